Context: an optimization exercise on an open-source flow, tuned for small area. The choices shown serve that exercise and are no tape-out recipe.
RTL that was checked went through simulation tests only; none was proved equivalent to the original.
Order is by start time. A run may have started before the one above it ended, and the first run may already hold edits.
Some runs may be left out. An edit can pass the tests and still lose a function that they never use.
Function not checked in runs 1 to 3: the RTL went through the layout flow alone.
Power and IR drop assume default switching activity.

--- design.v ---
module psum_write_back #(
   parameter int DATA_W   = 25,
   parameter int DEPTH    = 8,
   parameter int ADDR_W   = 3,
   parameter int NUM_ROWS = 5
) (
   input  logic                         clk,
   input  logic                         rst_n,
   input  logic                         start_init,
   input  logic                         p_valid_data,
   input  logic                         p_filter_end,
   input  logic [NUM_ROWS*4*DATA_W-1:0] pe_data,
   output logic [DATA_W-1:0]            out_port0,
   output logic [DATA_W-1:0]            out_port1,
   output logic                         port0_valid,
   output logic                         port1_valid,
   output logic                         start_conv
);
   localparam logic [2:0] S_IDLE = 3'd0, S_INIT = 3'd1, S_ACCUM = 3'd2, S_DRAIN = 3'd3, S_DONE = 3'd4;
   logic [2:0]        r_state;
   logic [2:0]        r_cnt;      
   logic [1:0]        r_phase;
   logic [DATA_W-1:0] r_buf [NUM_ROWS][DEPTH];    
   logic run, st_init, st_accum, st_drain, st_done, beat, cnt_last, ph_last, shift;
   logic [DATA_W-1:0] w_acc [NUM_ROWS];
   logic [DATA_W-1:0] w_tail [NUM_ROWS];
   logic [DATA_W-1:0] s1, c1, d, s2, c2, e, s3, c3;
   assign run      = !rst_n && !start_init;
   assign st_init  = (r_state == S_INIT);
   assign st_accum = (r_state == S_ACCUM);
   assign st_drain = (r_state == S_DRAIN);
   assign st_done  = (r_state == S_DONE);
   assign beat     = st_accum && p_valid_data;
   assign cnt_last = (r_cnt == 3'd7);
   assign ph_last  = (r_phase == 2'd2);
   assign shift    = run && (st_init || st_drain || beat);
   always_ff @(posedge clk) begin
      if (rst_n) begin
         r_state <= S_IDLE;
         r_cnt   <= '0;
         r_phase <= '0;
      end else if (start_init) begin
         r_state <= S_INIT;
         r_cnt   <= '0;
         r_phase <= '0;
      end else begin
         if (st_init || st_drain || beat) r_cnt <= r_cnt + 3'd1;
         if (st_drain && cnt_last) r_phase <= ph_last ? 2'd0 : r_phase + 2'd1;
         case (r_state)
            S_INIT:  if (cnt_last) r_state <= S_DONE;
            S_DONE:  r_state <= S_ACCUM;
            S_ACCUM: if (beat && p_filter_end && cnt_last) r_state <= S_DRAIN;
            S_DRAIN: if (cnt_last && ph_last) r_state <= S_DONE;
            default: r_state <= r_state;
         endcase
      end
   end
   always_comb begin
      for (int r = 0; r < NUM_ROWS; r++) begin
         s1 = pe_data[(r*4+0)*DATA_W +: DATA_W] ^ pe_data[(r*4+1)*DATA_W +: DATA_W] ^ pe_data[(r*4+2)*DATA_W +: DATA_W];
         c1 = ((pe_data[(r*4+0)*DATA_W +: DATA_W] & pe_data[(r*4+1)*DATA_W +: DATA_W]) |
               (pe_data[(r*4+0)*DATA_W +: DATA_W] & pe_data[(r*4+2)*DATA_W +: DATA_W]) |
               (pe_data[(r*4+1)*DATA_W +: DATA_W] & pe_data[(r*4+2)*DATA_W +: DATA_W])) << 1;
         d  = pe_data[(r*4+3)*DATA_W +: DATA_W];
         s2 = s1 ^ c1 ^ d;
         c2 = ((s1 & c1) | (s1 & d) | (c1 & d)) << 1;
         e  = r_buf[r][0];
         s3 = s2 ^ c2 ^ e;
         c3 = ((s2 & c2) | (s2 & e) | (c2 & e)) << 1;
         w_acc[r] = s3 + c3;
         if (beat)
            w_tail[r] = w_acc[r];
         else if (st_drain && r + 2 < NUM_ROWS)
            w_tail[r] = r_buf[r+2][0];
         else
            w_tail[r] = '0;
      end
   end
   always_ff @(posedge clk) begin
      if (shift) begin
         for (int r = 0; r < NUM_ROWS; r++) begin
            for (int i = 0; i < DEPTH - 1; i++) r_buf[r][i] <= r_buf[r][i+1];
            r_buf[r][DEPTH-1] <= w_tail[r];
         end
      end
   end
   always_ff @(posedge clk) begin
      port0_valid <= run && st_drain;
      port1_valid <= run && st_drain && !ph_last;
      start_conv  <= run && st_done;
      out_port0   <= (run && st_drain) ? r_buf[0][0] : '0;
      out_port1   <= (run && st_drain) ? r_buf[1][0] : '0;
   end
endmodule
--- run.sh ---
#!/bin/bash
# synth_recipe.tcl (not shown) runs the flow's synth.tcl, then flattens the netlist and writes it again
# the make line also repeats each setting of config.mk as NAME=value (left out here)
make -C /OpenROAD-flow-scripts/flow DESIGN_CONFIG=/design/flow/config.mk WORK_HOME=/design/flow/orfs CLKGATE_MAP_FILE= SYNTH_SCRIPT=/design/flow/synth_recipe.tcl finish
--- config.mk ---
export PLATFORM = sky130hd
export DESIGN_NAME = psum_write_back
export DESIGN_NICKNAME = psum_write_back
export VERILOG_FILES = /design/flow/design.v
export SDC_FILE = /design/flow/constraint.sdc
export NUM_CORES = 4
export LEC_CHECK = 0
export CAP_MARGIN = 20
export CORE_MARGIN = 2
export CORE_UTILIZATION = 45
export SLEW_MARGIN = 20
--- constraint.sdc ---
create_clock -name core_clock -period 7.5 [get_ports {clk}]
set_input_delay 1.5000 -clock core_clock [delete_from_list [all_inputs] [get_ports {clk}]]
set_output_delay 1.5000 -clock core_clock [all_outputs]
set_load 0.01 [all_outputs]
==> impl_metrics.toml, run 1 <==
[cells_and_area]
final_cells = 5075
mostFrequentLayoutCells = "edfxtp_1 (1000), clkdlybuf4s50_1 (557), inv_1 (539), fa_1 (355), ha_1 (127)"
most_common_cell_after_layout_fill_and_taps_aside = "edfxtp_1"
final_nets = 4591
n_fill_cell = 8243
layout-drive-gt1-share_pct = 5.34
area_delta_synth_final_pct = 23.1

[global_routing]
pin_count_of_the_biggest_net_entering_global_routing = 172
gr_ovfl_total = 0
antenna_found_initial = 5
grt.total_usage_pct = 17.2
grt_pass1_wl_mm = 143
number_of_global_route_vias_before_repair = 26300

[route]
routed_wire_length_mm = 91.1
drt-pass1-iter-count = 5
route.antenna.remaining_nets = 0
vias_per_cell = 4.79
drt_iter0_markers = 1650
num_vias = 24300
drt-wirelength-per-cell_um = 18.0
drc = 0

[timing]
slew_viol_final = 0
finalSetupViolCount = 0
final.setup_skew_ps = 17.6
min_period_over_period_pct = 78.2
max_freq_ghz = 0.171
worst_slew_margin_rel_pct = 25.8
hold-worst-slack_ps = 404
max_slew.worst_pin.slew_ps = 1110
final-hold-violation-count = 0
min_cycle_time_layout_ps = 5860
rsz0062_at_grt = "false"

[synth]
asyncSetResetFlopFracSynth_pct = 0
ys_ff_latch = 1061
synth_fp_nets = 3942
synth_top_flop_cell = "edfxtp_1"
ys.warnings.count = 4
synth-seq-area-share_pct = 66.1
post_synth_inst_count = 2955
syn-mean-instance-area_um2 = 16.0
netlist_area_um2 = 47300
synth-edff-count = 1000
yosysUniqueCellTypes = 67

[critical_path]
critical_path_required_ps = 7900
critical_path.reg2reg.startpoint = "r_buf[32][1]"
timing.critical_path.from_type = "input port"
cpPeakStageDelay_ps = 590
cp_slowest_cell = "fa_1"
worstPathMaxFanout = 3
sort_of_element_at_the_end_of_the_critical_path = "flop"
cpMostUsedCell = "fa_1"
path_class = "in2reg"
r2r_cells = 12
worst-endpoint-arrival_ps = 6260
crit_path_cell_trace = "clkdlybuf4s50_1 > fa_1 > fa_1 > fa_1 > ha_1 > fa_1 > a21o_1 > a221oi_2 > a21oi_2 > a221o_2 > a221oi_4 > o21ai_2 > a311oi_2 > xor2_1 > o21ai_1"
rr_endpoint = "r_buf[39][23]"
reg2reg_setup_slack_ps = 3380

[power_and_ir_drop]
clock_power_share_pct = 31.8
post-layout-total-power_uw = 16600
power_switching_share_pct = 29.8
power.leakage_uw = 0.0221
cellPowerDensity_nw_per_um2 = 285
power.switching_uw = 4940
vdd_drop_max_mv = 0.187
internal_power_contribution_uw = 11700
combinationalPowerShare_pct = 28.5
power.share.sequential_pct = 39.7

[floorplanning]
num_rows = 118
placeableCoreArea_um2 = 104000
floorplan.die.width_um = 328
chipHeight_um = 328
floorplan.initialDensity_pct = 45.5
design.die.area_um2 = 108000
ioPinCount = 558

[clock_tree]
clk_root_buffer_cell = "clkbuf_16"
postCtsSetupRepairBufs = 0
ctsResizeCount = 0
clock_tree.buffer_depth = 3
clock_tree.htree_level_count = 3
hold_buffers = 0
clock_tree_from_tritoncts = "built"
clkLatencyLatePin_ps = 680
numCtsBuffers = 108
cts.reportedPaths.clkPinSlew_ps = 60
number_of_clock_sinks = 1061

[placement]
post-place-cells = 4874
gp_routability_congestion = 0.872
placement.io_buffers = 557
dp_hpwl_mm = 66.8

[hold_path]
hold_depth = 0
min-delay-start = "r_buf[38][2]"
hp-class = "reg2reg"
hold-path-endpoint = "r_buf[37][2]"

[outcome]
status = "timing/DRC/antenna clean"

[job]
drv.max_cap_violation_count = 0
[synth_stat cells (10+ instances only)]
master	n	area share, %
a31oi_1	14	0.19
fa_1	355	15
edfxtp_1	1000	64
clkbuf_1	34	0.27
nand3_1	18	0.19
and3_1	11	0.15
o21ai_0	92	0.97
nor3_1	19	0.20
nand2b_1	12	0.16
o21a_1	13	0.21
a22o_1	15	0.28
inv_1	539	4.3
dfxtp_1	61	2.6
nand2_1	101	0.80
a21o_1	46	0.73
a21oi_1	88	0.93
or2_2	10	0.13
a211oi_1	11	0.17
xnor2_1	79	1.5
and2_1	68	0.90
ha_1	127	3.4
nor2_1	88	0.70
xor2_1	51	0.94
[how the worst max path moves through the flow]
stage                            start             to  depth (start not counted)
after floorplan           p_valid_data    r_buf[0][0]                          4
after global placement      pe_data[1]   r_buf[7][23]                         15
after detailed placement    pe_data[1]   r_buf[7][23]                         15
after CTS                 pe_data[401]  r_buf[39][23]                         15
after global routing      pe_data[401]  r_buf[39][23]                         15
final                       pe_data[1]   r_buf[7][23]                         15
[sequential cells by signal, indices dropped and copies added (netlist names)]
name         cells
r_buf         1000
out_port0       25
out_port1       25
r_cnt            3
r_state          3
r_phase          2
port0_valid      1
port1_valid      1
start_conv       1
[power by group through the flow]
stage               registers (µW)  clock network [µW]  logic, µW
CTS                           6600                5440       4760
floorplan                     6780                   0       3190
detailed placement            6720                   0       4690
finish                        6600                5280       4730
global placement              6720                   0       4630
global route                  6610                5680       5300
[cell families (layout without fill, tap and decap cells)]
logic type	after synthesis	after routing	synth area share (%)
fa+ha+maj	482	482	18.4
buf+inv	574	1311	4.56
mux	4	4	0.0847
flops	1061	1061	66.1
xor+xnor	130	130	2.41
other cells	0	3	0
simple gates	362	362	3.76
compound gates	342	342	4.68
[cell type report]
class / instances / area [µm²] / area share [%]
diodes: 3 / 7.51 / 0.0129
well taps: 1380 / 1730 / 2.97
inverters: 539 / 2020 / 3.48
clock buffers: 130 / 2790 / 4.79
flip-flops and latches: 1061 / 31300 / 53.7
repair buffers: 574 / 5780 / 9.93
multi-input cells: 1320 / 13900 / 23.9
clock inverters: 68 / 726 / 1.25
[through the flow]
step                      cell area, µm²  utilization [%]  TNS (ps)  setup WS (ps)
after floorplan                    47300                -  -9673840          -9670
after global placement             54700             52.7         0           1040
after detailed placement           54700             52.7         0            965
after CTS                          58200             56.1         0           1670
after global routing               58200             56.1         0           1350
final                              58200             56.1         0           1640
[worst max-delay path: cells and delay by family]
kind / cells / cell delay, ps
buffers and inverters: 1 / 430
adder cells (fa/ha/maj): 5 / 2170
XOR/XNOR: 1 / 180
AO/OA/AOI/OAI: 8 / 1960
[per-layer routing]
metal,vias up,track usage (%),share of wire [%]
met5,-,0,0.012
met4,2,4.82,2.4
met3,144,2.94,4.9
met2,665,26.8,47
met1,12100,25.0,46
li1,11400,-,-
==> run 2, diff against run 1 <==
--- a/design.v
+++ b/design.v
@@ -19,10 +19,14 @@
    localparam logic [2:0] S_IDLE = 3'd0, S_INIT = 3'd1, S_ACCUM = 3'd2, S_DRAIN = 3'd3, S_DONE = 3'd4;
+   localparam int NB = 3;                        
    logic [2:0]        r_state;
-   logic [2:0]        r_cnt;      
+   logic [2:0]        r_cnt;                     
    logic [1:0]        r_phase;
-   logic [DATA_W-1:0] r_buf [NUM_ROWS][DEPTH];    
+   logic [DATA_W-1:0] r_buf [NUM_ROWS][DEPTH];   
+   logic [NB-1:0]     r_bc  [NUM_ROWS];          
    logic run, st_init, st_accum, st_drain, st_done, beat, cnt_last, ph_last, shift;
    logic [DATA_W-1:0] w_acc [NUM_ROWS];
+   logic [NB-1:0]     w_acc_bc [NUM_ROWS];
    logic [DATA_W-1:0] w_tail [NUM_ROWS];
-   logic [DATA_W-1:0] s1, c1, d, s2, c2, e, s3, c3;
+   logic [NB-1:0]     w_tail_bc [NUM_ROWS];
+   logic [DATA_W-1:0] w_fix [NUM_ROWS];
    assign run      = !rst_n && !start_init;
@@ -57,15 +61,12 @@
    end
+   for (genvar r = 0; r < NUM_ROWS; r++) begin : g_row
+      psum_add5 #(.W(DATA_W)) u_add (
+         .a(pe_data[(r*4+0)*DATA_W +: DATA_W]), .b(pe_data[(r*4+1)*DATA_W +: DATA_W]),
+         .c(pe_data[(r*4+2)*DATA_W +: DATA_W]), .d(pe_data[(r*4+3)*DATA_W +: DATA_W]),
+         .e(r_buf[r][0]), .y(w_acc[r]), .bc(w_acc_bc[r]));
+      psum_fix #(.W(DATA_W)) u_fix (.x(r_buf[r][DEPTH-1]), .bc(r_bc[r]), .y(w_fix[r]));
+   end
    always_comb begin
       for (int r = 0; r < NUM_ROWS; r++) begin
-         s1 = pe_data[(r*4+0)*DATA_W +: DATA_W] ^ pe_data[(r*4+1)*DATA_W +: DATA_W] ^ pe_data[(r*4+2)*DATA_W +: DATA_W];
-         c1 = ((pe_data[(r*4+0)*DATA_W +: DATA_W] & pe_data[(r*4+1)*DATA_W +: DATA_W]) |
-               (pe_data[(r*4+0)*DATA_W +: DATA_W] & pe_data[(r*4+2)*DATA_W +: DATA_W]) |
-               (pe_data[(r*4+1)*DATA_W +: DATA_W] & pe_data[(r*4+2)*DATA_W +: DATA_W])) << 1;
-         d  = pe_data[(r*4+3)*DATA_W +: DATA_W];
-         s2 = s1 ^ c1 ^ d;
-         c2 = ((s1 & c1) | (s1 & d) | (c1 & d)) << 1;
-         e  = r_buf[r][0];
-         s3 = s2 ^ c2 ^ e;
-         c3 = ((s2 & c2) | (s2 & e) | (c2 & e)) << 1;
-         w_acc[r] = s3 + c3;
+         w_tail_bc[r] = beat ? w_acc_bc[r] : '0;
          if (beat)
@@ -81,4 +82,6 @@
          for (int r = 0; r < NUM_ROWS; r++) begin
-            for (int i = 0; i < DEPTH - 1; i++) r_buf[r][i] <= r_buf[r][i+1];
+            for (int i = 0; i < DEPTH - 2; i++) r_buf[r][i] <= r_buf[r][i+1];
+            r_buf[r][DEPTH-2] <= w_fix[r];
             r_buf[r][DEPTH-1] <= w_tail[r];
+            r_bc[r]           <= w_tail_bc[r];
          end
@@ -94 +97,51 @@
 endmodule
+module psum_add5 #(parameter int W = 25) (
+   input  logic [W-1:0] a, b, c, d, e,
+   output logic [W-1:0] y,
+   output logic [2:0]   bc
+);
+   logic [W-1:0] s1, c1, s2, c2, s3, c3;
+   logic [W:0]   k;
+   psum_csa #(.W(W)) u1 (.a(a),  .b(b),  .c(c), .s(s1), .cy(c1));
+   psum_csa #(.W(W)) u2 (.a(s1), .b(c1), .c(d), .s(s2), .cy(c2));
+   psum_csa #(.W(W)) u3 (.a(s2), .b(c2), .c(e), .s(s3), .cy(c3));
+   always_comb begin
+      k[0] = 1'b0;
+      for (int i = 0; i < W; i++) begin
+         y[i]   = s3[i] ^ c3[i] ^ k[i];
+         k[i+1] = (s3[i] & c3[i]) | (s3[i] & k[i]) | (c3[i] & k[i]);
+         if (i + 1 == 7 || i + 1 == 13 || i + 1 == 19) k[i+1] = 1'b0;
+      end
+   end
+   assign bc = {(s3[18] & c3[18]) | (s3[18] & k[18]) | (c3[18] & k[18]),
+                (s3[12] & c3[12]) | (s3[12] & k[12]) | (c3[12] & k[12]),
+                (s3[6]  & c3[6])  | (s3[6]  & k[6])  | (c3[6]  & k[6])};
+endmodule
+module psum_fix #(parameter int W = 25) (
+   input  logic [W-1:0] x,
+   input  logic [2:0]   bc,
+   output logic [W-1:0] y
+);
+   logic [W:0] k;
+   always_comb begin
+      k = '0;
+      for (int i = 0; i < W; i++) begin
+         if (i == 7 || i == 13 || i == 19) begin
+            y[i]   = x[i] ^ k[i] ^ bc[(i - 7) / 6];
+            k[i+1] = (x[i] & k[i]) | (x[i] & bc[(i - 7) / 6]) | (k[i] & bc[(i - 7) / 6]);
+         end else begin
+            y[i]   = x[i] ^ k[i];
+            k[i+1] = x[i] & k[i];
+         end
+      end
+   end
+endmodule
+module psum_csa #(parameter int W = 25) (
+   input  logic [W-1:0] a, b, c,
+   output logic [W-1:0] s, cy
+);
+   logic [W-1:0] m;
+   assign s  = a ^ b ^ c;
+   assign m  = (a & b) | (a & c) | (b & c);
+   assign cy = {m[W-2:0], 1'b0};
+endmodule
--- a/config.mk
+++ b/config.mk
@@ -10,2 +10,5 @@
 export CORE_UTILIZATION = 45
+export CTS_BUF_LIST = sky130_fd_sc_hd__clkbuf_4
 export SLEW_MARGIN = 20
+export SYNTH_HIERARCHICAL = 1
+export SYNTH_MINIMUM_KEEP_SIZE = 0
==> run 2 against run 1 <==
  * Synthesized cell count decreased by 29%
  * Total power decreased by 12%
  * Register-to-register slack got worse by 350 ps
  * Via count decreased by 14%
  * First-iteration DRC count decreased by 26%
  * Worst setup slack improved by 580 ps
  * Clock power decreased by 4.5%
  * Sequential power increased by 1%
  * Final cell count decreased by 14%
  * Global-route usage decreased by 0.27 points
  * Combinational power decreased by about 40%
  * Critical endpoint is now r_buf[23][6]
  * Largest power group unchanged
==> impl_metrics.toml, run 2 <==
[outcome]
status = "timing/DRC/antenna clean"

[critical_path]
crit_path_cell_trace = "clkdlybuf4s50_1 > fa_1 > fa_1 > fa_1 > fa_1 > fa_1 > fa_1 > fa_1 > fa_1 > inv_1 > fa_1 > inv_1 > a22o_1"
cp.buffers_inverters = 3
sort_of_element_at_the_end_of_the_critical_path = "flop"
cpPeakStageDelay_ps = 540
timing.critical_path.from_type = "input port"
worstPathMaxFanout = 1
path_class = "in2reg"
critical-path-top-delay-family = "adder cells"
cp_slowest_cell = "fa_1"
cpMostUsedCell = "fa_1"
critical_path_required_ps = 8430
worst-endpoint-arrival_ps = 6210

[route]
drt-wirelength-per-cell_um = 19.2
drc = 0
drt_iter0_markers = 1223
drt-pass1-iter-count = 4
routed_wire_length_mm = 84.4
num_vias = 20900
vias_per_cell = 4.77
route.antenna.remaining_nets = 0

[clock_tree]
clk_root_buffer_cell = "clkbuf_4"
ctsResizeCount = 0
number_of_clock_sinks = 1076
clkLatencyLatePin_ps = 1090
cts.reportedPaths.clkPinSlew_ps = 70
clock_tree.htree_level_count = 5
numCtsBuffers = 302
clock_tree_from_tritoncts = "built"
hold_buffers = 0
postCtsSetupRepairBufs = 0
clock_tree.buffer_depth = 4

[timing]
finalSetupViolCount = 0
min_period_over_period_pct = 70.4
min_cycle_time_layout_ps = 5280
slew_viol_final = 0
final.setup_skew_ps = 68.4
max_freq_ghz = 0.189
final-hold-violation-count = 0
max_slew.worst_pin.slew_ps = 1090
timing.setup.tns_ps = 0
rsz0062_at_grt = "false"
worst_slew_margin_rel_pct = 27.2

[floorplanning]
chipHeight_um = 322
design.die.area_um2 = 103000
ioPinCount = 558
floorplan.initialDensity_pct = 45.4
placeableCoreArea_um2 = 100000
num_rows = 116
floorplan.die.width_um = 322

[placement]
gp_routability_congestion = 0.819
placement.io_buffers = 557
dp_hpwl_mm = 58.4
dpl-instance-area_um2 = 52400

[power_and_ir_drop]
power.leakage_uw = 0.0204
vdd_drop_max_mv = 0.113
cellPowerDensity_nw_per_um2 = 261
post-layout-total-power_uw = 14600

[cells_and_area]
most_common_cell_after_layout_fill_and_taps_aside = "edfxtp_1"
layout-drive-gt1-share_pct = 15.5
largest_register_ff_count = 1000
final_nets = 3963
top_regs = "r_buf x1000, out_port0 x25, out_port1 x25"
final_core_utilization_pct = 56.0
regMostFlops = "r_buf"
mostFrequentLayoutCells = "edfxtp_1 (1015), clkdlybuf4s50_1 (557), fa_1 (470), clkbuf_4 (442), inv_1 (102)"
post_route_cell_area_um2 = 56000
area_delta_synth_final_pct = 23.3

[synth]
netlist_area_um2 = 45400
synth_fp_nets = 3169
asyncSetResetFlopFracSynth_pct = 0
ys_ff_latch = 1076
synth-seq-area-share_pct = 69.8
netlist_top_cells_count = "edfxtp_1 (1015), fa_1 (470), inv_1 (102)"
yosysMostFrequentCell = "edfxtp_1"
syn-mean-instance-area_um2 = 21.6
synth-edff-count = 1015
yosys.area.top_type_share_pct = 67.1
synth_top_flop_cell = "edfxtp_1"
post_synth_inst_count = 2097
synth_top_cell_by_area = "edfxtp_1"
ys.warnings.count = 20
yosysUniqueCellTypes = 31
synth.area.top_cells = "edfxtp_1 (67%), fa_1 (21%), dfxtp_1 (2.7%), ha_1 (2.7%), a22o_1 (1.4%)"

[global_routing]
grt.total_usage_pct = 16.9
gr_ovfl_total = 0
grt_pass1_wl_mm = 132
pin_count_of_the_biggest_net_entering_global_routing = 141
number_of_global_route_vias_before_repair = 24000
antenna_found_initial = 4

[job]
drv.max_cap_violation_count = 0

[hold_path]
hp-class = "reg2reg"
==> run 2: cell count changes after synthesis, sizes merged, moves of 58 or more <==
cell	delta
fa	+115
nand2	-94
xnor2	-78
a21oi	-82
o21ai	-91
a22o	+60
inv	-437
nor2	-84
buf	+58
==> run 2: routing by layer <==
metal	GRT usage, %	routed length [µm]	vias to the layer above
met3	4.43	4740	131
li1	-	-	9346
met2	26.5	41200	594
met5	0	0	-
met1	22.8	36800	10800
met4	6.44	1660	0
==> run 2: cell type report <==
class / count / area (µm²)
inverter: 102 / 383
timing repair buffer: 576 / 5860
multi-input combinational: 833 / 12800
tap: 1298 / 1620
clock buffer: 442 / 3320
clock inverter: 50 / 269
sequential: 1076 / 31700
antenna: 8 / 20.0
fill: 7758 / 44000
==> run 2: cells by family after synthesis <==
logic type               count (synthesis)  synth area share (%)
flip-flops                            1076                  69.8
adder cells (fa/ha/maj)                567                  23.4
buffers and inverters                  188                  2.02
AND/OR/NAND/NOR                        137                  1.85
AO/OA/AOI/OAI                           88                  1.61
XOR/XNOR                                26                  1.16
other                                   15                 0.124
==> run 2: final timing paths <==
kind                   end         start  slack [ps]  cells past startpoint
max           r_buf[23][6]  pe_data[201]        2220                     13
min           r_buf[28][0]  r_buf[29][0]         370                      0
max reg2reg  r_buf[14][24]    r_bc[1][0]        3030                     18
min reg2reg   r_buf[28][0]  r_buf[29][0]         370                      0
==> run 2: stage by stage <==
step                hold slack [ps]  setup slack (ps)  std cells
detailed placement              405              1020       3885
global placement                400              1160       3885
floorplan                       400            -18770       2097
finish                          371              2220       4385
CTS                             370              2340       4377
global route                    378              2240       4385
==> run 2: power breakdown <==
| group | total, µW | switching, µW | internal, µW |
|---|---|---|---|
| clock | 5040 | 2270 | 2770 |
| sequential | 6680 | 35.6 | 6650 |
| combinational | 2860 | 1470 | 1390 |
==> run 3, diff against run 2 <==
--- a/config.mk
+++ b/config.mk
@@ -10,3 +10,4 @@
 export CORE_UTILIZATION = 45
-export CTS_BUF_LIST = sky130_fd_sc_hd__clkbuf_4
+export CTS_BUF_LIST = sky130_fd_sc_hd__clkbuf_8
+export CTS_CLUSTER_SIZE = 30
 export SLEW_MARGIN = 20
==> run 3 against run 2 <==
  * Sequential cell count stayed put
  * Hold slack improved by 21 ps
  * Count of clock-buffer cells in the layout fell by 257
  * Still clean
  * Sequential share of layout area rose by 0.35 points
  * Utilization fell by 0.35 points
  * First-iteration DRC count up 6.8%
  * Worst setup slack worse by 250 ps
  * Critical path type unchanged
  * Via count fell by 3.2%
  * Die area stayed put
  * Clock skew fell by 33 ps
  * Combinational power hardly changed
==> impl_metrics.toml, run 3 <==
[synth]
ys_ff_latch = 1076
asyncSetResetFlopFracSynth_pct = 0
ys.warnings.count = 20
synth_fp_nets = 3169
synth_top_cell_by_area = "edfxtp_1"
syn-mean-instance-area_um2 = 21.6
yosys.area.top_type_share_pct = 67.1
post_synth_inst_count = 2097
netlist_area_um2 = 45400
synth-seq-area-share_pct = 69.8
synth.area.top_cells = "edfxtp_1 (67%), fa_1 (21%), dfxtp_1 (2.7%), ha_1 (2.7%), a22o_1 (1.4%)"
netlist_top_cells_count = "edfxtp_1 (1015), fa_1 (470), inv_1 (102)"
yosysUniqueCellTypes = 31
synth-edff-count = 1015
yosysMostFrequentCell = "edfxtp_1"
synth_top_flop_cell = "edfxtp_1"

[timing]
finalSetupViolCount = 0
timing.setup.tns_ps = 0
final-hold-violation-count = 0
final.setup_skew_ps = 35.3
min_period_over_period_pct = 73.8
rsz0062_at_grt = "false"
max_freq_ghz = 0.181
worst_slew_margin_rel_pct = 27.7
postLayoutSetupSlackWorst_ps = 1960
slew_viol_final = 0
max_slew.worst_pin.slew_ps = 1080
min_cycle_time_layout_ps = 5540

[clock_tree]
hold_buffers = 0
cts.reportedPaths.clkPinSlew_ps = 60
clkLatencyLatePin_ps = 830
clock_tree.buffer_depth = 3
clock_tree.htree_level_count = 4
postCtsSetupRepairBufs = 0
clock_tree_from_tritoncts = "built"
ctsResizeCount = 0
numCtsBuffers = 175
clk_root_buffer_cell = "clkbuf_8"
number_of_clock_sinks = 1076

[route]
drt-wirelength-per-cell_um = 19.9
route.antenna.remaining_nets = 0
drt-pass1-iter-count = 4
drc = 0
drt_iter0_markers = 1306
vias_per_cell = 4.82
routed_wire_length_mm = 83.7
num_vias = 20200

[cells_and_area]
n_fill_cell = 7635
most_common_cell_after_layout_fill_and_taps_aside = "edfxtp_1"
layout-drive-gt1-share_pct = 8.17
final_nets = 3836
regMostFlops = "r_buf"
largest_register_ff_count = 1000
top_regs = "r_buf x1000, out_port0 x25, out_port1 x25"
final_core_utilization_pct = 55.6
mostFrequentLayoutCells = "edfxtp_1 (1015), clkdlybuf4s50_1 (557), fa_1 (470), clkbuf_8 (185), inv_1 (163)"
final_cells = 4200
area_delta_synth_final_pct = 22.6

[critical_path]
cpPeakStageDelay_ps = 540
path_class = "in2reg"
cp_slowest_cell = "fa_1"
timing.critical_path.from_type = "input port"
cp.buffers_inverters = 3
critical-path-top-delay-family = "adder cells"
critical_path_required_ps = 8160
worstPathMaxFanout = 1
sort_of_element_at_the_end_of_the_critical_path = "flop"
cpMostUsedCell = "fa_1"
crit_path_cell_trace = "clkdlybuf4s50_1 > fa_1 > fa_1 > fa_1 > fa_1 > fa_1 > fa_1 > fa_1 > fa_1 > inv_1 > fa_1 > inv_1 > a22o_1"
worst-endpoint-arrival_ps = 6200

[floorplanning]
placeableCoreArea_um2 = 100000
ioPinCount = 558
floorplan.die.width_um = 322
floorplan.initialDensity_pct = 45.4
chipHeight_um = 322
design.die.area_um2 = 103000
num_rows = 116

[global_routing]
grt_pass1_wl_mm = 130
pin_count_of_the_biggest_net_entering_global_routing = 141
gr_ovfl_total = 0
number_of_global_route_vias_before_repair = 23000
grt.total_usage_pct = 16.7
antenna_found_initial = 3

[power_and_ir_drop]
post-layout-total-power_uw = 14300
power.leakage_uw = 0.0201
vdd_drop_max_mv = 0.126
cellPowerDensity_nw_per_um2 = 256

[placement]
dp_hpwl_mm = 58.4
gp_routability_congestion = 0.819
preCtsSetupSlack_ps = 1020
post-place-cells = 3885
placement.io_buffers = 557

[outcome]
status = "timing/DRC/antenna clean"

[job]
drv.max_cap_violation_count = 0

[hold_path]
hp-class = "reg2reg"
[run 3: power by group]
part           leakage [µW]  internal, µW  total (µW)  switching, µW
clock network       0.00188          2410        4710           2300
logic               0.00836          1390        2870           1480
registers           0.00988          6650        6690           35.7
[run 3: kinds of logic after synthesis]
| kind of cell | after synthesis | synth area share (%) |
|---|---|---|
| other | 15 | 0.124 |
| AND/OR/NAND/NOR | 137 | 1.85 |
| AO/OA/AOI/OAI | 88 | 1.61 |
| adder cells (fa/ha/maj) | 567 | 23.4 |
| buffers and inverters | 188 | 2.02 |
| flip-flops | 1076 | 69.8 |
| XOR/XNOR | 26 | 1.16 |
[run 3: area by class of cell]
class	count	area, µm²	share of cell area, %
Antenna cell	2	5.00	0.00900
Clock buffer	185	2550	4.58
Clock inverter	128	709	1.28
Inverter	102	383	0.688
Multi-Input combinational cell	833	12800	23.0
Sequential cell	1076	31700	57.0
Tap cell	1298	1620	2.92
Timing Repair Buffer	576	5860	10.5
[run 3: path summary, 6_finish.rpt]
check / start / slack (ps) / depth (start not counted) / end
min reg2reg: r_buf[21][8] / 390 / 0 / r_buf[20][8]
max: pe_data[201] / 1960 / 13 / r_buf[23][6]
min: r_buf[21][8] / 390 / 0 / r_buf[20][8]
max reg2reg: r_bc[1][0] / 3030 / 18 / r_buf[14][24]
[run 3: routing by layer]
metal	vias to the layer above	GRT usage (%)	wire, µm
met2	595	26.3	40500
met5	-	0	0
met4	0	5.53	1670
met1	10600	23.0	36700
met3	120	4.03	4740
li1	8932	-	-
[run 3: per-stage QoR]
stage                     cell area [µm²]  hold WS [ps]
after floorplan                     45400           400
after global placement              52400           400
after detailed placement            52400           405
after CTS                           55600           380
after global routing                55600           374
final                               55600           391
==> run 4, diff against run 3 <==
--- a/design.v
+++ b/design.v
@@ -19,3 +19,3 @@
    localparam logic [2:0] S_IDLE = 3'd0, S_INIT = 3'd1, S_ACCUM = 3'd2, S_DRAIN = 3'd3, S_DONE = 3'd4;
-   localparam int NB = 3;                        
+   localparam int NB = 2;                        
    logic [2:0]        r_state;
@@ -25,3 +25,3 @@
    logic [NB-1:0]     r_bc  [NUM_ROWS];          
-   logic run, st_init, st_accum, st_drain, st_done, beat, cnt_last, ph_last, shift;
+   logic run, st_init, st_accum, st_drain, st_done, beat, cnt_last, ph_last, drain_first, shift;
    logic [DATA_W-1:0] w_acc [NUM_ROWS];
@@ -39,3 +39,4 @@
    assign ph_last  = (r_phase == 2'd2);
-   assign shift    = run && (st_init || st_drain || beat);
+   assign drain_first = (r_cnt == 3'd0) && (r_phase == 2'd0);
+   assign shift    = run && (st_init || (st_drain && !drain_first) || st_done || beat);
    always_ff @(posedge clk) begin
@@ -93,5 +94,5 @@
       start_conv  <= run && st_done;
-      out_port0   <= (run && st_drain) ? r_buf[0][0] : '0;
-      out_port1   <= (run && st_drain) ? r_buf[1][0] : '0;
    end
+   assign out_port0 = port0_valid ? r_buf[0][0] : '0;
+   assign out_port1 = port1_valid ? r_buf[1][0] : '0;
 endmodule
@@ -100,3 +101,3 @@
    output logic [W-1:0] y,
-   output logic [2:0]   bc
+   output logic [1:0]   bc
 );
@@ -112,8 +113,7 @@
          k[i+1] = (s3[i] & c3[i]) | (s3[i] & k[i]) | (c3[i] & k[i]);
-         if (i + 1 == 7 || i + 1 == 13 || i + 1 == 19) k[i+1] = 1'b0;
+         if (i + 1 == 9 || i + 1 == 17) k[i+1] = 1'b0;
       end
    end
-   assign bc = {(s3[18] & c3[18]) | (s3[18] & k[18]) | (c3[18] & k[18]),
-                (s3[12] & c3[12]) | (s3[12] & k[12]) | (c3[12] & k[12]),
-                (s3[6]  & c3[6])  | (s3[6]  & k[6])  | (c3[6]  & k[6])};
+   assign bc = {(s3[16] & c3[16]) | (s3[16] & k[16]) | (c3[16] & k[16]),
+                (s3[8]  & c3[8])  | (s3[8]  & k[8])  | (c3[8]  & k[8])};
 endmodule
@@ -121,3 +121,3 @@
    input  logic [W-1:0] x,
-   input  logic [2:0]   bc,
+   input  logic [1:0]   bc,
    output logic [W-1:0] y
@@ -128,5 +128,5 @@
       for (int i = 0; i < W; i++) begin
-         if (i == 7 || i == 13 || i == 19) begin
-            y[i]   = x[i] ^ k[i] ^ bc[(i - 7) / 6];
-            k[i+1] = (x[i] & k[i]) | (x[i] & bc[(i - 7) / 6]) | (k[i] & bc[(i - 7) / 6]);
+         if (i == 9 || i == 17) begin
+            y[i]   = x[i] ^ k[i] ^ bc[(i - 9) / 8];
+            k[i+1] = (x[i] & k[i]) | (x[i] & bc[(i - 9) / 8]) | (k[i] & bc[(i - 9) / 8]);
          end else begin
--- a/config.mk
+++ b/config.mk
@@ -10,4 +10,2 @@
 export CORE_UTILIZATION = 45
-export CTS_BUF_LIST = sky130_fd_sc_hd__clkbuf_8
-export CTS_CLUSTER_SIZE = 30
 export SLEW_MARGIN = 20
==> run 4 against run 3 <==
  * Maximum frequency is 15% lower
  * Synthesized cell count is 4.1% lower
  * Design area is 2.8% lower
  * Sequential share of layout area is 0.49 points lower
  * Still clean on timing, DRC and antenna
  * Final cell count is 5.9% lower
  * Total power is 0.91% lower
  * Count of clock-buffer cells in the layout is 53 lower
  * Largest power group unchanged
  * Area after synthesis is 2.8% lower
==> impl_metrics.toml, run 4 <==
[timing]
finalSetupViolCount = 0
postLayoutSetupSlackWorst_ps = 1010
max_freq_ghz = 0.154
timing.setup.tns_ps = 0
min_period_over_period_pct = 86.5
max_slew.worst_pin.slew_ps = 1050
min_cycle_time_layout_ps = 6490
slew_viol_final = 0
final-hold-violation-count = 0
rsz0062_at_grt = "false"
final.setup_skew_ps = 19.4
hold-worst-slack_ps = 413
worst_slew_margin_rel_pct = 29.9

[clock_tree]
numCtsBuffers = 101
clkLatencyLatePin_ps = 660
clk_root_buffer_cell = "clkbuf_16"
clock_tree_from_tritoncts = "built"
postCtsSetupRepairBufs = 0
clock_tree.htree_level_count = 3
number_of_clock_sinks = 1021
ctsResizeCount = 0
hold_buffers = 0
cts.reportedPaths.clkPinSlew_ps = 60
clock_tree.buffer_depth = 3

[critical_path]
critical-path-top-delay-family = "adder cells"
timing.critical_path.from_type = "input port"
worst-endpoint-arrival_ps = 7010
sort_of_element_at_the_end_of_the_critical_path = "flop"
cp.buffers_inverters = 3
critical_path_required_ps = 8020
cpMostUsedCell = "fa_1"
worstPathMaxFanout = 1
crit_path_cell_trace = "clkdlybuf4s50_1 > fa_1 > fa_1 > fa_1 > fa_1 > fa_1 > fa_1 > fa_1 > fa_1 > fa_1 > fa_1 > inv_1 > fa_1 > inv_1 > a22o_1"
cpPeakStageDelay_ps = 550
path_class = "in2reg"
cp_slowest_cell = "fa_1"

[synth]
asyncSetResetFlopFracSynth_pct = 0
synth.area.top_cells = "edfxtp_1 (69%), fa_1 (21%), ha_1 (2.5%), and2_1 (1.6%), a22o_1 (1.5%)"
post_synth_inst_count = 2012
ys.warnings.count = 20
synth-edff-count = 1010
synth-seq-area-share_pct = 69.2
netlist_top_cells_count = "edfxtp_1 (1010), fa_1 (470), and2_1 (111)"
ys_ff_latch = 1021
yosysMostFrequentCell = "edfxtp_1"
netlist_area_um2 = 44100
yosysUniqueCellTypes = 34
yosys.area.top_type_share_pct = 68.7
syn-mean-instance-area_um2 = 21.9
synth_top_cell_by_area = "edfxtp_1"
synth_fp_nets = 3075
synth_top_flop_cell = "edfxtp_1"

[placement]
gp_routability_congestion = 0.784
dp_hpwl_mm = 56.9
placement.io_buffers = 557
post-place-cells = 3769
preCtsSetupSlack_ps = 229

[floorplanning]
ioPinCount = 558
chipHeight_um = 317
floorplan.die.width_um = 317
design.die.area_um2 = 101000
placeableCoreArea_um2 = 97000
num_rows = 114
floorplan.initialDensity_pct = 45.5

[global_routing]
pin_count_of_the_biggest_net_entering_global_routing = 184
gr_ovfl_total = 0
grt_pass1_wl_mm = 120
grt.total_usage_pct = 16.1
antenna_found_initial = 3
number_of_global_route_vias_before_repair = 21100

[power_and_ir_drop]
power.leakage_uw = 0.0188
vdd_drop_max_mv = 0.162
cellPowerDensity_nw_per_um2 = 261

[job]
drv.max_cap_violation_count = 0

[outcome]
status = "timing/DRC/antenna clean"

[cells_and_area]
layout-drive-gt1-share_pct = 6.05
regMostFlops = "r_buf"
mostFrequentLayoutCells = "edfxtp_1 (1010), clkdlybuf4s50_1 (557), fa_1 (470), and2_1 (111), clkbuf_16 (104)"
final_cells = 3953
largest_register_ff_count = 1000
final_core_utilization_pct = 55.8
most_common_cell_after_layout_fill_and_taps_aside = "edfxtp_1"
top_regs = "r_buf x1000, r_bc x10"
final_nets = 3659
area_delta_synth_final_pct = 22.5

[hold_path]
hp-class = "reg2reg"

[route]
drt-wirelength-per-cell_um = 20.1
vias_per_cell = 4.82
num_vias = 19100
drt_iter0_markers = 1269
drt-pass1-iter-count = 7
route.antenna.remaining_nets = 0
drc = 0
routed_wire_length_mm = 79.4
-- run 4: kinds of logic (layout without fill, tap and decap cells) --
kind of cell | count (synthesis) | after routing | share of synthesized area (%)
fa+ha+maj | 558 | 558 | 23.8
simple gates | 135 | 135 | 1.90
flops | 1021 | 1021 | 69.2
other cells | 15 | 16 | 0.128
compound gates | 89 | 89 | 1.69
buf+inv | 168 | 832 | 2.05
xor+xnor | 26 | 26 | 1.20
-- run 4: final timing paths --
check	slack, ps	end	depth (start not counted)	startpoint
min reg2reg	410	r_buf[19][17]	0	r_buf[20][17]
max reg2reg	2930	r_buf[39][8]	12	r_buf[32][1]
min	410	r_buf[19][17]	0	r_buf[20][17]
max	1010	r_buf[7][8]	15	pe_data[1]
-- run 4: per-stage QoR --
stage          power, µW  instance area (µm²)
4_1_cts            14400                54100
3_5_place_dp        9470                50900
5_1_grt            14900                54100
2_1_floorplan       8220                44100
6_report           14100                54100
3_3_place_gp        9480                50900
-- run 4: layout make-up --
class,count,area (µm²)
multi-input combinational,823,12700
tap,1276,1600
clock inverter,51,463
antenna,1,2.50
inverter,79,297
clock buffer,132,2720
fill,7449,42900
sequential,1021,30600
timing repair buffer,570,5760
-- run 4: routing by layer --
| metal | up-vias | track usage [%] | part of all wire [%] |
|---|---|---|---|
| met1 | 10100 | 22.9 | 45 |
| met4 | 2 | 4.44 | 2.2 |
| li1 | 8436 | - | - |
| met3 | 115 | 3.18 | 4.8 |
| met5 | - | 0 | 0.014 |
| met2 | 455 | 25.5 | 48 |
-- run 4: where the power goes --
part / internal (µW) / switching [µW]
Combinational: 1420 / 1490
Sequential: 6360 / 41.2
Clock: 2790 / 2030
==> run 5, diff against run 4 <==
==> flow/run.sh (new file) <==
#!/bin/bash
# Standard ORFS layout (standard.sh, unchanged synthesis) with two changes:
#  - ports are buffered with the smallest buffer, sky130_fd_sc_hd__buf_1;
#  - CTS uses small clock buffers in small clusters and no dummy loads.
set -euo pipefail
bash standard.sh \
  "BUFFER_PORTS_ARGS=-buffer_cell sky130_fd_sc_hd__buf_1" \
  "CTS_ARGS=-sink_clustering_enable -repair_clock_nets -buf_list sky130_fd_sc_hd__clkbuf_4 -dont_use_dummy_load -sink_clustering_size 12 -sink_clustering_max_diameter 40" \
  finish > flow_make.log 2>&1
==> standard.sh (new file) <==
#!/bin/bash
# synth_recipe.tcl (not shown) runs the flow's synth.tcl, then flattens the netlist and writes it again
# the make line also repeats each setting of config.mk as NAME=value (left out here)
make -C /OpenROAD-flow-scripts/flow DESIGN_CONFIG=/design/flow/config.mk WORK_HOME=/design/flow/orfs CLKGATE_MAP_FILE= SYNTH_SCRIPT=/design/flow/synth_recipe.tcl "${@:-finish}"
removed: run.sh
==> run 5 against run 4 <==
  * Still clean on timing, DRC and antenna
  * Hold slack got worse by 100 ps
  * Synthesized cell count unchanged
  * Sequential cell count unchanged
  * Utilization is 5.7 points lower
  * Critical endpoint is now r_buf[23][8]
  * Largest cell class unchanged
  * Largest power group unchanged
==> impl_metrics.toml, run 5 <==
[floorplanning]
chipHeight_um = 317
floorplan.die.width_um = 317
num_rows = 114
placeableCoreArea_um2 = 97000
floorplan.initialDensity_pct = 45.5
design.die.area_um2 = 101000
ioPinCount = 558

[cells_and_area]
largest_register_ff_count = 1000
area_delta_synth_final_pct = 9.99
final_nets = 3702
most_common_cell_after_layout_fill_and_taps_aside = "edfxtp_1"
mostFrequentLayoutCells = "edfxtp_1 (1010), buf_1 (557), fa_1 (470), clkbuf_4 (135), and2_1 (111)"
top_regs = "r_buf x1000, r_bc x10"
regMostFlops = "r_buf"
final_core_utilization_pct = 50.0
layout-drive-gt1-share_pct = 6.22

[clock_tree]
numCtsBuffers = 135
ctsResizeCount = 0
cts.reportedPaths.clkPinSlew_ps = 110
clock_tree.buffer_depth = 3
hold_buffers = 0
clock_tree_from_tritoncts = "built"
clkLatencyLatePin_ps = 990
number_of_clock_sinks = 1021
clock_tree.htree_level_count = 4
clk_root_buffer_cell = "clkbuf_4"
postCtsSetupRepairBufs = 0

[critical_path]
critical_path_required_ps = 8310
worst-endpoint-arrival_ps = 6630
timing.critical_path.from_type = "input port"
worstPathMaxFanout = 1
crit_path_cell_trace = "buf_1 > fa_1 > fa_1 > fa_1 > fa_1 > fa_1 > fa_1 > fa_1 > fa_1 > fa_1 > fa_1 > inv_1 > fa_1 > inv_1 > a22o_1"
path_class = "in2reg"
cpPeakStageDelay_ps = 530
cp_slowest_cell = "fa_1"
cpMostUsedCell = "fa_1"
sort_of_element_at_the_end_of_the_critical_path = "flop"

[synth]
ys_ff_latch = 1021
ys.warnings.count = 20
yosysUniqueCellTypes = 34
synth-edff-count = 1010
syn-mean-instance-area_um2 = 21.9
synth.area.top_cells = "edfxtp_1 (69%), fa_1 (21%), ha_1 (2.5%), and2_1 (1.6%), a22o_1 (1.5%)"
post_synth_inst_count = 2012
synth_top_flop_cell = "edfxtp_1"
yosysMostFrequentCell = "edfxtp_1"
asyncSetResetFlopFracSynth_pct = 0
netlist_area_um2 = 44100
yosys.area.top_type_share_pct = 68.7
synth_fp_nets = 3075
netlist_top_cells_count = "edfxtp_1 (1010), fa_1 (470), and2_1 (111)"
synth-seq-area-share_pct = 69.2
synth_top_cell_by_area = "edfxtp_1"

[route]
drt-wirelength-per-cell_um = 19.5
dr.max_layer_used = "met4"
route.antenna.remaining_nets = 0
met3_wirelength_mm = 3.99
drc = 0
num_vias = 19200
drt_iter0_markers = 1513
routed_wire_length_mm = 76.5
vias_per_cell = 4.89
routed-wl-met2_mm = 36.3
route.layer.met1.wl_mm = 34.4
drt-pass1-iter-count = 4

[timing]
worst_slew_margin_rel_pct = 28.3
max_freq_ghz = 0.172
min_cycle_time_layout_ps = 5820
max_slew.worst_pin.slew_ps = 1080
final-hold-violation-count = 0
finalSetupViolCount = 0
slew_viol_final = 0
min_period_over_period_pct = 77.6
postLayoutSetupSlackWorst_ps = 1680
hold-worst-slack_ps = 309
rsz0062_at_grt = "false"
final.setup_skew_ps = 98.9

[global_routing]
gr_ovfl_total = 0
pin_count_of_the_biggest_net_entering_global_routing = 172
grt.total_usage_pct = 15.6
grt_pass1_wl_mm = 117
antenna_found_initial = 3
number_of_global_route_vias_before_repair = 21100

[hold_path]
hp-class = "reg2reg"

[outcome]
status = "timing/DRC/antenna clean"

[power_and_ir_drop]
vdd_drop_max_mv = 0.127
power.leakage_uw = 0.0164
cellPowerDensity_nw_per_um2 = 238

[placement]
placement.io_buffers = 557
dp_hpwl_mm = 55.2
preCtsSetupSlack_ps = 599
gp_routability_congestion = 0.817

[job]
drv.max_cap_violation_count = 0
==> run 5: changes by cell type in the layout (fill, tap and decap cells not counted), moves of 8 or more <==
cell	previous run	this run
clkbuf_4	0	135
clkdlybuf4s50_1	557	0
diode_2	1	9
buf_1	0	557
clkbuf_1	27	0
clkbuf_16	104	0
clkinv_1	15	0
clkinv_2	16	0
==> run 5: metal layers <==
| metal | vias up | track usage, % |
|---|---|---|
| met3 | 135 | 3.27 |
| met5 | - | 0 |
| met4 | 0 | 5.21 |
| li1 | 8480 | - |
| met1 | 10000 | 22.5 |
| met2 | 535 | 24.0 |
==> run 5: worst max-delay path, delay by kind of cell <==
kind,cells,cell delay (ps)
fa+ha+maj,11,4760
compound gates,1,130
buf+inv,3,240
==> run 5: cells by family after synthesis <==
kind of cell             synth area share [%]
flip-flops                               69.2
AND/OR/NAND/NOR                          1.90
AO/OA/AOI/OAI                            1.69
buffers and inverters                    2.05
XOR/XNOR                                 1.20
adder cells (fa/ha/maj)                  23.8
other                                   0.128
==> run 5: cell type report <==
class | count | area [µm²]
repair buffers | 579 | 2370
diodes | 9 | 22.5
inverters | 79 | 297
flip-flops and latches | 1021 | 30600
fillers | 8004 | 48500
clock buffers | 135 | 1010
multi-input cells | 823 | 12700
well taps | 1276 | 1600
==> run 5: final timing paths <==
check | from | to | slack, ps | cells after the start
setup / recovery | pe_data[201] | r_buf[23][8] | 1680 | 15
hold / removal | r_buf[11][6] | r_buf[10][6] | 310 | 0
setup reg to reg | r_buf[16][1] | r_buf[23][8] | 2870 | 12
hold reg to reg | r_buf[11][6] | r_buf[10][6] | 310 | 0
==> run 5: power breakdown <==
group,internal (µW),switching (µW),leakage [µW]
Sequential,6350,41.7,0.00932
Clock,829,1650,0.000621
Combinational,1230,1460,0.00646
==> run 5: stage by stage <==
stage                     power (µW)  instance area, µm²  std cells  TNS [ps]
after floorplan                 8220               44100       2012  -9780520
after global placement          9250               47500       3776         0
after detailed placement        9250               47500       3778         0
after CTS                      11800               48500       3913         0
after global routing           12400               48500       3920         0
final                          11600               48500       3922         0
==> run 6, diff against run 5 <==
--- a/design.v
+++ b/design.v
@@ -103,17 +103,26 @@
 );
-   logic [W-1:0] s1, c1, s2, c2, s3, c3;
-   logic [W:0]   k;
-   psum_csa #(.W(W)) u1 (.a(a),  .b(b),  .c(c), .s(s1), .cy(c1));
-   psum_csa #(.W(W)) u2 (.a(s1), .b(c1), .c(d), .s(s2), .cy(c2));
-   psum_csa #(.W(W)) u3 (.a(s2), .b(c2), .c(e), .s(s3), .cy(c3));
-   always_comb begin
-      k[0] = 1'b0;
-      for (int i = 0; i < W; i++) begin
-         y[i]   = s3[i] ^ c3[i] ^ k[i];
-         k[i+1] = (s3[i] & c3[i]) | (s3[i] & k[i]) | (c3[i] & k[i]);
-         if (i + 1 == 9 || i + 1 == 17) k[i+1] = 1'b0;
+   logic [W-1:0] s1, m1, s2, m2, s3, m3, k;
+   for (genvar i = 0; i < W - 1; i++) begin : g_l1
+      psum_fa u (.a(a[i]), .b(b[i]), .c(c[i]), .s(s1[i]), .co(m1[i]));
+   end
+   psum_ha u_l2_0 (.a(s1[0]), .b(d[0]), .s(s2[0]), .co(m2[0]));
+   for (genvar i = 1; i < W - 1; i++) begin : g_l2
+      psum_fa u (.a(s1[i]), .b(m1[i-1]), .c(d[i]), .s(s2[i]), .co(m2[i]));
+   end
+   psum_ha u_l3_0 (.a(s2[0]), .b(e[0]), .s(s3[0]), .co(m3[0]));
+   for (genvar i = 1; i < W - 1; i++) begin : g_l3
+      psum_fa u (.a(s2[i]), .b(m2[i-1]), .c(e[i]), .s(s3[i]), .co(m3[i]));
+   end
+   assign y[0] = s3[0];
+   assign k[0] = 1'b0;
+   for (genvar i = 1; i < W - 1; i++) begin : g_cp
+      if (i == 1 || i == 9 || i == 17) begin : g_h
+         psum_ha u (.a(s3[i]), .b(m3[i-1]), .s(y[i]), .co(k[i]));
+      end else begin : g_f
+         psum_fa u (.a(s3[i]), .b(m3[i-1]), .c(k[i-1]), .s(y[i]), .co(k[i]));
       end
    end
-   assign bc = {(s3[16] & c3[16]) | (s3[16] & k[16]) | (c3[16] & k[16]),
-                (s3[8]  & c3[8])  | (s3[8]  & k[8])  | (c3[8]  & k[8])};
+   assign k[W-1] = 1'b0;
+   assign y[W-1] = a[W-1] ^ b[W-1] ^ c[W-1] ^ m1[W-2] ^ d[W-1] ^ m2[W-2] ^ e[W-1] ^ m3[W-2] ^ k[W-2];
+   assign bc = {k[16], k[8]};
 endmodule
@@ -124,24 +133,21 @@
 );
-   logic [W:0] k;
-   always_comb begin
-      k = '0;
-      for (int i = 0; i < W; i++) begin
-         if (i == 9 || i == 17) begin
-            y[i]   = x[i] ^ k[i] ^ bc[(i - 9) / 8];
-            k[i+1] = (x[i] & k[i]) | (x[i] & bc[(i - 9) / 8]) | (k[i] & bc[(i - 9) / 8]);
-         end else begin
-            y[i]   = x[i] ^ k[i];
-            k[i+1] = x[i] & k[i];
-         end
+   logic [W-1:0] k;    
+   assign y[8:0] = x[8:0];
+   psum_ha u_9 (.a(x[9]), .b(bc[0]), .s(y[9]), .co(k[9]));
+   for (genvar i = 10; i < W - 1; i++) begin : g_i
+      if (i == 17) begin : g_f
+         psum_fa u (.a(x[i]), .b(k[i-1]), .c(bc[1]), .s(y[i]), .co(k[i]));
+      end else begin : g_h
+         psum_ha u (.a(x[i]), .b(k[i-1]), .s(y[i]), .co(k[i]));
       end
    end
+   assign y[W-1] = x[W-1] ^ k[W-2];
 endmodule
-module psum_csa #(parameter int W = 25) (
-   input  logic [W-1:0] a, b, c,
-   output logic [W-1:0] s, cy
-);
-   logic [W-1:0] m;
+module psum_fa (input logic a, b, c, output logic s, co);
    assign s  = a ^ b ^ c;
-   assign m  = (a & b) | (a & c) | (b & c);
-   assign cy = {m[W-2:0], 1'b0};
+   assign co = (a & b) | (a & c) | (b & c);
 endmodule
+module psum_ha (input logic a, b, output logic s, co);
+   assign s  = a ^ b;
+   assign co = a & b;
+endmodule
--- a/flow/run.sh
+++ b/flow/run.sh
@@ -7,3 +7,3 @@
   "BUFFER_PORTS_ARGS=-buffer_cell sky130_fd_sc_hd__buf_1" \
-  "CTS_ARGS=-sink_clustering_enable -repair_clock_nets -buf_list sky130_fd_sc_hd__clkbuf_4 -dont_use_dummy_load -sink_clustering_size 12 -sink_clustering_max_diameter 40" \
+  "CTS_ARGS=-sink_clustering_enable -repair_clock_nets -buf_list sky130_fd_sc_hd__clkbuf_4 -dont_use_dummy_load -sink_clustering_size 11 -sink_clustering_max_diameter 40" \
   finish > flow_make.log 2>&1
==> run 6 against run 5 <==
  * Still clean
  * Sequential power about the same
  * Sequential cell count unchanged
  * First-iteration DRC count decreased by 5.0%
  * Hold slack improved by 57 ps
  * Clock power increased by 2%
  * Via count decreased by 1.7%
  * Register-to-register slack got worse by 260 ps
  * Area after synthesis decreased by 1.3%
  * Maximum frequency decreased by 3.2%
  * Critical path type unchanged
  * Highest routed layer unchanged
==> impl_metrics.toml, run 6 <==
[critical_path]
worstPathMaxFanout = 1
cpPeakStageDelay_ps = 520
sort_of_element_at_the_end_of_the_critical_path = "flop"
path_class = "in2reg"
cp_slowest_cell = "fa_1"
cpMostUsedCell = "fa_1"
critical-path-top-delay-family = "adder cells"
worst-endpoint-arrival_ps = 6720
critical_path_required_ps = 8210
cp.buffers_inverters = 1
crit_path_cell_trace = "buf_1 > fa_1 > fa_1 > fa_1 > ha_1 > fa_1 > fa_1 > fa_1 > fa_1 > fa_1 > fa_1 > xnor2_2 > xnor3_1 > xnor2_1 > a22o_1"
timing.critical_path.from_type = "input port"

[route]
num_vias = 18900
drt-pass1-iter-count = 5
routed_wire_length_mm = 76.9
drt_iter0_markers = 1438
vias_per_cell = 4.91
drt-wirelength-per-cell_um = 20.0
route.antenna.remaining_nets = 0
drc = 0

[timing]
min_cycle_time_layout_ps = 6010
postLayoutSetupSlackWorst_ps = 1490
finalSetupViolCount = 0
slew_viol_final = 0
rsz0062_at_grt = "false"
final.setup_skew_ps = 78.3
min_period_over_period_pct = 80.2
max_slew.worst_pin.slew_ps = 1030
max_freq_ghz = 0.166
worst_slew_margin_rel_pct = 31.2
final-hold-violation-count = 0

[cells_and_area]
most_common_cell_after_layout_fill_and_taps_aside = "edfxtp_1"
multi_input_area_um2 = 12400
top_regs = "r_buf x1000, r_bc x10"
mostFrequentLayoutCells = "edfxtp_1 (1010), buf_1 (557), fa_1 (455), clkbuf_4 (139), and2_1 (111)"
layout-drive-gt1-share_pct = 6.57
seqCellArea_um2 = 30600
area_delta_synth_final_pct = 9.99
largest_register_ff_count = 1000
final_nets = 3616
regMostFlops = "r_buf"
n_fill_cell = 7961

[placement]
preCtsSetupSlack_ps = 445
gp_routability_congestion = 0.797
dp_hpwl_mm = 54.5
placement.io_buffers = 557

[synth]
post_synth_inst_count = 1932
ys.warnings.count = 18
syn-mean-instance-area_um2 = 22.5
synth-simple-area-share_pct = 1.92
yosys.area.top_type_share_pct = 69.6
synth-seq-area-share_pct = 70.1
yosysUniqueCellTypes = 34
asyncSetResetFlopFracSynth_pct = 0
yosysMostFrequentCell = "edfxtp_1"
synth_top_cell_by_area = "edfxtp_1"
synth-edff-count = 1010
synth_top_flop_cell = "edfxtp_1"
synth_compound_gate_area_share_pct = 1.71
netlist_area_um2 = 43600
yosys.area_share.adder_pct = 23.7
netlist_top_cells_count = "edfxtp_1 (1010), fa_1 (455), and2_1 (111)"
synth_xor_xnor_area_share_pct = 1.07
yosys-mux-area-fraction_pct = 0
synth.area.top_cells = "edfxtp_1 (70%), fa_1 (21%), ha_1 (2.8%), and2_1 (1.6%), a22o_1 (1.5%)"
synth_fp_nets = 2990
ys_ff_latch = 1021
synth_comb_area_leader = "adder cells"

[clock_tree]
clkLatencyLatePin_ps = 990
clock_tree_from_tritoncts = "built"
numCtsBuffers = 139
clock_tree.htree_level_count = 4
ctsResizeCount = 0
number_of_clock_sinks = 1021
hold_buffers = 0
postCtsSetupRepairBufs = 0
clock_tree.buffer_depth = 3
clk_root_buffer_cell = "clkbuf_4"
cts.reportedPaths.clkPinSlew_ps = 90

[floorplanning]
design.die.area_um2 = 99300
chipHeight_um = 315
placeableCoreArea_um2 = 96300
num_rows = 114
floorplan.initialDensity_pct = 45.2
ioPinCount = 558
floorplan.die.width_um = 315

[global_routing]
gr_ovfl_total = 0
grt_pass1_wl_mm = 117
number_of_global_route_vias_before_repair = 20800
antenna_found_initial = 5
grt.total_usage_pct = 15.9
pin_count_of_the_biggest_net_entering_global_routing = 173

[hold_path]
hp-class = "reg2reg"

[job]
drv.max_cap_violation_count = 0

[power_and_ir_drop]
cellPowerDensity_nw_per_um2 = 241
vdd_drop_max_mv = 0.123
power.leakage_uw = 0.0158
post-layout-total-power_uw = 11500

[outcome]
status = "timing/DRC/antenna clean"
==> run 6: cell types whose count changed in the layout (fill, tap and decap cells not counted), sizes merged, moves of 10 or more <==
cell,previous run,this run
xor3,20,0
fa,470,455
ha,88,98
inv,79,4
conb,15,0
xnor2,1,26
==> run 6: area by class of cell <==
class                   instances  share of cell area, %
repair buffers                574                   4.76
clock buffers                 139                   2.18
multi-input cells             818                   25.9
flip-flops and latches       1021                   63.8
well taps                    1276                   3.33
diodes                         10                 0.0522
inverters                       4                 0.0313
==> run 6: metrics by stage <==
step	cells	util [%]	TNS (ps)	instance area, µm²	hold slack, ps
2_1_floorplan	1932	-	-9780520	43600	400
3_3_place_gp	3693	48.6	0	46800	400
3_5_place_dp	3693	48.6	0	46800	405
4_1_cts	3832	49.7	0	47900	362
5_1_grt	3842	49.8	0	47900	362
6_report	3842	49.8	0	47900	366
==> run 6: logic make-up (layout without fill, tap and decap cells) <==
kind of cell               Yosys count  in the layout
AOI/OAI and AO/OA                   89             89
xor gates and xnor gates            41             41
adders and majority gates          553            553
buffers and inverters               93            717
DFF                               1021           1021
other                                0             10
and+or+nand+nor                    135            135
==> run 6: worst reg2reg max path: cells and delay by family, from the launching register on <==
| family | cells | cell delay (ps) |
|---|---|---|
| xor+xnor | 3 | 680 |
| flops | 1 | 550 |
| compound gates | 1 | 220 |
| fa+ha+maj | 8 | 3210 |
==> run 6: layer usage <==
metal	part of all wire, %	track usage (%)	up-vias
met1	45	22.8	9904
met3	4.6	3.18	131
met5	0	0	-
li1	-	-	8328
met4	2.1	5.27	0
met2	48	24.5	498
==> run 6: final timing paths <==
path | startpoint | end | slack [ps] | cells after the start
max | pe_data[217] | r_buf[23][24] | 1490 | 15
min | r_buf[33][19] | r_buf[32][19] | 370 | 0
max reg2reg | r_buf[16][17] | r_buf[23][24] | 2610 | 12
min reg2reg | r_buf[33][19] | r_buf[32][19] | 370 | 0
==> run 6: power by group <==
| part | switching (µW) | internal [µW] |
|---|---|---|
| clock network | 1670 | 853 |
| logic | 1420 | 1200 |
| registers | 40.4 | 6350 |
| total | 3130 | 8410 |
==> run 6: per-module statistics from Yosys (local to each module, per instance), excerpt <==
module	cells inside	copies in the design	flip-flops and latches	area (µm²)
psum_ha	1	95	0	12.5
psum_fa	1	455	0	20.0
psum_write_back	1282	1	1021	32400
==> run 7, diff against run 6 <==
--- a/config.mk
+++ b/config.mk
@@ -9,3 +9,3 @@
 export CORE_MARGIN = 2
-export CORE_UTILIZATION = 45
+export CORE_UTILIZATION = 65
 export SLEW_MARGIN = 20
==> run 7 against run 6 <==
  * Synthesized cell count stayed put
  * Area after synthesis stayed put
  * Register-to-register slack better by 90 ps
  * Non-clock buffer count fell by 3
  * Largest cell class unchanged
  * First-iteration DRC count is 4.2% higher
  * Clock power fell by 9.1%
  * Hold slack lost 17 ps
  * Count of clock-buffer cells in the layout decreased by 19
  * Sequential cell count stayed put
  * Final cell count shrank 12%
  * Sequential share of layout area up 0.88 points
  * Total power is 2.0% lower
==> impl_metrics.toml, run 7 <==
[outcome]
status = "timing/DRC/antenna clean"

[cells_and_area]
most_common_cell_after_layout_fill_and_taps_aside = "edfxtp_1"
layout-drive-gt1-share_pct = 5.76
final_core_utilization_pct = 71.5
regMostFlops = "r_buf"
mostFrequentLayoutCells = "edfxtp_1 (1010), buf_1 (557), fa_1 (455), clkbuf_4 (120), and2_1 (111)"
top_regs = "r_buf x1000, r_bc x10"
final_cells = 3400
final_nets = 3594
largest_register_ff_count = 1000
n_fill_cell = 4137
area_delta_synth_final_pct = 8.50

[synth]
synth_top_cell_by_area = "edfxtp_1"
synth_top_flop_cell = "edfxtp_1"
netlist_area_um2 = 43600
ys.warnings.count = 18
synth.area.top_cells = "edfxtp_1 (70%), fa_1 (21%), ha_1 (2.8%), and2_1 (1.6%), a22o_1 (1.5%)"
yosysUniqueCellTypes = 34
yosysMostFrequentCell = "edfxtp_1"
synth-seq-area-share_pct = 70.1
post_synth_inst_count = 1932
ys_ff_latch = 1021
syn-mean-instance-area_um2 = 22.5
netlist_top_cells_count = "edfxtp_1 (1010), fa_1 (455), and2_1 (111)"
synth_fp_nets = 2990
asyncSetResetFlopFracSynth_pct = 0
synth-edff-count = 1010
yosys.area.top_type_share_pct = 69.6

[route]
route.antenna.remaining_nets = 0
vias_per_cell = 5.51
drc = 0
num_vias = 18700
drt-wirelength-per-cell_um = 21.5
drt-pass1-iter-count = 5
drt_iter0_markers = 1498
routed_wire_length_mm = 73.2

[power_and_ir_drop]
vdd_drop_max_mv = 0.157
power.leakage_uw = 0.0157
cellPowerDensity_nw_per_um2 = 239

[global_routing]
gr_ovfl_total = 0
grt_pass1_wl_mm = 114
antenna_found_initial = 2
pin_count_of_the_biggest_net_entering_global_routing = 195
number_of_global_route_vias_before_repair = 20500
grt.total_usage_pct = 22.0

[timing]
rsz0062_at_grt = "false"
min_period_over_period_pct = 82.1
finalSetupViolCount = 0
timing.setup.tns_ps = 0
min_cycle_time_layout_ps = 6160
max_slew.worst_pin.slew_ps = 1110
final-hold-violation-count = 0
final.setup_skew_ps = 130
max_freq_ghz = 0.162
slew_viol_final = 0
worst_slew_margin_rel_pct = 26.2

[clock_tree]
cts.reportedPaths.clkPinSlew_ps = 100
hold_buffers = 0
clk_root_buffer_cell = "clkbuf_4"
clock_tree.htree_level_count = 3
postCtsSetupRepairBufs = 0
clock_tree.buffer_depth = 3
number_of_clock_sinks = 1021
ctsResizeCount = 0
numCtsBuffers = 120
clkLatencyLatePin_ps = 920
clock_tree_from_tritoncts = "built"

[floorplanning]
floorplan.initialDensity_pct = 65.9
placeableCoreArea_um2 = 66100
floorplan.die.width_um = 263
num_rows = 94
chipHeight_um = 263
ioPinCount = 558
design.die.area_um2 = 69100

[critical_path]
timing.critical_path.from_type = "input port"
path_class = "in2reg"
critical_path_required_ps = 8110
worstPathMaxFanout = 1
worst-endpoint-arrival_ps = 6770
sort_of_element_at_the_end_of_the_critical_path = "flop"

[placement]
dp_hpwl_mm = 52.8
gp_routability_congestion = 0.967
post-place-cells = 3278
placement.io_buffers = 557

[hold_path]
hp-class = "reg2reg"

[job]
drv.max_cap_violation_count = 0
-- run 7: cell counts after synthesis --
No cell type changed its count.
-- run 7: power breakdown --
part           total [µW]  switching (µW)  internal, µW
sequential           6390            40.8          6350
combinational        2610            1410          1200
clock                2300            1570           729
-- run 7: worst max-delay path, cell delays in order --
cell     delay [ps]
buf_1           170
fa_1            480
fa_1            520
fa_1            500
ha_1            220
fa_1            380
fa_1            470
fa_1            420
fa_1            410
fa_1            390
fa_1            420
xnor2_2         190
xnor3_1         340
xnor2_1         140
a22o_1          210
-- run 7: cell families after synthesis --
family / synth area share [%]
compound gates: 1.71
flops: 70.1
simple gates: 1.92
fa+ha+maj: 23.7
buf+inv: 1.43
xor+xnor: 1.07
-- run 7: metrics by stage --
stage               cell area (µm²)  setup slack (ps)  total power (µW)  hold slack (ps)
global placement              46400               453              9130              400
global route                  47300              1300             12000              351
detailed placement            46400               443              9140              405
finish                        47300              1340             11300              349
floorplan                     43600             -9680              8200              400
CTS                           47300              1420             11500              344
-- run 7: modules after synthesis (local to each module, per instance), a selection --
| module | times used | area, µm² | cells | flops+latches |
|---|---|---|---|---|
| psum_fa | 455 | 20.0 | 1 | 0 |
| psum_write_back | 1 | 32400 | 1282 | 1021 |
| psum_ha | 95 | 12.5 | 1 | 0 |
-- run 7: layout make-up --
class | instances | area [µm²] | area share (%)
Clock buffer | 120 | 901 | 1.91
Sequential cell | 1021 | 30600 | 64.6
Tap cell | 864 | 1080 | 2.29
Antenna cell | 2 | 5.00 | 0.0106
Timing Repair Buffer | 571 | 2310 | 4.88
Multi-Input combinational cell | 818 | 12400 | 26.2
Inverter | 4 | 15.0 | 0.0318
-- run 7: final timing paths --
kind,slack [ps],to,start,cells after the start
max reg2reg,2700,r_buf[7][24],r_buf[0][17],12
min reg2reg,350,r_buf[4][19],r_buf[5][19],0
min,350,r_buf[4][19],r_buf[5][19],0
max,1340,r_buf[7][24],pe_data[67],15
-- run 7: per-layer routing --
layer	track usage (%)	up-vias	part of all wire, %
met3	4.35	128	5.8
met1	33.6	9741	44
met5	0	-	0
met2	33.3	613	48
met4	6.64	0	2.6
li1	-	8267	-
==> run 8, diff against run 7 <==
--- a/flow/run.sh
+++ b/flow/run.sh
@@ -7,3 +7,3 @@
   "BUFFER_PORTS_ARGS=-buffer_cell sky130_fd_sc_hd__buf_1" \
-  "CTS_ARGS=-sink_clustering_enable -repair_clock_nets -buf_list sky130_fd_sc_hd__clkbuf_4 -dont_use_dummy_load -sink_clustering_size 11 -sink_clustering_max_diameter 40" \
+  "CTS_ARGS=-sink_clustering_enable -repair_clock_nets -buf_list sky130_fd_sc_hd__clkbuf_4 -dont_use_dummy_load -sink_clustering_size 12 -sink_clustering_max_diameter 40" \
   finish > flow_make.log 2>&1
--- a/config.mk
+++ b/config.mk
@@ -9,3 +9,3 @@
 export CORE_MARGIN = 2
-export CORE_UTILIZATION = 65
+export CORE_UTILIZATION = 70
 export SLEW_MARGIN = 20
==> run 8 against run 7 <==
  * Total power down 0.85%
  * Largest cell class unchanged
  * Non-clock buffer count grew 1
  * Via count decreased by 0.14%
==> impl_metrics.toml, run 8 <==
[outcome]
status = "timing/DRC/antenna clean"

[critical_path]
worst-endpoint-arrival_ps = 6860
critical_path_required_ps = 8100
sort_of_element_at_the_end_of_the_critical_path = "flop"
worstPathMaxFanout = 1
path_class = "in2reg"
timing.critical_path.from_type = "input port"

[floorplanning]
design.die.area_um2 = 64200
placeableCoreArea_um2 = 61600
floorplan.initialDensity_pct = 70.7
num_rows = 91
ioPinCount = 558
floorplan.die.width_um = 253
chipHeight_um = 253

[synth]
ys.warnings.count = 18
syn-mean-instance-area_um2 = 22.5
asyncSetResetFlopFracSynth_pct = 0
post_synth_inst_count = 1932
yosys.area.top_type_share_pct = 69.6
synth_top_flop_cell = "edfxtp_1"
synth_comb_area_leader = "adder cells"
yosys-mux-area-fraction_pct = 0
netlist_top_cells_count = "edfxtp_1 (1010), fa_1 (455), and2_1 (111)"
yosysMostFrequentCell = "edfxtp_1"
synth_xor_xnor_area_share_pct = 1.07
synth_fp_nets = 2990
synth-seq-area-share_pct = 70.1
synth_compound_gate_area_share_pct = 1.71
synth.area.top_cells = "edfxtp_1 (70%), fa_1 (21%), ha_1 (2.8%), and2_1 (1.6%), a22o_1 (1.5%)"
yosysUniqueCellTypes = 34
synth_top_cell_by_area = "edfxtp_1"
netlist_area_um2 = 43600
synth-edff-count = 1010
yosys.area_share.adder_pct = 23.7
synth-simple-area-share_pct = 1.92
ys_ff_latch = 1021

[timing]
min_period_over_period_pct = 83.5
rsz0062_at_grt = "false"
slew_viol_final = 0
hold-worst-slack_ps = 369
final-hold-violation-count = 0
min_cycle_time_layout_ps = 6260
final.setup_skew_ps = 123
finalSetupViolCount = 0
max_slew.worst_pin.slew_ps = 1140
max_freq_ghz = 0.160
worst_slew_margin_rel_pct = 23.9

[global_routing]
grt.total_usage_pct = 23.9
gr_ovfl_total = 0
antenna_found_initial = 4
grt_pass1_wl_mm = 111
number_of_global_route_vias_before_repair = 19700
pin_count_of_the_biggest_net_entering_global_routing = 198

[clock_tree]
clock_tree.htree_level_count = 3
postCtsSetupRepairBufs = 0
clock_tree_from_tritoncts = "built"
hold_buffers = 0
clock_tree.buffer_depth = 3
clkLatencyLatePin_ps = 900
ctsResizeCount = 0
numCtsBuffers = 110
clk_root_buffer_cell = "clkbuf_4"
cts.reportedPaths.clkPinSlew_ps = 120
number_of_clock_sinks = 1021

[route]
route.antenna.remaining_nets = 0
num_vias = 18700
vias_per_cell = 5.56
drc = 0
drt_iter0_markers = 1588
routed_wire_length_mm = 73.9
drt-pass1-iter-count = 5
drt-wirelength-per-cell_um = 21.9

[power_and_ir_drop]
vdd_drop_max_mv = 0.151
cellPowerDensity_nw_per_um2 = 238
power.leakage_uw = 0.0157

[job]
drv.max_cap_violation_count = 0

[placement]
dpl-instance-area_um2 = 46300
post-place-cells = 3252
dp_hpwl_mm = 54.6
placement.io_buffers = 557
gp_routability_congestion = 0.896

[cells_and_area]
top_regs = "r_buf x1000, r_bc x10"
largest_register_ff_count = 1000
final_core_utilization_pct = 76.5
area_delta_synth_final_pct = 8.19
most_common_cell_after_layout_fill_and_taps_aside = "edfxtp_1"
final_cells = 3366
seqCellArea_um2 = 30500
mostFrequentLayoutCells = "edfxtp_1 (1010), buf_1 (557), fa_1 (455), and2_1 (111), clkbuf_4 (110)"
regMostFlops = "r_buf"
multi_input_area_um2 = 12400
layout-drive-gt1-share_pct = 5.39
final_nets = 3585
post_route_cell_area_um2 = 47100
n_fill_cell = 3407

[hold_path]
hp-class = "reg2reg"
[run 8: cell counts after synthesis]
No cell type changed its count.
[run 8: metal layers]
metal / wire [µm] / track usage (%) / vias to the layer above
li1: - / - / 8239
met1: 31500 / 36.5 / 9704
met2: 35700 / 36.4 / 661
met3: 4790 / 4.30 / 118
met4: 1830 / 7.74 / 0
met5: 0 / 0 / -
[run 8: worst paths after layout]
kind,startpoint,to,depth (start not counted),slack (ps)
worst max register to register,r_buf[0][17],r_buf[7][24],12,2730
worst min-delay path,r_buf[1][18],r_buf[0][18],0,370
worst min register to register,r_buf[1][18],r_buf[0][18],0,370
worst max-delay path,pe_data[17],r_buf[7][24],15,1240
[run 8: worst max-delay path, stage by stage]
cell     delay, ps
buf_1           90
fa_1           700
fa_1           470
fa_1           490
ha_1           220
fa_1           380
fa_1           480
fa_1           420
fa_1           390
fa_1           390
fa_1           430
xnor2_2        200
xnor3_1        340
xnor2_1        150
a22o_1         220
[run 8: final cells by class]
| cell class | count | share of cell area (%) |
|---|---|---|
| antenna | 4 | 0.0212 |
| clock buffer | 110 | 1.75 |
| inverter | 4 | 0.0319 |
| multi-input combinational | 818 | 26.3 |
| sequential | 1021 | 64.8 |
| tap | 837 | 2.22 |
| timing repair buffer | 572 | 4.84 |
[run 8: logic make-up after synthesis]
family          Yosys count
buf+inv                  93
flops                  1021
xor+xnor                 41
compound gates           89
fa+ha+maj               553
simple gates            135
[run 8: stage by stage]
stage          TNS (ps)  setup WS (ps)  total power (µW)
2_1_floorplan  -9780520          -9680              8200
3_3_place_gp          0            447              9090
3_5_place_dp          0            266              9160
6_report              0           1240             11200
5_1_grt               0           1150             11900
4_1_cts               0           1300             11400
[run 8: where the power goes]
part | total (µW) | internal [µW] | switching (µW)
logic | 2620 | 1200 | 1410
clock network | 2200 | 671 | 1530
registers | 6390 | 6350 | 40.8
[run 8: Yosys stat by module (local to each module, per instance), a selection]
module	flip-flops and latches	cells inside	copies in the design
psum_fa	0	1	455
psum_ha	0	1	95
psum_write_back	1021	1282	1
==> run 9, diff against run 8 <==
--- a/design.v
+++ b/design.v
@@ -107,3 +107,3 @@
    end
-   psum_ha u_l2_0 (.a(s1[0]), .b(d[0]), .s(s2[0]), .co(m2[0]));
+   psum_fa u_l2_0 (.a(s1[0]), .b(d[0]), .c(e[0]), .s(s2[0]), .co(m2[0]));
    for (genvar i = 1; i < W - 1; i++) begin : g_l2
@@ -111,3 +111,4 @@
    end
-   psum_ha u_l3_0 (.a(s2[0]), .b(e[0]), .s(s3[0]), .co(m3[0]));
+   assign s3[0] = s2[0];
+   assign m3[0] = 1'b0;
    for (genvar i = 1; i < W - 1; i++) begin : g_l3
@@ -115,6 +116,6 @@
    end
-   assign y[0] = s3[0];
-   assign k[0] = 1'b0;
-   for (genvar i = 1; i < W - 1; i++) begin : g_cp
-      if (i == 1 || i == 9 || i == 17) begin : g_h
+   assign y[1:0] = s3[1:0];
+   assign k[1:0] = 2'b00;
+   for (genvar i = 2; i < W - 1; i++) begin : g_cp
+      if (i == 2 || i == 9 || i == 17) begin : g_h
          psum_ha u (.a(s3[i]), .b(m3[i-1]), .s(y[i]), .co(k[i]));
@@ -125,3 +126,11 @@
    assign k[W-1] = 1'b0;
-   assign y[W-1] = a[W-1] ^ b[W-1] ^ c[W-1] ^ m1[W-2] ^ d[W-1] ^ m2[W-2] ^ e[W-1] ^ m3[W-2] ^ k[W-2];
+   logic [7:0] px;
+   psum_xor u_x0 (.a(a[W-1]),  .b(b[W-1]),  .y(px[0]));
+   psum_xor u_x1 (.a(c[W-1]),  .b(d[W-1]),  .y(px[1]));
+   psum_xor u_x2 (.a(e[W-1]),  .b(m1[W-2]), .y(px[2]));
+   psum_xor u_x3 (.a(m2[W-2]), .b(m3[W-2]), .y(px[3]));
+   psum_xor u_x4 (.a(px[0]),   .b(px[1]),   .y(px[4]));
+   psum_xor u_x5 (.a(px[2]),   .b(px[3]),   .y(px[5]));
+   psum_xor u_x6 (.a(px[4]),   .b(px[5]),   .y(px[6]));
+   psum_xor u_x7 (.a(px[6]),   .b(k[W-2]),  .y(y[W-1]));
    assign bc = {k[16], k[8]};
@@ -149,2 +158,5 @@
 endmodule
+module psum_xor (input logic a, b, output logic y);
+   assign y = a ^ b;
+endmodule
 module psum_ha (input logic a, b, output logic s, co);
--- a/flow/run.sh
+++ b/flow/run.sh
@@ -7,3 +7,3 @@
   "BUFFER_PORTS_ARGS=-buffer_cell sky130_fd_sc_hd__buf_1" \
-  "CTS_ARGS=-sink_clustering_enable -repair_clock_nets -buf_list sky130_fd_sc_hd__clkbuf_4 -dont_use_dummy_load -sink_clustering_size 12 -sink_clustering_max_diameter 40" \
+  "CTS_ARGS=-sink_clustering_enable -repair_clock_nets -buf_list sky130_fd_sc_hd__clkbuf_4 -dont_use_dummy_load -sink_clustering_size 11 -sink_clustering_max_diameter 40" \
   finish > flow_make.log 2>&1
--- a/config.mk
+++ b/config.mk
@@ -9,3 +9,3 @@
 export CORE_MARGIN = 2
-export CORE_UTILIZATION = 70
+export CORE_UTILIZATION = 65
 export SLEW_MARGIN = 20
==> run 9 against run 8 <==
  * Synthesized cell count stayed put
  * Maximum frequency is 8.3% higher
  * Combinational power down 5%
  * Routed wire length decreased by 2.2%
  * Clock skew decreased by 34 ps
  * Worst setup slack better by 480 ps
  * Clock power increased by 3%
  * Die area is 7.2% higher
  * Critical path type unchanged
==> impl_metrics.toml, run 9 <==
[synth]
synth-seq-area-share_pct = 70.4
post_synth_inst_count = 1932
synth_fp_nets = 2980
ys.warnings.count = 18
asyncSetResetFlopFracSynth_pct = 0
yosysUniqueCellTypes = 32
ys_ff_latch = 1021
synth_top_flop_cell = "edfxtp_1"
netlist_area_um2 = 43400
yosysMostFrequentCell = "edfxtp_1"
syn-mean-instance-area_um2 = 22.5
synth.area.top_cells = "edfxtp_1 (70%), fa_1 (21%), ha_1 (2.5%), and2_1 (1.6%), a22o_1 (1.5%)"
synth_top_cell_by_area = "edfxtp_1"
synth-edff-count = 1010
netlist_top_cells_count = "edfxtp_1 (1010), fa_1 (455), and2_1 (111)"
yosys.area.top_type_share_pct = 69.9

[cells_and_area]
area_delta_synth_final_pct = 8.25
regMostFlops = "r_buf"
n_fill_cell = 4196
largest_register_ff_count = 1000
post_route_cell_area_um2 = 47000
top_regs = "r_buf x1000, r_bc x10"
most_common_cell_after_layout_fill_and_taps_aside = "edfxtp_1"
final_nets = 3572
layout-drive-gt1-share_pct = 5.31
mostFrequentLayoutCells = "edfxtp_1 (1010), buf_1 (557), fa_1 (455), clkbuf_4 (115), and2_1 (111)"

[route]
drt_iter0_markers = 1372
drc = 0
vias_per_cell = 5.49
num_vias = 18600
routed_wire_length_mm = 72.3
route.antenna.remaining_nets = 0
drt-wirelength-per-cell_um = 21.3
drt-pass1-iter-count = 7

[floorplanning]
chipHeight_um = 262
floorplan.initialDensity_pct = 65.8
placeableCoreArea_um2 = 66000
ioPinCount = 558
floorplan.die.width_um = 262
design.die.area_um2 = 68900
num_rows = 94

[global_routing]
number_of_global_route_vias_before_repair = 20000
gr_ovfl_total = 0
antenna_found_initial = 5
grt.total_usage_pct = 21.8
grt_pass1_wl_mm = 112
pin_count_of_the_biggest_net_entering_global_routing = 182

[job]
drv.max_cap_violation_count = 0

[timing]
slew_viol_final = 0
worst_slew_margin_rel_pct = 27.5
rsz0062_at_grt = "false"
postLayoutSetupSlackWorst_ps = 1720
final.setup_skew_ps = 89.0
max_slew.worst_pin.slew_ps = 1090
finalSetupViolCount = 0
timing.setup.tns_ps = 0
min_period_over_period_pct = 77.0
final-hold-violation-count = 0
hold-worst-slack_ps = 365
max_freq_ghz = 0.173
min_cycle_time_layout_ps = 5780

[hold_path]
hp-class = "reg2reg"

[power_and_ir_drop]
post-layout-total-power_uw = 11100
internal_power_contribution_uw = 8160
power.share.sequential_pct = 57.4
power.leakage_uw = 0.0156
clock_power_share_pct = 20.3
cellPowerDensity_nw_per_um2 = 237
power.switching_uw = 2980
power_switching_share_pct = 26.8
vdd_drop_max_mv = 0.142
combinationalPowerShare_pct = 22.3

[placement]
gp_routability_congestion = 0.965
placement.io_buffers = 557
preCtsSetupSlack_ps = 749
dp_hpwl_mm = 52.4
dpl-instance-area_um2 = 46100

[critical_path]
cpMostUsedCell = "fa_1"
sort_of_element_at_the_end_of_the_critical_path = "flop"
crit_path_cell_trace = "buf_1 > fa_1 > fa_1 > fa_1 > ha_1 > fa_1 > fa_1 > fa_1 > fa_1 > fa_1 > fa_1 > fa_1 > a22o_1"
cpPeakStageDelay_ps = 530
critical_path_required_ps = 8120
worst-endpoint-arrival_ps = 6400
timing.critical_path.from_type = "input port"
worstPathMaxFanout = 1
cp_slowest_cell = "fa_1"
path_class = "in2reg"
cp.buffers_inverters = 1
critical-path-top-delay-family = "adder cells"

[outcome]
status = "timing/DRC/antenna clean"

[clock_tree]
cts.reportedPaths.clkPinSlew_ps = 110
postCtsSetupRepairBufs = 0
number_of_clock_sinks = 1021
ctsResizeCount = 0
clock_tree.htree_level_count = 3
clock_tree.buffer_depth = 3
clock_tree_from_tritoncts = "built"
hold_buffers = 0
clk_root_buffer_cell = "clkbuf_4"
numCtsBuffers = 115
clkLatencyLatePin_ps = 890
run 9: cell types whose count changed after synthesis, sizes merged:
cell / before / now
xnor3: 5 / 0
ha: 98 / 88
buf: 84 / 89
xnor2: 26 / 1
xor2: 10 / 45
run 9: modules after synthesis, one instance, submodules excluded, a selection:
module	times used	cell area, µm²	flops+latches
psum_xor	40	8.76	0
psum_ha	85	12.5	0
psum_write_back	1	32400	1021
psum_fa	455	20.0	0
run 9: logic make-up after synthesis:
kind of cell    count (synthesis)  share of synthesized area, %
flops                        1021                          70.4
simple gates                  135                          1.93
buf+inv                        98                          1.52
compound gates                 89                          1.72
xor+xnor                       46                         0.928
fa+ha+maj                     543                          23.5
run 9: cell type report:
class,count,area (µm²),share of cell area (%)
multi-input combinational,813,12200,26.0
sequential,1021,30600,65.0
tap,864,1080,2.30
clock buffer,115,863,1.84
antenna,5,12.5,0.0266
timing repair buffer,569,2260,4.80
inverter,4,15.0,0.0320
run 9: routing by layer:
metal / wire length (µm) / up-vias / global-route usage, %
li1: - / 8236 / -
met2: 34700 / 600 / 33.5
met3: 4080 / 143 / 4.52
met4: 1730 / 2 / 6.00
met1: 31800 / 9630 / 32.9
met5: 17 / - / 0
run 9: path summary, 6_finish.rpt:
kind	end	start	cells after the start	slack, ps
max	r_buf[7][16]	pe_data[9]	13	1720
min reg2reg	r_buf[27][3]	r_buf[28][3]	0	370
max reg2reg	r_buf[23][16]	r_buf[16][9]	10	3020
min	r_buf[27][3]	r_buf[28][3]	0	370
run 9: through the flow:
stage	cells	util [%]
5_1_grt	3391	71.2
4_1_cts	3386	71.2
2_1_floorplan	1932	-
3_5_place_dp	3271	69.9
6_report	3391	71.2
3_3_place_gp	3271	69.9
run 9: power by group through the flow:
stage | logic [µW] | clock network (µW) | registers (µW)
finish | 2480 | 2260 | 6400
detailed placement | 2500 | 0 | 6530
global route | 2850 | 2580 | 6410
global placement | 2480 | 0 | 6520
floorplan | 1520 | 0 | 6590
CTS | 2560 | 2380 | 6400

==> afterwards: timing with drivers on the ports <==
The flow's constraints put no driver on any port. The routed layouts listed below were extracted and timed again, unchanged, in two steps.
Step 1, drivers: a clkbuf_16 drives clk and a buf_2 each remaining input, both assumed.
Step 2 moves the port delays by t, midway between the first and last clock arrival at a register: inputs arrive t later, outputs are due t later. That takes back most of the time a late clock gives input paths.
Three values: no drivers, after step 1, after step 2; two values: the first two.
| run | t (ns) | slack for setup (ns) | worst register clock-pin slew, ns |
|---|---|---|---|
| run 1 | 0.730 | 1.638 / 1.664 / 0.934 | 0.06 / 0.06 |
| run 2 | 1.120 | 2.216 / 2.255 / 1.135 | 0.07 / 0.07 |
| run 3 | 0.873 | 1.963 / 2.000 / 1.127 | 0.07 / 0.07 |
| run 4 | 0.715 | 1.012 / 1.052 / 0.337 | 0.06 / 0.06 |
| run 5 | 1.020 | 1.680 / 1.719 / 0.699 | 0.12 / 0.12 |
| run 6 | 1.020 | 1.486 / 1.530 / 0.509 | 0.12 / 0.12 |
| run 7 | 0.918 | 1.342 / 1.376 / 0.458 | 0.12 / 0.12 |
| run 8 | 0.896 | 1.240 / 1.278 / 0.382 | 0.12 / 0.12 |
| run 9 | 0.919 | 1.722 / 1.759 / 0.839 | 0.12 / 0.12 |
After both steps setup and hold are still met in every run listed. For run 2, which loses most, drivers alone change the setup slack by +0.039 ns; drivers and shift together by -1.081 ns.
